This design comes from an exercise in tuning for a short achievable clock period and few clock cycles on the open sky130 flow, not from production work.
At most, simulation tests tie the RTL to the original design; equivalence was not proved.
Order is by start time. A run may have started before the one above it ended, and the first run may already hold edits.
The series may have gaps, and a smaller design here may also do less where the tests do not look.
For run 2, only the layout was checked, not whether the RTL still works.
No activity file was given, so power comes from the tool's default toggle rates.

===== flow/run.sh =====
#!/bin/bash
# synth_recipe.tcl (not shown) runs the flow's synth.tcl, then flattens the netlist and writes it again
# the make line also repeats each setting of config.mk as NAME=value (left out here)
make -C /OpenROAD-flow-scripts/flow DESIGN_CONFIG=/design/flow/config.mk WORK_HOME=/design/flow/orfs CLKGATE_MAP_FILE= SYNTH_SCRIPT=/design/flow/synth_recipe.tcl finish

===== flow/config.mk =====
export PLATFORM = sky130hd
export DESIGN_NAME = rv_core
export DESIGN_NICKNAME = rv_core
export VERILOG_FILES = /design/flow/design.v
export SDC_FILE = /design/flow/constraint.sdc
export NUM_CORES = 4
export LEC_CHECK = 0
export CAP_MARGIN = 20
export CORE_MARGIN = 2
export CORE_UTILIZATION = 40
export SETUP_SLACK_MARGIN = 0.2
export SLEW_MARGIN = 20

===== flow/constraint.sdc =====
create_clock -name core_clock -period 13.5 [get_ports {clk}]
set_input_delay 2.7000 -clock core_clock [delete_from_list [all_inputs] [get_ports {clk}]]
set_output_delay 2.7000 -clock core_clock [all_outputs]
set_load 0.01 [all_outputs]

===== flow/design.v =====
`default_nettype none
package rv_isa_pkg;
  typedef logic [4:0] reg_idx_t;
  typedef logic [6:0] opcode_t;
  typedef logic [2:0] funct3_t;
  localparam opcode_t op_lui    = 7'b0110111;
  localparam opcode_t op_auipc  = 7'b0010111;
  localparam opcode_t op_jal    = 7'b1101111;
  localparam opcode_t op_jalr   = 7'b1100111;
  localparam opcode_t op_branch = 7'b1100011;
  localparam opcode_t op_load   = 7'b0000011;
  localparam opcode_t op_store  = 7'b0100011;
  localparam opcode_t op_imm    = 7'b0010011;
  localparam opcode_t op_reg    = 7'b0110011;
  localparam opcode_t op_system = 7'b1110011;
  localparam funct3_t f3_beq  = 3'b000;
  localparam funct3_t f3_bne  = 3'b001;
  localparam funct3_t f3_blt  = 3'b100;
  localparam funct3_t f3_bge  = 3'b101;
  localparam funct3_t f3_bltu = 3'b110;
  localparam funct3_t f3_bgeu = 3'b111;
  localparam funct3_t f3_mem_b  = 3'b000;
  localparam funct3_t f3_mem_h  = 3'b001;
  localparam funct3_t f3_mem_w  = 3'b010;
  localparam funct3_t f3_mem_bu = 3'b100;
  localparam funct3_t f3_mem_hu = 3'b101;
  localparam funct3_t f3_add  = 3'b000;
  localparam funct3_t f3_sll  = 3'b001;
  localparam funct3_t f3_slt  = 3'b010;
  localparam funct3_t f3_sltu = 3'b011;
  localparam funct3_t f3_xor  = 3'b100;
  localparam funct3_t f3_sr   = 3'b101;
  localparam funct3_t f3_or   = 3'b110;
  localparam funct3_t f3_and  = 3'b111;
  localparam logic [6:0] funct7_alt = 7'b0100000;
endpackage
`default_nettype wire
`default_nettype none
package rv_core_pkg;
  typedef logic [32-1:0]   word_t;
  typedef logic [32/8-1:0] byte_en_t;
  typedef enum logic [3:0] {
    alu_add,
    alu_sub,
    alu_sll,
    alu_slt,
    alu_sltu,
    alu_xor,
    alu_srl,
    alu_sra,
    alu_or,
    alu_and,
    alu_pass_b
  } alu_op_e;
  typedef enum logic [1:0] {
    wb_alu,
    wb_load,
    wb_link
  } wb_sel_e;
  typedef enum logic [1:0] {
    size_byte,
    size_half,
    size_word
  } mem_size_e;
endpackage
`default_nettype wire
`timescale 1ns/10ps
`default_nettype none
module rv_decoder (
  input  rv_core_pkg::word_t     insn,
  output rv_isa_pkg::reg_idx_t   rs1,
  output rv_isa_pkg::reg_idx_t   rs2,
  output rv_isa_pkg::reg_idx_t   rd,
  output rv_isa_pkg::funct3_t    funct3,
  output rv_core_pkg::word_t     imm,
  output rv_core_pkg::alu_op_e   alu_op,
  output logic                   alu_src_imm,
  output logic                   alu_src_pc,
  output rv_core_pkg::wb_sel_e   wb_sel,
  output logic                   reg_we,
  output logic                   is_branch,
  output logic                   is_jal,
  output logic                   is_jalr,
  output logic                   is_load,
  output logic                   is_store,
  output rv_core_pkg::mem_size_e mem_size,
  output logic                   load_unsigned,
  output logic                   halt
);
  rv_isa_pkg::opcode_t  opcode;
  logic [6:0]           funct7;
  logic                 funct7_ok;
  logic                 is_shift;
  rv_core_pkg::alu_op_e alu_fn;
  rv_core_pkg::word_t   imm_i;
  rv_core_pkg::word_t   imm_s;
  rv_core_pkg::word_t   imm_b;
  rv_core_pkg::word_t   imm_u;
  rv_core_pkg::word_t   imm_j;
  assign opcode = insn[6:0];
  assign rd     = insn[11:7];
  assign funct3 = insn[14:12];
  assign rs1    = insn[19:15];
  assign rs2    = insn[24:20];
  assign funct7 = insn[31:25];
  assign imm_i = {{20{insn[31]}}, insn[31:20]};
  assign imm_s = {{20{insn[31]}}, insn[31:25], insn[11:7]};
  assign imm_b = {{20{insn[31]}}, insn[7], insn[30:25], insn[11:8], 1'b0};
  assign imm_u = {insn[31:12], 12'b0};
  assign imm_j = {{12{insn[31]}}, insn[19:12], insn[20], insn[30:21], 1'b0};
  assign is_shift  = funct3 == rv_isa_pkg::f3_sll || funct3 == rv_isa_pkg::f3_sr;
  assign funct7_ok = funct7 == 7'b0 ||
                     (funct7 == rv_isa_pkg::funct7_alt &&
                      (funct3 == rv_isa_pkg::f3_sr ||
                       (funct3 == rv_isa_pkg::f3_add && opcode == rv_isa_pkg::op_reg)));
  always_comb begin
    case (funct3)
      rv_isa_pkg::f3_add: begin
        alu_fn = (opcode == rv_isa_pkg::op_reg && insn[30]) ? rv_core_pkg::alu_sub
                                                             : rv_core_pkg::alu_add;
      end
      rv_isa_pkg::f3_sll:  alu_fn = rv_core_pkg::alu_sll;
      rv_isa_pkg::f3_slt:  alu_fn = rv_core_pkg::alu_slt;
      rv_isa_pkg::f3_sltu: alu_fn = rv_core_pkg::alu_sltu;
      rv_isa_pkg::f3_xor:  alu_fn = rv_core_pkg::alu_xor;
      rv_isa_pkg::f3_sr:   alu_fn = insn[30] ? rv_core_pkg::alu_sra : rv_core_pkg::alu_srl;
      rv_isa_pkg::f3_or:   alu_fn = rv_core_pkg::alu_or;
      default:             alu_fn = rv_core_pkg::alu_and;
    endcase
  end
  always_comb begin
    imm           = '0;
    alu_op        = rv_core_pkg::alu_add;
    alu_src_imm   = 1'b0;
    alu_src_pc    = 1'b0;
    wb_sel        = rv_core_pkg::wb_alu;
    reg_we        = 1'b0;
    is_branch     = 1'b0;
    is_jal        = 1'b0;
    is_jalr       = 1'b0;
    is_load       = 1'b0;
    is_store      = 1'b0;
    mem_size      = rv_core_pkg::size_word;
    load_unsigned = 1'b0;
    halt          = 1'b0;
    case (opcode)
      rv_isa_pkg::op_lui: begin
        imm         = imm_u;
        alu_op      = rv_core_pkg::alu_pass_b;
        alu_src_imm = 1'b1;
        reg_we      = 1'b1;
      end
      rv_isa_pkg::op_auipc: begin
        imm         = imm_u;
        alu_src_imm = 1'b1;
        alu_src_pc  = 1'b1;
        reg_we      = 1'b1;
      end
      rv_isa_pkg::op_jal: begin
        imm    = imm_j;
        is_jal = 1'b1;
        wb_sel = rv_core_pkg::wb_link;
        reg_we = 1'b1;
      end
      rv_isa_pkg::op_jalr: begin
        imm = imm_i;
        if (funct3 == 3'b000) begin
          is_jalr = 1'b1;
          wb_sel  = rv_core_pkg::wb_link;
          reg_we  = 1'b1;
        end
      end
      rv_isa_pkg::op_branch: begin
        imm = imm_b;
        is_branch = funct3[2:1] != 2'b01;
      end
      rv_isa_pkg::op_load: begin
        imm           = imm_i;
        alu_src_imm   = 1'b1;
        wb_sel        = rv_core_pkg::wb_load;
        load_unsigned = funct3[2];
        case (funct3)
          rv_isa_pkg::f3_mem_b, rv_isa_pkg::f3_mem_bu: mem_size = rv_core_pkg::size_byte;
          rv_isa_pkg::f3_mem_h, rv_isa_pkg::f3_mem_hu: mem_size = rv_core_pkg::size_half;
          default:                                     mem_size = rv_core_pkg::size_word;
        endcase
        is_load = funct3 != 3'b011 && funct3[2:1] != 2'b11;
        reg_we  = is_load;
      end
      rv_isa_pkg::op_store: begin
        imm         = imm_s;
        alu_src_imm = 1'b1;
        case (funct3)
          rv_isa_pkg::f3_mem_b: mem_size = rv_core_pkg::size_byte;
          rv_isa_pkg::f3_mem_h: mem_size = rv_core_pkg::size_half;
          default:              mem_size = rv_core_pkg::size_word;
        endcase
        is_store = funct3[2] == 1'b0 && funct3 != 3'b011;
      end
      rv_isa_pkg::op_imm: begin
        imm         = imm_i;
        alu_op      = alu_fn;
        alu_src_imm = 1'b1;
        reg_we      = !is_shift || funct7_ok;
      end
      rv_isa_pkg::op_reg: begin
        alu_op = alu_fn;
        reg_we = funct7_ok;
      end
      rv_isa_pkg::op_system: begin
        halt = insn[31:7] == 25'b0;
      end
      default: begin
      end
    endcase
  end
endmodule
`default_nettype wire
`timescale 1ns/10ps
`default_nettype none
module rv_regfile (
  input  logic                 clk,
  input  logic                 rst,
  input  logic                 we,
  input  rv_isa_pkg::reg_idx_t rs1,
  input  rv_isa_pkg::reg_idx_t rs2,
  input  rv_isa_pkg::reg_idx_t rd,
  input  rv_core_pkg::word_t   rd_data,
  output rv_core_pkg::word_t   rs1_data,
  output rv_core_pkg::word_t   rs2_data
);
  rv_core_pkg::word_t regs [32];
  always_ff @(posedge clk) begin
    if (rst) begin
      for (int i = 0; i < 32; i++) begin
        regs[i] <= '0;
      end
    end else if (we && rd != '0) begin
      regs[rd] <= rd_data;
    end
  end
  assign rs1_data = regs[rs1];
  assign rs2_data = regs[rs2];
endmodule
`default_nettype wire
`timescale 1ns/10ps
`default_nettype none
module rv_pc_unit (
  input  logic                clk,
  input  logic                rst,
  input  logic                is_branch,
  input  logic                is_jal,
  input  logic                is_jalr,
  input  rv_isa_pkg::funct3_t funct3,
  input  rv_core_pkg::word_t  rs1_data,
  input  rv_core_pkg::word_t  rs2_data,
  input  rv_core_pkg::word_t  imm,
  output rv_core_pkg::word_t  pc,
  output rv_core_pkg::word_t  pc_plus4
);
  rv_core_pkg::word_t pc_next;
  rv_core_pkg::word_t target;
  rv_core_pkg::word_t jalr_sum;
  logic               taken;
  always_comb begin
    case (funct3)
      rv_isa_pkg::f3_beq:  taken = rs1_data == rs2_data;
      rv_isa_pkg::f3_bne:  taken = rs1_data != rs2_data;
      rv_isa_pkg::f3_blt:  taken = $signed(rs1_data) < $signed(rs2_data);
      rv_isa_pkg::f3_bge:  taken = $signed(rs1_data) >= $signed(rs2_data);
      rv_isa_pkg::f3_bltu: taken = rs1_data < rs2_data;
      rv_isa_pkg::f3_bgeu: taken = rs1_data >= rs2_data;
      default:             taken = 1'b0;
    endcase
  end
  assign pc_plus4 = pc + 32'd4;
  assign target   = pc + imm;
  assign jalr_sum = rs1_data + imm;
  always_comb begin
    if (is_jalr) begin
      pc_next = {jalr_sum[32-1:1], 1'b0};
    end else if (is_jal || (is_branch && taken)) begin
      pc_next = target;
    end else begin
      pc_next = pc_plus4;
    end
  end
  always_ff @(posedge clk) begin
    if (rst) begin
      pc <= 32'h0000_0000;
    end else begin
      pc <= pc_next;
    end
  end
endmodule
`default_nettype wire
`timescale 1ns/10ps
`default_nettype none
module rv_execute (
  input  rv_core_pkg::alu_op_e alu_op,
  input  logic                 alu_src_imm,
  input  logic                 alu_src_pc,
  input  rv_core_pkg::wb_sel_e wb_sel,
  input  rv_core_pkg::word_t   pc,
  input  rv_core_pkg::word_t   pc_plus4,
  input  rv_core_pkg::word_t   rs1_data,
  input  rv_core_pkg::word_t   rs2_data,
  input  rv_core_pkg::word_t   imm,
  input  rv_core_pkg::word_t   load_value,
  output rv_core_pkg::word_t   alu_result,
  output rv_core_pkg::word_t   rd_data
);
  rv_core_pkg::word_t op_a;
  rv_core_pkg::word_t op_b;
  logic [4:0]         shamt;
  assign op_a  = alu_src_pc ? pc : rs1_data;
  assign op_b  = alu_src_imm ? imm : rs2_data;
  assign shamt = op_b[4:0];
  always_comb begin
    case (alu_op)
      rv_core_pkg::alu_add:    alu_result = op_a + op_b;
      rv_core_pkg::alu_sub:    alu_result = op_a - op_b;
      rv_core_pkg::alu_sll:    alu_result = op_a << shamt;
      rv_core_pkg::alu_slt:    alu_result = rv_core_pkg::word_t'($signed(op_a) < $signed(op_b));
      rv_core_pkg::alu_sltu:   alu_result = rv_core_pkg::word_t'(op_a < op_b);
      rv_core_pkg::alu_xor:    alu_result = op_a ^ op_b;
      rv_core_pkg::alu_srl:    alu_result = op_a >> shamt;
      rv_core_pkg::alu_sra:    alu_result = rv_core_pkg::word_t'($signed(op_a) >>> shamt);
      rv_core_pkg::alu_or:     alu_result = op_a | op_b;
      rv_core_pkg::alu_and:    alu_result = op_a & op_b;
      rv_core_pkg::alu_pass_b: alu_result = op_b;
      default:                 alu_result = '0;
    endcase
  end
  always_comb begin
    case (wb_sel)
      rv_core_pkg::wb_load: rd_data = load_value;
      rv_core_pkg::wb_link: rd_data = pc_plus4;
      default:              rd_data = alu_result;
    endcase
  end
endmodule
`default_nettype wire
`timescale 1ns/10ps
`default_nettype none
module rv_lsu (
  input  logic                   is_load,
  input  logic                   is_store,
  input  logic                   load_unsigned,
  input  rv_core_pkg::mem_size_e mem_size,
  input  rv_core_pkg::word_t     alu_result,
  input  rv_core_pkg::word_t     rs2_data,
  input  rv_core_pkg::word_t     load_data_from_dmem,
  output rv_core_pkg::word_t     addr_to_dmem,
  output rv_core_pkg::word_t     store_data_to_dmem,
  output rv_core_pkg::byte_en_t  store_we_to_dmem,
  output rv_core_pkg::word_t     load_value
);
  logic [1:0]  offset;
  logic [7:0]  load_byte;
  logic [15:0] load_half;
  assign offset       = alu_result[1:0];
  assign addr_to_dmem = {alu_result[31:2], 2'b00};
  always_comb begin
    store_we_to_dmem = '0;
    case (mem_size)
      rv_core_pkg::size_byte: begin
        store_data_to_dmem = {4{rs2_data[7:0]}};
        store_we_to_dmem   = 4'b0001 << offset;
      end
      rv_core_pkg::size_half: begin
        store_data_to_dmem = {2{rs2_data[15:0]}};
        store_we_to_dmem   = offset[1] ? 4'b1100 : 4'b0011;
      end
      default: begin
        store_data_to_dmem = rs2_data;
        store_we_to_dmem   = 4'b1111;
      end
    endcase
    if (!is_store) begin
      store_we_to_dmem = '0;
    end
  end
  assign load_byte = load_data_from_dmem[8*offset +: 8];
  assign load_half = offset[1] ? load_data_from_dmem[31:16] : load_data_from_dmem[15:0];
  always_comb begin
    case (mem_size)
      rv_core_pkg::size_byte: begin
        load_value = {{24{load_byte[7] & !load_unsigned}}, load_byte};
      end
      rv_core_pkg::size_half: begin
        load_value = {{16{load_half[15] & !load_unsigned}}, load_half};
      end
      default: load_value = load_data_from_dmem;
    endcase
  end
endmodule
`default_nettype wire
`timescale 1ns/10ps
`default_nettype none
module rv_core (
  input  logic                  clk,
  input  logic                  rst,
  input  rv_core_pkg::word_t    insn_from_imem,
  input  rv_core_pkg::word_t    load_data_from_dmem,
  output rv_core_pkg::word_t    pc_to_imem,
  output rv_core_pkg::word_t    addr_to_dmem,
  output rv_core_pkg::word_t    store_data_to_dmem,
  output rv_core_pkg::byte_en_t store_we_to_dmem,
  output logic                  halt
);
  rv_isa_pkg::reg_idx_t   rs1;
  rv_isa_pkg::reg_idx_t   rs2;
  rv_isa_pkg::reg_idx_t   rd;
  rv_isa_pkg::funct3_t    funct3;
  rv_core_pkg::word_t     imm;
  rv_core_pkg::alu_op_e   alu_op;
  logic                   alu_src_imm;
  logic                   alu_src_pc;
  rv_core_pkg::wb_sel_e   wb_sel;
  logic                   reg_we;
  logic                   is_branch;
  logic                   is_jal;
  logic                   is_jalr;
  logic                   is_load;
  logic                   is_store;
  rv_core_pkg::mem_size_e mem_size;
  logic                   load_unsigned;
  rv_core_pkg::word_t     rs1_data;
  rv_core_pkg::word_t     rs2_data;
  rv_core_pkg::word_t     pc_plus4;
  rv_core_pkg::word_t     alu_result;
  rv_core_pkg::word_t     rd_data;
  rv_core_pkg::word_t     load_value;
  rv_pc_unit i_pc_unit (
    .clk       (clk),
    .rst       (rst),
    .is_branch (is_branch),
    .is_jal    (is_jal),
    .is_jalr   (is_jalr),
    .funct3    (funct3),
    .rs1_data  (rs1_data),
    .rs2_data  (rs2_data),
    .imm       (imm),
    .pc        (pc_to_imem),
    .pc_plus4  (pc_plus4)
  );
  rv_decoder i_decoder (
    .insn          (insn_from_imem),
    .rs1           (rs1),
    .rs2           (rs2),
    .rd            (rd),
    .funct3        (funct3),
    .imm           (imm),
    .alu_op        (alu_op),
    .alu_src_imm   (alu_src_imm),
    .alu_src_pc    (alu_src_pc),
    .wb_sel        (wb_sel),
    .reg_we        (reg_we),
    .is_branch     (is_branch),
    .is_jal        (is_jal),
    .is_jalr       (is_jalr),
    .is_load       (is_load),
    .is_store      (is_store),
    .mem_size      (mem_size),
    .load_unsigned (load_unsigned),
    .halt          (halt)
  );
  rv_regfile i_regfile (
    .clk      (clk),
    .rst      (rst),
    .we       (reg_we),
    .rs1      (rs1),
    .rs2      (rs2),
    .rd       (rd),
    .rd_data  (rd_data),
    .rs1_data (rs1_data),
    .rs2_data (rs2_data)
  );
  rv_execute i_execute (
    .alu_op      (alu_op),
    .alu_src_imm (alu_src_imm),
    .alu_src_pc  (alu_src_pc),
    .wb_sel      (wb_sel),
    .pc          (pc_to_imem),
    .pc_plus4    (pc_plus4),
    .rs1_data    (rs1_data),
    .rs2_data    (rs2_data),
    .imm         (imm),
    .load_value  (load_value),
    .alu_result  (alu_result),
    .rd_data     (rd_data)
  );
  rv_lsu i_lsu (
    .is_load             (is_load),
    .is_store            (is_store),
    .load_unsigned       (load_unsigned),
    .mem_size            (mem_size),
    .alu_result          (alu_result),
    .rs2_data            (rs2_data),
    .load_data_from_dmem (load_data_from_dmem),
    .addr_to_dmem        (addr_to_dmem),
    .store_data_to_dmem  (store_data_to_dmem),
    .store_we_to_dmem    (store_we_to_dmem),
    .load_value          (load_value)
  );
endmodule
`default_nettype wire

==> flow_summary.ini, run 1 <==
[clock_tree]
cts_buffers = 112
cts_tree = done
root_buffer = clkbuf_16
cts_resized = 0
cts_max_level = 3
cts.sinks = 1056
clk_pin_slew_ps = 50
insertion_delay_ps = 760
cts-hold-fix-buffers = 0
cts_setup_buffers = 0
cts.path.max_buffers = 3

[die]
core_area_um2 = 176000
rows = 154
die_h_um = 424
start_util = 0.402
num_io_pins = 167
die_w_um = 424
die_area_um2 = 180000

[finish]
drive_above_1_share = 0.186
layout_commonest_cell = edfxtp_1
fin_nets = 6423
final_cell_mix = edfxtp_1, a21oi_1, nor2_1
fin_util = 0.451
area_growth_pct = 12.2

[setup_path]
crit_path_start = insn_from_imem[18]
r2r_end = i_regfile.regs[9][31]
cp.required_ps = 10800
critPathKind = in2out
cp-endpoint = addr_to_dmem[30]
arrival_ps = 10200
r2r_slack_ps = 5740
reg2reg_from = i_regfile.regs[31][1]
cp-end-kind = output port
r2r_cells = 26
worstPathMaxFanout = 25
start_kind = input pin

[route]
finalWirelength_um = 325000
drt_first_iter_violations = 9584
vias_per_cell = 7.04
vias = 60600
wl_per_cell_um = 37.7
drc = 0
drt_first_pass_iters = 9
ant_nets = 0

[yosys]
synth_cell_types = 103
synth-seq-cells = 1056
syn_area_per_cell_um2 = 11.4
netlist_area_um2 = 70600
synth_edf_count = 1024
async_reset_ff_frac = 0
yosys_warnings = 5
syn_inst = 6163
ys_seq_area_frac = 0.445
ys.flop_type = edfxtp_1

[power]
cellPowerDensity_nw_per_um2 = 128
p_leak_nw = 28.8
p_total_mw = 10.2
ir_drop_mv = 0.103

[grt]
gr-total-overflow = 0
track_usage = 0.353
antenna_found_initial = 15
grt_pass1_wl_um = 450000
grt_start_max_net_pins = 98
grt_pass1_vias = 57800

[timing]
slew_viol_final = 0
finalCriticalPeriod_ps = 12900
clock.fmax_mhz = 77.5
rsz0062_at_grt = no
setup_violations = 0
hold_viol_final = 0
slew_headroom = 0.103
period_share = 0.956
worst_slew_pin_slew_ps = 1310
clock_skew_ps = 51.5
finalWorstSetupSlack_ps = 598

[placement]
port_buffers = 164
pre_cts_slack_ps = 859
dpl.hpwl_um = 218000
gp_congestion = 1.06

[worst_hold_path]
hp-class = reg2reg

[flow_run]
drv_cap = 0

[status]
status = timing/DRC/antenna clean
-- worst max-delay path, stage by stage --
cell	delay, ps
clkdlybuf4s50_1	530
buf_4	260
and3b_2	820
a22oi_1	150
o2111ai_1	380
a31oi_1	440
ha_1	390
fa_1	480
nor2b_1	160
o21ai_0	360
a311o_1	360
a31oi_1	270
a311o_1	520
a21oi_1	310
o31ai_1	170
a31o_2	300
a2111oi_0	480
nor3_1	100
o32ai_1	340
clkdlybuf4s50_1	660
-- per-stage QoR --
stage               area, um^2  setup TNS [ps]  hold slack [ps]  cells
finish                   79200               0              679   8606
global route             79100               0              716   8593
global placement         75300           -38.2              658   8384
CTS                      79100               0              667   8590
detailed placement       75400               0              662   8385
floorplan                70700               0              570   6196
-- metal layers --
metal | track usage | up-vias | part of all wire
li1 | - | 24200 | -
met3 | 0.0923 | 1189 | 0.13
met2 | 0.533 | 5050 | 0.44
met5 | 0.00484 | - | 0.00057
met4 | 0.260 | 11 | 0.088
met1 | 0.435 | 30100 | 0.34
-- cell type report --
class,count,area (um^2)
timing repair buffer,463,4150
multi-input combinational,4376,36400
fill,16300,96600
inverter,151,567
clock inverter,78,786
antenna,15,37.5
clock buffer,127,2920
sequential,1056,31400
tap,2340,2930
-- cells in the mapped netlist, drive strengths merged, types with 13 or more instances --
library cell / n / area share
nor2: 650 / 0.035
clkbuf: 377 / 0.020
and2: 26 / 0.0023
ha: 193 / 0.034
o2111ai: 41 / 0.0052
a2111oi: 19 / 0.0032
o211ai: 95 / 0.010
and3: 33 / 0.0029
o22a: 55 / 0.0068
xnor2: 49 / 0.0061
a22oi: 49 / 0.0052
buf: 236 / 0.021
xor2: 40 / 0.0050
o21a: 37 / 0.0039
a31oi: 114 / 0.010
a21o: 84 / 0.0089
a221oi: 58 / 0.0076
mux4: 502 / 0.16
inv: 149 / 0.0079
edfxtp: 1024 / 0.44
a221o: 14 / 0.0020
a22o: 21 / 0.0026
a222oi: 13 / 0.0018
a21boi: 24 / 0.0026
o31ai: 32 / 0.0035
o22ai: 25 / 0.0022
nand2b: 70 / 0.0062
or2: 24 / 0.0021
or3: 28 / 0.0025
o21ai: 188 / 0.013
a21oi: 650 / 0.046
a211o: 16 / 0.0020
mux2: 17 / 0.0027
dfxtp: 32 / 0.0091
nor3: 264 / 0.019
nand2: 258 / 0.014
nor2b: 34 / 0.0030
mux2i: 247 / 0.035
nor4: 13 / 0.0014
a211oi: 52 / 0.0055
nand4: 30 / 0.0027
nand3: 112 / 0.0079
o221ai: 26 / 0.0032
-- registers in the layout, summed over array words and instances (netlist names), named ones only --
name	count
i_regfile.regs	1024
i_pc_unit.pc	31
-- where the power goes --
group	internal [mW]	switching (mW)	leakage, nW
Clock	1.80	1.38	1.81
Combinational	1.00	2.21	16.1
Sequential	3.70	0.0641	10.8
Total	6.50	3.66	28.8
-- worst min-delay path by stage --
stage	slack, ps	from	to	cells past startpoint
2_1_floorplan	570	i_pc_unit.pc[1]	i_pc_unit.pc[1]	2
3_3_place_gp	660	i_pc_unit.pc[1]	i_pc_unit.pc[1]	2
3_5_place_dp	660	i_pc_unit.pc[1]	i_pc_unit.pc[1]	2
4_1_cts	670	i_pc_unit.pc[1]	i_pc_unit.pc[1]	2
5_1_grt	720	i_pc_unit.pc[1]	i_pc_unit.pc[1]	2
6_report	680	i_pc_unit.pc[1]	i_pc_unit.pc[1]	2
-- cells by family after synthesis --
kind of cell | count (synthesis) | synth area share
buffers and inverters | 764 | 0.0486
AOI/OAI and AO/OA | 1708 | 0.159
muxes | 766 | 0.198
and+or+nand+nor | 1582 | 0.103
adders and majority gates | 197 | 0.0354
other | 1 | 0.0000531
DFF | 1056 | 0.445
xor gates and xnor gates | 89 | 0.0110
Testbench counts, summed over its fixed seeds: cycles 620,852.
==> run 2: changes to the inputs <==
--- a/flow/design.v
+++ b/flow/design.v
@@ -409,100 +409,342 @@
   output rv_core_pkg::byte_en_t store_we_to_dmem,
   output logic                  halt
 );
-  rv_isa_pkg::reg_idx_t   rs1;
-  rv_isa_pkg::reg_idx_t   rs2;
-  rv_isa_pkg::reg_idx_t   rd;
-  rv_isa_pkg::funct3_t    funct3;
-  rv_core_pkg::word_t     imm;
-  rv_core_pkg::alu_op_e   alu_op;
-  logic                   alu_src_imm;
-  logic                   alu_src_pc;
-  rv_core_pkg::wb_sel_e   wb_sel;
-  logic                   reg_we;
-  logic                   is_branch;
-  logic                   is_jal;
-  logic                   is_jalr;
-  logic                   is_load;
-  logic                   is_store;
-  rv_core_pkg::mem_size_e mem_size;
-  logic                   load_unsigned;
-  rv_core_pkg::word_t     rs1_data;
-  rv_core_pkg::word_t     rs2_data;
-  rv_core_pkg::word_t     pc_plus4;
-  rv_core_pkg::word_t     alu_result;
-  rv_core_pkg::word_t     rd_data;
-  rv_core_pkg::word_t     load_value;
-  rv_pc_unit i_pc_unit (
-    .clk       (clk),
-    .rst       (rst),
-    .is_branch (is_branch),
-    .is_jal    (is_jal),
-    .is_jalr   (is_jalr),
-    .funct3    (funct3),
-    .rs1_data  (rs1_data),
-    .rs2_data  (rs2_data),
-    .imm       (imm),
-    .pc        (pc_to_imem),
-    .pc_plus4  (pc_plus4)
-  );
-  rv_decoder i_decoder (
-    .insn          (insn_from_imem),
-    .rs1           (rs1),
-    .rs2           (rs2),
-    .rd            (rd),
-    .funct3        (funct3),
-    .imm           (imm),
-    .alu_op        (alu_op),
-    .alu_src_imm   (alu_src_imm),
-    .alu_src_pc    (alu_src_pc),
-    .wb_sel        (wb_sel),
-    .reg_we        (reg_we),
-    .is_branch     (is_branch),
-    .is_jal        (is_jal),
-    .is_jalr       (is_jalr),
-    .is_load       (is_load),
-    .is_store      (is_store),
-    .mem_size      (mem_size),
-    .load_unsigned (load_unsigned),
-    .halt          (halt)
-  );
-  rv_regfile i_regfile (
-    .clk      (clk),
-    .rst      (rst),
-    .we       (reg_we),
-    .rs1      (rs1),
-    .rs2      (rs2),
-    .rd       (rd),
-    .rd_data  (rd_data),
-    .rs1_data (rs1_data),
-    .rs2_data (rs2_data)
-  );
-  rv_execute i_execute (
-    .alu_op      (alu_op),
-    .alu_src_imm (alu_src_imm),
-    .alu_src_pc  (alu_src_pc),
-    .wb_sel      (wb_sel),
-    .pc          (pc_to_imem),
-    .pc_plus4    (pc_plus4),
-    .rs1_data    (rs1_data),
-    .rs2_data    (rs2_data),
-    .imm         (imm),
-    .load_value  (load_value),
-    .alu_result  (alu_result),
-    .rd_data     (rd_data)
-  );
-  rv_lsu i_lsu (
-    .is_load             (is_load),
-    .is_store            (is_store),
-    .load_unsigned       (load_unsigned),
-    .mem_size            (mem_size),
-    .alu_result          (alu_result),
-    .rs2_data            (rs2_data),
-    .load_data_from_dmem (load_data_from_dmem),
-    .addr_to_dmem        (addr_to_dmem),
-    .store_data_to_dmem  (store_data_to_dmem),
-    .store_we_to_dmem    (store_we_to_dmem),
-    .load_value          (load_value)
-  );
+  localparam int BB   = 5;               
+  localparam int NB   = 1 << BB;
+  localparam int TAGW = 30 - BB;
+  localparam logic [1:0] K_BR  = 2'd0;   
+  localparam logic [1:0] K_JMP = 2'd1;   
+  localparam logic [1:0] K_RET = 2'd2;   
+  logic [31:0] pc_f;
+  logic [31:0] ras;
+  logic [NB-1:0]   btb_v;
+  logic [TAGW-1:0] btb_tag  [NB];
+  logic [29:0]     btb_tgt  [NB];
+  logic [1:0]      btb_kind [NB];
+  logic [1:0]      btb_ctr  [NB];
+  logic            u_we;
+  logic [BB-1:0]   u_idx;
+  logic [TAGW-1:0] u_tag;
+  logic [29:0]     u_tgt;
+  logic [1:0]      u_kind;
+  logic [1:0]      u_ctr;
+  logic        d_valid;
+  logic [31:0] d_pc, d_insn, d_pnpc;
+  logic        d_ptaken, d_hit;
+  logic [1:0]  d_ctr;
+  logic        x_valid;
+  logic [31:0] x_pc, x_pc4, x_tgt, x_pnpc, x_opa, x_opb, x_std, x_pres;
+  logic        x_fa1, x_fa2, x_fb1, x_fb2, x_fs1, x_fs2;
+  logic        x_s_add, x_s_sub, x_s_sll, x_s_srl, x_s_sra, x_s_slt, x_s_sltu;
+  logic        x_s_xor, x_s_or, x_s_and, x_s_pres;
+  logic        x_br, x_jal, x_jalr, x_ld, x_st, x_we, x_ecall, x_bogus, x_call, x_ret;
+  logic [2:0]  x_f3;
+  logic [4:0]  x_rd;
+  logic        x_ptaken, x_hit;
+  logic [1:0]  x_ctr;
+  logic        m_valid;
+  logic [31:0] m_res, m_addr, m_sd, m_pnpc, m_pc;
+  logic [3:0]  m_strb;
+  logic        m_ld, m_we, m_jalr, m_ecall, m_ret;
+  logic [4:0]  m_rd;
+  logic [2:0]  m_f3;
+  logic        w_we, w_ld;
+  logic [31:0] w_res, w_raw;
+  logic [4:0]  w_rd;
+  logic [2:0]  w_f3;
+  logic [1:0]  w_off;
+  logic [31:0] rf [32];
+  logic [BB-1:0] f_idx;
+  logic          f_hit, f_ptaken;
+  logic [1:0]    f_kind, f_ctr;
+  logic [31:0]   f_pc4, f_pnpc;
+  assign pc_to_imem = pc_f;
+  assign f_idx    = pc_f[BB+1:2];
+  assign f_hit    = btb_v[f_idx] && btb_tag[f_idx] == pc_f[31:BB+2];
+  assign f_kind   = btb_kind[f_idx];
+  assign f_ctr    = btb_ctr[f_idx];
+  assign f_ptaken = f_hit && (f_kind != K_BR || f_ctr[1]);
+  assign f_pc4    = pc_f + 32'd4;
+  assign f_pnpc   = !f_ptaken ? f_pc4 : (f_kind == K_RET) ? ras : {btb_tgt[f_idx], 2'b00};
+  logic [6:0]  op;
+  logic [2:0]  f3;
+  logic [4:0]  rd, rs1, rs2;
+  logic        i_lui, i_auipc, i_jal, i_jalr, i_br, i_ld, i_st, i_imm, i_reg, i_ecall;
+  logic        use1, use2, use_imm, wen, f7ok, f7alt;
+  logic [31:0] imm_i, imm_s, imm_b, imm_u, imm_j, imm, tadd;
+  logic [31:0] d_pc4, d_tgt, rv1, rv2, w_val;
+  logic        stall, redir_x, redir_m;
+  logic [31:0] tgt_x, tgt_m;
+  assign op  = d_insn[6:0];
+  assign rd  = d_insn[11:7];
+  assign f3  = d_insn[14:12];
+  assign rs1 = d_insn[19:15];
+  assign rs2 = d_insn[24:20];
+  assign i_lui   = op == 7'b0110111;
+  assign i_auipc = op == 7'b0010111;
+  assign i_jal   = op == 7'b1101111;
+  assign i_jalr  = op == 7'b1100111 && f3 == 3'b000;
+  assign i_br    = op == 7'b1100011 && f3[2:1] != 2'b01;
+  assign i_ld    = op == 7'b0000011 && f3 != 3'b011 && f3[2:1] != 2'b11;
+  assign i_st    = op == 7'b0100011 && f3[2] == 1'b0 && f3 != 3'b011;
+  assign i_imm   = op == 7'b0010011;
+  assign i_reg   = op == 7'b0110011;
+  assign i_ecall = op == 7'b1110011 && d_insn[31:7] == 25'b0;
+  assign f7alt = d_insn[31:25] == 7'b0100000;
+  assign f7ok  = d_insn[31:25] == 7'b0 ||
+                 (f7alt && (f3 == 3'b101 || (f3 == 3'b000 && i_reg)));
+  assign imm_i = {{20{d_insn[31]}}, d_insn[31:20]};
+  assign imm_s = {{20{d_insn[31]}}, d_insn[31:25], d_insn[11:7]};
+  assign imm_b = {{20{d_insn[31]}}, d_insn[7], d_insn[30:25], d_insn[11:8], 1'b0};
+  assign imm_u = {d_insn[31:12], 12'b0};
+  assign imm_j = {{12{d_insn[31]}}, d_insn[19:12], d_insn[20], d_insn[30:21], 1'b0};
+  assign use1    = i_jalr || i_br || i_ld || i_st || i_imm || i_reg;
+  assign use2    = i_br || i_st || i_reg;
+  assign use_imm = i_imm || i_ld || i_st || i_jalr;
+  assign imm     = i_st ? imm_s : imm_i;
+  assign wen     = (i_lui || i_auipc || i_jal || i_jalr || i_ld ||
+                    (i_imm && (!(f3 == 3'b001 || f3 == 3'b101) || f7ok)) ||
+                    (i_reg && f7ok)) && rd != 5'd0;
+  assign tadd  = i_jal ? imm_j : i_auipc ? imm_u : imm_b;
+  assign d_tgt = d_pc + tadd;
+  assign d_pc4 = d_pc + 32'd4;
+  logic [7:0]  wb_byte;
+  logic [15:0] wb_half;
+  assign wb_byte = w_raw[8*w_off +: 8];
+  assign wb_half = w_off[1] ? w_raw[31:16] : w_raw[15:0];
+  always_comb begin
+    if (!w_ld)                 w_val = w_res;
+    else if (w_f3[1:0] == 2'b00) w_val = {{24{wb_byte[7] & !w_f3[2]}}, wb_byte};
+    else if (w_f3[1:0] == 2'b01) w_val = {{16{wb_half[15] & !w_f3[2]}}, wb_half};
+    else                       w_val = w_raw;
+  end
+  assign rv1 = (w_we && w_rd == rs1) ? w_val : rf[rs1];
+  assign rv2 = (w_we && w_rd == rs2) ? w_val : rf[rs2];
+  logic a1, a2, b1, b2, ld_hz;
+  assign a1 = x_valid && x_we && x_rd == rs1;
+  assign a2 = m_valid && m_we && m_rd == rs1;
+  assign b1 = x_valid && x_we && x_rd == rs2;
+  assign b2 = m_valid && m_we && m_rd == rs2;
+  assign ld_hz = (use1 && ((a1 && x_ld) || (a2 && m_ld))) ||
+                 (use2 && ((b1 && x_ld) || (b2 && m_ld)));
+  assign stall = d_valid && ld_hz;
+  logic [31:0] a, b, sd, sum, dif, sll_r, srl_r, sra_r, res;
+  logic        eq, lt, ltu, cond, taken;
+  logic [3:0]  strb;
+  logic [31:0] sdata;
+  assign a  = x_fa1 ? m_res : x_fa2 ? w_res : x_opa;
+  assign b  = x_fb1 ? m_res : x_fb2 ? w_res : x_opb;
+  assign sd = x_fs1 ? m_res : x_fs2 ? w_res : x_std;
+  assign sum   = a + b;
+  assign dif   = a - b;
+  assign sll_r = a << b[4:0];
+  assign srl_r = a >> b[4:0];
+  assign sra_r = $signed(a) >>> b[4:0];
+  assign eq    = a == b;
+  assign lt    = $signed(a) < $signed(b);
+  assign ltu   = a < b;
+  assign res = ({32{x_s_add}}  & sum)   | ({32{x_s_sub}} & dif)   |
+               ({32{x_s_sll}}  & sll_r) | ({32{x_s_srl}} & srl_r) |
+               ({32{x_s_sra}}  & sra_r) |
+               {31'b0, (x_s_slt && lt) || (x_s_sltu && ltu)} |
+               ({32{x_s_xor}}  & (a ^ b)) | ({32{x_s_or}} & (a | b)) |
+               ({32{x_s_and}}  & (a & b)) | ({32{x_s_pres}} & x_pres);
+  always_comb begin
+    case (x_f3)
+      3'b000:  cond = eq;
+      3'b001:  cond = !eq;
+      3'b100:  cond = lt;
+      3'b101:  cond = !lt;
+      3'b110:  cond = ltu;
+      default: cond = !ltu;
+    endcase
+  end
+  assign taken = x_jal || (x_br && cond);
+  always_comb begin
+    case (x_f3[1:0])
+      2'b00: begin
+        strb  = 4'b0001 << sum[1:0];
+        sdata = {4{sd[7:0]}};
+      end
+      2'b01: begin
+        strb  = sum[1] ? 4'b1100 : 4'b0011;
+        sdata = {2{sd[15:0]}};
+      end
+      default: begin
+        strb  = 4'b1111;
+        sdata = sd;
+      end
+    endcase
+  end
+  assign tgt_m   = {m_addr[31:1], 1'b0};
+  assign redir_m = m_valid && m_jalr && tgt_m != m_pnpc;
+  assign redir_x = x_valid && !redir_m &&
+                   (((x_br || x_jal) && taken != x_ptaken) || x_bogus);
+  assign tgt_x   = taken ? x_tgt : x_pc4;
+  assign addr_to_dmem       = {m_addr[31:2], 2'b00};
+  assign store_data_to_dmem = m_sd;
+  assign store_we_to_dmem   = m_strb;
+  assign halt               = m_valid && m_ecall;
+  always_ff @(posedge clk) begin
+    if (rst) begin
+      pc_f <= 32'h0;
+    end else if (redir_m) begin
+      pc_f <= tgt_m;
+    end else if (redir_x) begin
+      pc_f <= tgt_x;
+    end else if (!stall) begin
+      pc_f <= f_pnpc;
+    end
+  end
+  always_ff @(posedge clk) begin
+    if (rst || redir_m || redir_x) begin
+      d_valid <= 1'b0;
+    end else if (!stall) begin
+      d_valid <= 1'b1;
+    end
+    if (!stall) begin
+      d_pc     <= pc_f;
+      d_insn   <= insn_from_imem;
+      d_pnpc   <= f_pnpc;
+      d_ptaken <= f_ptaken;
+      d_hit    <= f_hit;
+      d_ctr    <= f_ctr;
+    end
+  end
+  logic go_d;
+  assign go_d = d_valid && !stall && !redir_x && !redir_m;
+  always_ff @(posedge clk) begin
+    if (rst) begin
+      x_valid <= 1'b0;
+      x_we    <= 1'b0;
+    end else begin
+      x_valid <= go_d;
+      x_we    <= go_d && wen;
+    end
+    x_pc     <= d_pc;
+    x_pc4    <= d_pc4;
+    x_tgt    <= d_tgt;
+    x_pnpc   <= d_pnpc;
+    x_ptaken <= d_ptaken;
+    x_hit    <= d_hit;
+    x_ctr    <= d_ctr;
+    x_opa    <= rv1;
+    x_opb    <= use_imm ? imm : rv2;
+    x_std    <= rv2;
+    x_pres   <= i_lui ? imm_u : i_auipc ? d_tgt : d_pc4;
+    x_fa1    <= use1 && a1;
+    x_fa2    <= use1 && !a1 && a2;
+    x_fb1    <= !use_imm && use2 && b1;
+    x_fb2    <= !use_imm && use2 && !b1 && b2;
+    x_fs1    <= b1;
+    x_fs2    <= !b1 && b2;
+    x_s_add  <= ((i_imm || i_reg) && f3 == 3'b000 && !(i_reg && d_insn[30])) || i_ld || i_st;
+    x_s_sub  <= i_reg && f3 == 3'b000 && d_insn[30];
+    x_s_sll  <= (i_imm || i_reg) && f3 == 3'b001;
+    x_s_srl  <= (i_imm || i_reg) && f3 == 3'b101 && !d_insn[30];
+    x_s_sra  <= (i_imm || i_reg) && f3 == 3'b101 && d_insn[30];
+    x_s_slt  <= (i_imm || i_reg) && f3 == 3'b010;
+    x_s_sltu <= (i_imm || i_reg) && f3 == 3'b011;
+    x_s_xor  <= (i_imm || i_reg) && f3 == 3'b100;
+    x_s_or   <= (i_imm || i_reg) && f3 == 3'b110;
+    x_s_and  <= (i_imm || i_reg) && f3 == 3'b111;
+    x_s_pres <= i_lui || i_auipc || i_jal || i_jalr;
+    x_br     <= i_br;
+    x_jal    <= i_jal;
+    x_jalr   <= i_jalr;
+    x_ld     <= i_ld;
+    x_st     <= i_st;
+    x_ecall  <= i_ecall;
+    x_bogus  <= d_ptaken && !(i_br || i_jal || i_jalr);
+    x_call   <= (i_jal || i_jalr) && rd == 5'd1;
+    x_ret    <= i_jalr && rs1 == 5'd1 && rd == 5'd0;
+    x_f3     <= f3;
+    x_rd     <= rd;
+  end
+  logic go_x;
+  assign go_x = x_valid && !redir_m;
+  always_ff @(posedge clk) begin
+    if (rst) begin
+      m_valid <= 1'b0;
+      m_we    <= 1'b0;
+      m_strb  <= 4'b0;
+    end else begin
+      m_valid <= go_x;
+      m_we    <= go_x && x_we;
+      m_strb  <= (go_x && x_st) ? strb : 4'b0;
+    end
+    m_res   <= res;
+    m_addr  <= sum;
+    m_sd    <= sdata;
+    m_pnpc  <= x_pnpc;
+    m_pc    <= x_pc;
+    m_ld    <= x_ld;
+    m_jalr  <= x_jalr;
+    m_ret   <= x_ret;
+    m_ecall <= x_ecall;
+    m_rd    <= x_rd;
+    m_f3    <= x_f3;
+  end
+  always_ff @(posedge clk) begin
+    if (rst) begin
+      w_we <= 1'b0;
+    end else begin
+      w_we <= m_we;
+    end
+    w_ld  <= m_ld;
+    w_res <= m_res;
+    w_raw <= load_data_from_dmem;
+    w_rd  <= m_rd;
+    w_f3  <= m_f3;
+    w_off <= m_addr[1:0];
+  end
+  always_ff @(posedge clk) begin
+    if (rst) begin
+      for (int i = 0; i < 32; i++) rf[i] <= '0;
+    end else if (w_we) begin
+      rf[w_rd] <= w_val;
+    end
+  end
+  always_ff @(posedge clk) begin
+    if (rst) begin
+      ras <= '0;
+    end else if (go_x && x_call) begin
+      ras <= x_pc4;
+    end
+  end
+  always_ff @(posedge clk) begin
+    if (rst) begin
+      u_we <= 1'b0;
+    end else if (redir_m) begin
+      u_we   <= 1'b1;
+      u_idx  <= m_pc[BB+1:2];
+      u_tag  <= m_pc[31:BB+2];
+      u_tgt  <= tgt_m[31:2];
+      u_kind <= m_ret ? K_RET : K_JMP;
+      u_ctr  <= 2'b11;
+    end else begin
+      u_we   <= x_valid && ((x_br && (x_hit || taken)) || (x_jal && !x_hit));
+      u_idx  <= x_pc[BB+1:2];
+      u_tag  <= x_pc[31:BB+2];
+      u_tgt  <= x_tgt[31:2];
+      u_kind <= x_jal ? K_JMP : K_BR;
+      if (!x_hit)              u_ctr <= 2'b11;
+      else if (taken)          u_ctr <= (x_ctr == 2'b11) ? 2'b11 : x_ctr + 2'b01;
+      else                     u_ctr <= (x_ctr == 2'b00) ? 2'b00 : x_ctr - 2'b01;
+    end
+  end
+  always_ff @(posedge clk) begin
+    if (rst) begin
+      btb_v <= '0;
+    end else if (u_we) begin
+      btb_v[u_idx] <= 1'b1;
+    end
+    if (u_we) begin
+      btb_tag[u_idx]  <= u_tag;
+      btb_tgt[u_idx]  <= u_tgt;
+      btb_kind[u_idx] <= u_kind;
+      btb_ctr[u_idx]  <= u_ctr;
+    end
+  end
 endmodule
 `default_nettype wire
==> flow/flow/run.sh (new file) <==
#!/bin/bash
# Standard layout (the standard flow's synthesis, floorplan, placement, CTS and routing), with the
# timing repair asked to aim for slack well above zero at the design's clock period, so
# that it sizes and buffers the critical paths instead of stopping at the first met slack.
set -euo pipefail
export SETUP_SLACK_MARGIN=10
bash standard.sh > standard_flow.log 2>&1
==> flow/standard.sh (new file) <==
#!/bin/bash
# synth_recipe.tcl (not shown) runs the flow's synth.tcl, then flattens the netlist and writes it again
# the make line also repeats each setting of config.mk as NAME=value (left out here)
make -C /OpenROAD-flow-scripts/flow DESIGN_CONFIG=/design/flow/config.mk WORK_HOME=/design/flow/orfs CLKGATE_MAP_FILE= SYNTH_SCRIPT=/design/flow/synth_recipe.tcl "${@:-finish}"
--- a/flow/config.mk
+++ b/flow/config.mk
@@ -8,5 +8,4 @@
 export CAP_MARGIN = 20
 export CORE_MARGIN = 2
 export CORE_UTILIZATION = 40
-export SETUP_SLACK_MARGIN = 0.2
 export SLEW_MARGIN = 20
removed: flow/run.sh
==> run 2 against run 1 <==
Maximum frequency rose to 2.6 times the previous value. Critical path depth did not move. Clock skew up 30 ps. Die area is 130% higher. Count of clock-buffer cells in the layout up 393. Synthesized area is 130% higher. Cell area rose by 150%. Sequential power rose to 3.5 times the previous value. Cell count is 95% higher.
==> flow_summary.ini, run 2 <==
[status]
status = timing/DRC/antenna clean

[route]
wl_per_cell_um = 37.1
finalWirelength_um = 623000
drt_first_pass_iters = 6
drc = 0
vias = 107000
vias_per_cell = 6.33
ant_nets = 0
drt_first_iter_violations = 16800

[clock_tree]
cts_buffers = 388
cts_max_level = 5
cts.sinks = 3734
cts_tree = done
insertion_delay_ps = 990
clk_pin_slew_ps = 60
root_buffer = clkbuf_16
cts.path.max_buffers = 4

[finish]
multi_input_area_um2 = 59200
area_growth_pct = 20.7
largest_reg_flops = 1024
largest-register = rf
final_cell_mix = edfxtp_1, nor2_1, mux4_2
fin_nets = 11200
instances_no_fill = 16800
top_regs = rf x1024, btb_tgt x960, btb_tag x800
drive_above_1_share = 0.317
layout_commonest_cell = edfxtp_1
fill_cells = 33800
seqCellArea_um2 = 106000

[setup_path]
critPathKind = reg2reg
cp.required_ps = 14380
worstPathMaxFanout = 8
cp_top_family = simple AND/OR/NAND/NOR gates
crit_chain = buf_12 > mux2_4 > mux2i_4 > ha_4 > or3_4 > or4_4 > or4_4 > nor3_4 > xnor2_1 > nor3_2 > a311oi_4 > buf_6 > buf_6 > buf_6 > a31oi_4 > buf_12 > buf_16 > mux2i_1 > o21ai_0 > a221o_1
r2r_cells = 20
start_kind = flop
arrival_ps = 5760
max_stage_delay_ps = 550
cpMostUsedCell = buf_6
cp.buffers_inverters = 6
path_depth = 20
slowest_stage = or4_4
cp-end-kind = flop

[yosys]
synthTopCellsByArea = edfxtp_1, mux4_2, dfxtp_1, nor2_1, mux2i_1
synth_cell_types = 98
synthTopCellsByCount = edfxtp_1, nor2_1, mux4_2
ys_seq_area_frac = 0.648
yosysMostFrequentCell = edfxtp_1
ys.flop_type = edfxtp_1
syn_inst = 10400
syn_area_per_cell_um2 = 15.7
async_reset_ff_frac = 0
yosysTopAreaCell = edfxtp_1
synth_edf_count = 3076
yosysTopAreaCellShare = 0.567
synth-seq-cells = 3734
netlist_area_um2 = 163000
yosys_warnings = 1

[die]
num_io_pins = 167
die_area_um2 = 413000
rows = 234
start_util = 0.402
core_area_um2 = 406000
die_h_um = 642
die_w_um = 642

[grt]
grt_pass1_vias = 103000
track_usage = 0.292
grt_start_max_net_pins = 116
antenna_found_initial = 36
grt_pass1_wl_um = 843000
gr-total-overflow = 0

[power]
seqPwrFrac = 0.473
p_comb_frac = 0.145
p_leak_nw = 67.0
internal_power_mw = 20.5
cellPowerDensity_nw_per_um2 = 142
p_total_mw = 28.0
p_switching_mw = 7.48
p_sw_frac = 0.268
clkPwrFrac = 0.382
ir_drop_mv = 0.130

[placement]
port_buffers = 164
placedCellCount = 15400
dpl.hpwl_um = 344000
gp_congestion = 0.935

[worst_hold_path]
hp-class = reg2reg
whs_path_depth = 0

[timing]
period_share = 0.362
tns_ps = 0
clock.fmax_mhz = 205
rsz0062_at_grt = yes
holdWs_ps = 300
worst_slew_pin_slew_ps = 1200
clock_skew_ps = 81.9
hold_viol_final = 0
slew_viol_final = 0
finalCriticalPeriod_ps = 4890
slew_headroom = 0.193
setup_violations = 0

[flow_run]
drv_cap = 0
[run 2: changes by cell type after synthesis, moves of 70 or more]
| cell | change |
|---|---|
| nor3_1 | -219 |
| a31oi_1 | -87 |
| nand2_1 | +361 |
| nor2_1 | +748 |
| mux2_2 | +115 |
| mux4_2 | +669 |
| a21oi_1 | -328 |
| edfxtp_1 | +2052 |
| clkbuf_1 | +164 |
| dfxtp_1 | +626 |
| mux2i_1 | +183 |
| buf_1 | +70 |
| xor2_1 | +71 |
[run 2: area by class of cell]
class,count,share of cell area
antenna,53,0.000674
clock buffer,520,0.0548
clock inverter,199,0.00912
inverter,153,0.00334
multi-input combinational,5757,0.301
sequential,3734,0.538
tap,5428,0.0345
timing repair buffer,974,0.0586
timing repair inverter,1,0.000153
[run 2: repair_timing]
item	CTS	global route
hold buffers	0	0
setup endpoints to repair	3436	1357
pin swaps	208	138
setup buffers	393	108
gates cloned	126	20
gates resized for setup	1470	245
[run 2: logic make-up (layout without fill, tap and decap cells)]
logic type | Yosys count | after routing | synth area share
AO/OA/AOI/OAI | 1160 | 1163 | 0.0468
flip-flops | 3734 | 3734 | 0.648
AND/OR/NAND/NOR | 2421 | 2504 | 0.0615
adder cells (fa/ha/maj) | 138 | 138 | 0.0107
multiplexers | 1733 | 1734 | 0.197
buffers and inverters | 956 | 1847 | 0.0244
other | 1 | 55 | 0.0000230
XOR/XNOR | 216 | 216 | 0.0116
[run 2: power by group through the flow]
stage,registers [mW],clock network (mW),logic [mW]
after floorplan,13.1,0,2.06
after global placement,13.5,0,3.08
after detailed placement,13.5,0,3.08
after CTS,13.2,10.8,3.83
after global routing,13.2,11.2,4.17
final,13.2,10.7,4.07
[run 2: through the flow]
stage | setup WS, ps | util | cell area [um^2]
6_report | 8610 | 0.485 | 197000
5_1_grt | 8570 | 0.485 | 197000
4_1_cts | 8710 | 0.478 | 194000
3_5_place_dp | 7320 | 0.423 | 172000
3_3_place_gp | 7350 | 0.423 | 172000
2_1_floorplan | 8740 | - | 166000
[run 2: metal layers]
layer | track usage | share of wire
met1 | 0.389 | 0.37
met2 | 0.440 | 0.44
met3 | 0.0614 | 0.12
met4 | 0.178 | 0.075
met5 | 0 | 0.00015
[run 2: path summary, 6_finish.rpt]
check                                from         to  slack (ps)
worst min-delay path            x_pnpc[5]  m_pnpc[5]         300
worst min register to register  x_pnpc[5]  m_pnpc[5]         300
worst max-delay path                x_fa2   pc_f[30]        8610
worst max register to register      x_fa2   pc_f[30]        8610
==> run 3: changes to the inputs <==
--- a/flow/design.v
+++ b/flow/design.v
@@ -411,7 +411,9 @@
 );
   localparam int BB   = 5;               
   localparam int NB   = 1 << BB;
-  localparam int TAGW = 30 - BB;
+  localparam int TAGW = 6;               
+  localparam int HL   = 8;               
+  localparam int PB   = 8;               
   localparam logic [1:0] K_BR  = 2'd0;   
   localparam logic [1:0] K_JMP = 2'd1;   
   localparam logic [1:0] K_RET = 2'd2;   
@@ -421,49 +423,64 @@
   logic [TAGW-1:0] btb_tag  [NB];
   logic [29:0]     btb_tgt  [NB];
   logic [1:0]      btb_kind [NB];
-  logic [1:0]      btb_ctr  [NB];
+  logic [HL-1:0]   btb_hist [NB];    
+  logic [NB-1:0]   btb_pb;           
+  logic [1:0]      pht [1 << PB];    
   logic            u_we;
   logic [BB-1:0]   u_idx;
   logic [TAGW-1:0] u_tag;
   logic [29:0]     u_tgt;
   logic [1:0]      u_kind;
-  logic [1:0]      u_ctr;
+  logic            u_upd, u_taken, u_alloc;
+  logic [HL-1:0]   u_hist;
+  logic [PB-1:0]   u_pcb;
   logic        d_valid;
-  logic [31:0] d_pc, d_insn, d_pnpc;
+  logic [31:0] d_pc, d_insn, d_pnpc, d_pc4;
   logic        d_ptaken, d_hit;
-  logic [1:0]  d_ctr;
+  logic [HL-1:0] d_hist;
+  assign d_valid  = 1'b1;
+  assign d_pc     = pc_f;
+  assign d_insn   = insn_from_imem;
+  assign d_pnpc   = f_pnpc;
+  assign d_pc4    = f_pc4;
+  assign d_ptaken = f_ptaken;
+  assign d_hit    = f_hit;
+  assign d_hist   = f_hist;
   logic        x_valid;
-  logic [31:0] x_pc, x_pc4, x_tgt, x_pnpc, x_opa, x_opb, x_std, x_pres;
-  logic        x_fa1, x_fa2, x_fb1, x_fb2, x_fs1, x_fs2;
+  logic [31:0] x_pc, x_pc4, x_timm, x_pnpc, x_opa, x_opb, x_std, x_pres;
+  logic [31:0] x_tgt, x_rtgt, pres;
+  logic        x_auipc, co_tgt;
+  logic        x_fa1, x_fb1, x_fs1;
   logic        x_s_add, x_s_sub, x_s_sll, x_s_srl, x_s_sra, x_s_slt, x_s_sltu;
   logic        x_s_xor, x_s_or, x_s_and, x_s_pres;
-  logic        x_br, x_jal, x_jalr, x_ld, x_st, x_we, x_ecall, x_bogus, x_call, x_ret;
+  logic        x_brv, x_jmis, x_br, x_jal, x_jalr, x_ld, x_st, x_we, x_ecall, x_call, x_ret;
   logic [2:0]  x_f3;
+  logic        x_c_eq, x_c_lt, x_c_ltu, x_binv;
   logic [4:0]  x_rd;
   logic        x_ptaken, x_hit;
-  logic [1:0]  x_ctr;
+  logic [HL-1:0] x_hist;
   logic        m_valid;
-  logic [31:0] m_res, m_addr, m_sd, m_pnpc, m_pc;
+  logic [31:0] m_res, m_addr, m_sd, m_pnpc, m_pc, m_tgt;
+  logic        m_chk;
   logic [3:0]  m_strb;
-  logic        m_ld, m_we, m_jalr, m_ecall, m_ret;
+  logic        m_ld, m_we, m_jalr, m_halt, m_ret;
   logic [4:0]  m_rd;
   logic [2:0]  m_f3;
-  logic        w_we, w_ld;
-  logic [31:0] w_res, w_raw;
+  logic        w_we;
+  logic [31:0] w_res;
   logic [4:0]  w_rd;
-  logic [2:0]  w_f3;
-  logic [1:0]  w_off;
   logic [31:0] rf [32];
   logic [BB-1:0] f_idx;
   logic          f_hit, f_ptaken;
-  logic [1:0]    f_kind, f_ctr;
+  logic [1:0]    f_kind;
+  logic [HL-1:0] f_hist;
   logic [31:0]   f_pc4, f_pnpc;
   assign pc_to_imem = pc_f;
   assign f_idx    = pc_f[BB+1:2];
-  assign f_hit    = btb_v[f_idx] && btb_tag[f_idx] == pc_f[31:BB+2];
+  assign f_hit    = btb_v[f_idx] && btb_tag[f_idx] == pc_f[BB+2 +: TAGW];
   assign f_kind   = btb_kind[f_idx];
-  assign f_ctr    = btb_ctr[f_idx];
-  assign f_ptaken = f_hit && (f_kind != K_BR || f_ctr[1]);
+  assign f_hist   = btb_hist[f_idx];
+  assign f_ptaken = f_hit && (f_kind != K_BR || btb_pb[f_idx]);
   assign f_pc4    = pc_f + 32'd4;
   assign f_pnpc   = !f_ptaken ? f_pc4 : (f_kind == K_RET) ? ras : {btb_tgt[f_idx], 2'b00};
   logic [6:0]  op;
@@ -471,10 +488,11 @@
   logic [4:0]  rd, rs1, rs2;
   logic        i_lui, i_auipc, i_jal, i_jalr, i_br, i_ld, i_st, i_imm, i_reg, i_ecall;
   logic        use1, use2, use_imm, wen, f7ok, f7alt;
-  logic [31:0] imm_i, imm_s, imm_b, imm_u, imm_j, imm, tadd;
-  logic [31:0] d_pc4, d_tgt, rv1, rv2, w_val;
+  logic [31:0] imm_i, imm_s, imm_b, imm_u, imm_j, imm;
+  logic [31:0] rv1, rv2, w_val;
   logic        stall, redir_x, redir_m;
-  logic [31:0] tgt_x, tgt_m;
+  logic [31:0] tgt_m, pc_alt, pc_norm;
+  logic        mis;
   assign op  = d_insn[6:0];
   assign rd  = d_insn[11:7];
   assign f3  = d_insn[14:12];
@@ -505,61 +523,54 @@
   assign wen     = (i_lui || i_auipc || i_jal || i_jalr || i_ld ||
                     (i_imm && (!(f3 == 3'b001 || f3 == 3'b101) || f7ok)) ||
                     (i_reg && f7ok)) && rd != 5'd0;
-  assign tadd  = i_jal ? imm_j : i_auipc ? imm_u : imm_b;
-  assign d_tgt = d_pc + tadd;
-  assign d_pc4 = d_pc + 32'd4;
-  logic [7:0]  wb_byte;
-  logic [15:0] wb_half;
-  assign wb_byte = w_raw[8*w_off +: 8];
-  assign wb_half = w_off[1] ? w_raw[31:16] : w_raw[15:0];
+  assign w_val = w_res;
+  logic [7:0]  ld_byte;
+  logic [15:0] ld_half;
+  logic [31:0] m_val;
+  assign ld_byte = load_data_from_dmem[8*m_addr[1:0] +: 8];
+  assign ld_half = m_addr[1] ? load_data_from_dmem[31:16] : load_data_from_dmem[15:0];
   always_comb begin
-    if (!w_ld)                 w_val = w_res;
-    else if (w_f3[1:0] == 2'b00) w_val = {{24{wb_byte[7] & !w_f3[2]}}, wb_byte};
-    else if (w_f3[1:0] == 2'b01) w_val = {{16{wb_half[15] & !w_f3[2]}}, wb_half};
-    else                       w_val = w_raw;
+    if (!m_ld)                   m_val = m_res;
+    else if (m_f3[1:0] == 2'b00) m_val = {{24{ld_byte[7] & !m_f3[2]}}, ld_byte};
+    else if (m_f3[1:0] == 2'b01) m_val = {{16{ld_half[15] & !m_f3[2]}}, ld_half};
+    else                         m_val = load_data_from_dmem;
   end
-  assign rv1 = (w_we && w_rd == rs1) ? w_val : rf[rs1];
-  assign rv2 = (w_we && w_rd == rs2) ? w_val : rf[rs2];
+  assign rv1 = a2 ? m_val : (w_we && w_rd == rs1) ? w_val : rf[rs1];
+  assign rv2 = b2 ? m_val : (w_we && w_rd == rs2) ? w_val : rf[rs2];
   logic a1, a2, b1, b2, ld_hz;
   assign a1 = x_valid && x_we && x_rd == rs1;
   assign a2 = m_valid && m_we && m_rd == rs1;
   assign b1 = x_valid && x_we && x_rd == rs2;
   assign b2 = m_valid && m_we && m_rd == rs2;
-  assign ld_hz = (use1 && ((a1 && x_ld) || (a2 && m_ld))) ||
-                 (use2 && ((b1 && x_ld) || (b2 && m_ld)));
+  assign ld_hz = (use1 && a1 && x_ld) || (use2 && b1 && x_ld);
   assign stall = d_valid && ld_hz;
   logic [31:0] a, b, sd, sum, dif, sll_r, srl_r, sra_r, res;
-  logic        eq, lt, ltu, cond, taken;
+  logic        eq, lt, ltu, cond, taken, co_sum, co_dif;
   logic [3:0]  strb;
   logic [31:0] sdata;
-  assign a  = x_fa1 ? m_res : x_fa2 ? w_res : x_opa;
-  assign b  = x_fb1 ? m_res : x_fb2 ? w_res : x_opb;
-  assign sd = x_fs1 ? m_res : x_fs2 ? w_res : x_std;
-  assign sum   = a + b;
-  assign dif   = a - b;
+  assign a  = x_fa1 ? m_res : x_opa;
+  assign b  = x_fb1 ? m_res : x_opb;
+  assign sd = x_fs1 ? m_res : x_std;
+  rv_ks_add i_sum (.a(a), .b(b),  .cin(1'b0), .s(sum), .cout(co_sum));
+  rv_ks_add i_dif (.a(a), .b(~b), .cin(1'b1), .s(dif), .cout(co_dif));
   assign sll_r = a << b[4:0];
   assign srl_r = a >> b[4:0];
   assign sra_r = $signed(a) >>> b[4:0];
   assign eq    = a == b;
-  assign lt    = $signed(a) < $signed(b);
-  assign ltu   = a < b;
+  assign ltu   = !co_dif;
+  assign lt    = ltu ^ a[31] ^ b[31];
   assign res = ({32{x_s_add}}  & sum)   | ({32{x_s_sub}} & dif)   |
                ({32{x_s_sll}}  & sll_r) | ({32{x_s_srl}} & srl_r) |
                ({32{x_s_sra}}  & sra_r) |
                {31'b0, (x_s_slt && lt) || (x_s_sltu && ltu)} |
                ({32{x_s_xor}}  & (a ^ b)) | ({32{x_s_or}} & (a | b)) |
-               ({32{x_s_and}}  & (a & b)) | ({32{x_s_pres}} & x_pres);
-  always_comb begin
-    case (x_f3)
-      3'b000:  cond = eq;
-      3'b001:  cond = !eq;
-      3'b100:  cond = lt;
-      3'b101:  cond = !lt;
-      3'b110:  cond = ltu;
-      default: cond = !ltu;
-    endcase
-  end
-  assign taken = x_jal || (x_br && cond);
+               ({32{x_s_and}}  & (a & b)) | ({32{x_s_pres}} & pres);
+  logic c00, c10, c01;
+  rv_br_cmp i_c00 (.a(x_opa), .b(x_opb), .c_eq(x_c_eq), .c_lt(x_c_lt), .c_ltu(x_c_ltu), .cond(c00));
+  rv_br_cmp i_c10 (.a(m_res), .b(x_opb), .c_eq(x_c_eq), .c_lt(x_c_lt), .c_ltu(x_c_ltu), .cond(c10));
+  rv_br_cmp i_c01 (.a(x_opa), .b(m_res), .c_eq(x_c_eq), .c_lt(x_c_lt), .c_ltu(x_c_ltu), .cond(c01));
+  assign cond  = x_fa1 ? (x_fb1 ? x_c_eq : c10) : (x_fb1 ? c01 : c00);
+  assign taken = x_jal || (x_br && (cond ^ x_f3[0]));
   always_comb begin
     case (x_f3[1:0])
       2'b00: begin
@@ -576,39 +587,24 @@
       end
     endcase
   end
-  assign tgt_m   = {m_addr[31:1], 1'b0};
-  assign redir_m = m_valid && m_jalr && tgt_m != m_pnpc;
-  assign redir_x = x_valid && !redir_m &&
-                   (((x_br || x_jal) && taken != x_ptaken) || x_bogus);
-  assign tgt_x   = taken ? x_tgt : x_pc4;
+  assign tgt_m   = m_jalr ? {m_addr[31:1], 1'b0} : m_tgt;
+  assign redir_m = m_chk && tgt_m != m_pnpc;
+  assign mis     = x_jmis || (x_brv && (cond ^ x_binv));
+  assign redir_x = mis && !redir_m;
+  rv_ks_add i_tgt (.a(x_pc), .b(x_timm), .cin(1'b0), .s(x_tgt), .cout(co_tgt));
+  assign x_rtgt  = x_ptaken ? x_pc4 : x_tgt;
+  assign pres    = x_auipc ? x_tgt : x_pres;
+  assign pc_alt  = redir_m ? tgt_m : x_rtgt;
+  assign pc_norm = redir_m ? tgt_m : stall ? x_pnpc : f_pnpc;
   assign addr_to_dmem       = {m_addr[31:2], 2'b00};
   assign store_data_to_dmem = m_sd;
   assign store_we_to_dmem   = m_strb;
-  assign halt               = m_valid && m_ecall;
+  assign halt               = m_halt;
   always_ff @(posedge clk) begin
     if (rst) begin
       pc_f <= 32'h0;
-    end else if (redir_m) begin
-      pc_f <= tgt_m;
-    end else if (redir_x) begin
-      pc_f <= tgt_x;
-    end else if (!stall) begin
-      pc_f <= f_pnpc;
-    end
-  end
-  always_ff @(posedge clk) begin
-    if (rst || redir_m || redir_x) begin
-      d_valid <= 1'b0;
-    end else if (!stall) begin
-      d_valid <= 1'b1;
-    end
-    if (!stall) begin
-      d_pc     <= pc_f;
-      d_insn   <= insn_from_imem;
-      d_pnpc   <= f_pnpc;
-      d_ptaken <= f_ptaken;
-      d_hit    <= f_hit;
-      d_ctr    <= f_ctr;
+    end else begin
+      pc_f <= mis ? pc_alt : pc_norm;
     end
   end
   logic go_d;
@@ -617,27 +613,29 @@
     if (rst) begin
       x_valid <= 1'b0;
       x_we    <= 1'b0;
+      x_brv   <= 1'b0;
+      x_jmis  <= 1'b0;
     end else begin
       x_valid <= go_d;
       x_we    <= go_d && wen;
+      x_brv   <= go_d && i_br;
+      x_jmis  <= go_d && ((i_jal && !d_ptaken) || (d_ptaken && !(i_br || i_jal || i_jalr)));
     end
     x_pc     <= d_pc;
     x_pc4    <= d_pc4;
-    x_tgt    <= d_tgt;
+    x_timm   <= i_jal ? imm_j : i_auipc ? imm_u : imm_b;
+    x_auipc  <= i_auipc;
     x_pnpc   <= d_pnpc;
     x_ptaken <= d_ptaken;
     x_hit    <= d_hit;
-    x_ctr    <= d_ctr;
+    x_hist   <= d_hist;
     x_opa    <= rv1;
     x_opb    <= use_imm ? imm : rv2;
     x_std    <= rv2;
-    x_pres   <= i_lui ? imm_u : i_auipc ? d_tgt : d_pc4;
+    x_pres   <= i_lui ? imm_u : d_pc4;
     x_fa1    <= use1 && a1;
-    x_fa2    <= use1 && !a1 && a2;
     x_fb1    <= !use_imm && use2 && b1;
-    x_fb2    <= !use_imm && use2 && !b1 && b2;
     x_fs1    <= b1;
-    x_fs2    <= !b1 && b2;
     x_s_add  <= ((i_imm || i_reg) && f3 == 3'b000 && !(i_reg && d_insn[30])) || i_ld || i_st;
     x_s_sub  <= i_reg && f3 == 3'b000 && d_insn[30];
     x_s_sll  <= (i_imm || i_reg) && f3 == 3'b001;
@@ -655,10 +653,13 @@
     x_ld     <= i_ld;
     x_st     <= i_st;
     x_ecall  <= i_ecall;
-    x_bogus  <= d_ptaken && !(i_br || i_jal || i_jalr);
     x_call   <= (i_jal || i_jalr) && rd == 5'd1;
     x_ret    <= i_jalr && rs1 == 5'd1 && rd == 5'd0;
     x_f3     <= f3;
+    x_c_eq   <= f3[2:1] == 2'b00;
+    x_c_lt   <= f3[2:1] == 2'b10;
+    x_c_ltu  <= f3[2:1] == 2'b11;
+    x_binv   <= f3[0] ^ d_ptaken;
     x_rd     <= rd;
   end
   logic go_x;
@@ -666,10 +667,14 @@
   always_ff @(posedge clk) begin
     if (rst) begin
       m_valid <= 1'b0;
+      m_chk   <= 1'b0;
+      m_halt  <= 1'b0;
       m_we    <= 1'b0;
       m_strb  <= 4'b0;
     end else begin
       m_valid <= go_x;
+      m_chk   <= go_x && (x_jalr || (!mis && taken));
+      m_halt  <= go_x && x_ecall;
       m_we    <= go_x && x_we;
       m_strb  <= (go_x && x_st) ? strb : 4'b0;
     end
@@ -678,10 +683,10 @@
     m_sd    <= sdata;
     m_pnpc  <= x_pnpc;
     m_pc    <= x_pc;
+    m_tgt   <= x_tgt;
     m_ld    <= x_ld;
     m_jalr  <= x_jalr;
     m_ret   <= x_ret;
-    m_ecall <= x_ecall;
     m_rd    <= x_rd;
     m_f3    <= x_f3;
   end
@@ -691,12 +696,8 @@
     end else begin
       w_we <= m_we;
     end
-    w_ld  <= m_ld;
-    w_res <= m_res;
-    w_raw <= load_data_from_dmem;
+    w_res <= m_val;
     w_rd  <= m_rd;
-    w_f3  <= m_f3;
-    w_off <= m_addr[1:0];
   end
   always_ff @(posedge clk) begin
     if (rst) begin
@@ -716,21 +717,44 @@
     if (rst) begin
       u_we <= 1'b0;
     end else if (redir_m) begin
-      u_we   <= 1'b1;
+      u_we   <= m_jalr;
       u_idx  <= m_pc[BB+1:2];
-      u_tag  <= m_pc[31:BB+2];
+      u_tag  <= m_pc[BB+2 +: TAGW];
       u_tgt  <= tgt_m[31:2];
       u_kind <= m_ret ? K_RET : K_JMP;
-      u_ctr  <= 2'b11;
+      u_upd  <= 1'b0;
+      u_alloc <= 1'b1;
     end else begin
-      u_we   <= x_valid && ((x_br && (x_hit || taken)) || (x_jal && !x_hit));
+      u_we   <= x_valid && ((x_br && (x_hit || taken)) || (x_jal && (!x_hit || mis)));
       u_idx  <= x_pc[BB+1:2];
-      u_tag  <= x_pc[31:BB+2];
+      u_tag  <= x_pc[BB+2 +: TAGW];
       u_tgt  <= x_tgt[31:2];
       u_kind <= x_jal ? K_JMP : K_BR;
-      if (!x_hit)              u_ctr <= 2'b11;
-      else if (taken)          u_ctr <= (x_ctr == 2'b11) ? 2'b11 : x_ctr + 2'b01;
-      else                     u_ctr <= (x_ctr == 2'b00) ? 2'b00 : x_ctr - 2'b01;
+      u_upd  <= x_valid && x_br && x_hit;
+      u_alloc <= !x_hit;
+    end
+  end
+  always_ff @(posedge clk) begin
+    u_taken <= taken;
+    u_hist  <= x_hist;
+    u_pcb   <= x_pc[PB+1:2];
+  end
+  logic [PB-1:0] pi_old, pi_new;
+  logic [HL-1:0] h_new;
+  logic [1:0]    c_old, c_new;
+  logic          pb_new;
+  assign pi_old = u_hist[PB-1:0] ^ u_pcb;
+  assign h_new  = {u_hist[HL-2:0], u_taken};
+  assign pi_new = h_new[PB-1:0] ^ u_pcb;
+  assign c_old  = pht[pi_old];
+  assign c_new  = u_taken ? ((c_old == 2'b11) ? 2'b11 : c_old + 2'b01)
+                          : ((c_old == 2'b00) ? 2'b00 : c_old - 2'b01);
+  assign pb_new = (pi_new == pi_old) ? c_new[1] : pht[pi_new][1];
+  always_ff @(posedge clk) begin
+    if (rst) begin
+      for (int i = 0; i < (1 << PB); i++) pht[i] <= 2'b10;
+    end else if (u_we && u_upd) begin
+      pht[pi_old] <= c_new;
     end
   end
   always_ff @(posedge clk) begin
@@ -743,8 +767,53 @@
       btb_tag[u_idx]  <= u_tag;
       btb_tgt[u_idx]  <= u_tgt;
       btb_kind[u_idx] <= u_kind;
-      btb_ctr[u_idx]  <= u_ctr;
+      btb_hist[u_idx] <= u_alloc ? {{(HL-1){1'b0}}, 1'b1} : h_new;
+      btb_pb[u_idx]   <= u_alloc || pb_new;
+    end
+  end
+endmodule
+module rv_br_cmp (
+  input  logic [31:0] a,
+  input  logic [31:0] b,
+  input  logic        c_eq,
+  input  logic        c_lt,
+  input  logic        c_ltu,
+  output logic        cond
+);
+  logic [31:0] d;
+  logic        co, ltu;
+  rv_ks_add i_sub (.a(a), .b(~b), .cin(1'b1), .s(d), .cout(co));
+  assign ltu  = !co;
+  assign cond = (c_eq && a == b) || (c_lt && (ltu ^ a[31] ^ b[31])) || (c_ltu && ltu);
+endmodule
+module rv_ks_add (
+  input  logic [31:0] a,
+  input  logic [31:0] b,
+  input  logic        cin,
+  output logic [31:0] s,
+  output logic        cout
+);
+  logic [31:0] p0;
+  logic [31:0] g [6];
+  logic [31:0] p [6];
+  always_comb begin
+    p0      = a ^ b;
+    g[0]    = a & b;
+    p[0]    = p0;
+    g[0][0] = g[0][0] | (p0[0] & cin);
+    for (int l = 1; l < 6; l++) begin
+      for (int i = 0; i < 32; i++) begin
+        if (i >= (1 << (l - 1))) begin
+          g[l][i] = g[l-1][i] | (p[l-1][i] & g[l-1][i - (1 << (l - 1))]);
+          p[l][i] = p[l-1][i] & p[l-1][i - (1 << (l - 1))];
+        end else begin
+          g[l][i] = g[l-1][i];
+          p[l][i] = p[l-1][i];
+        end
+      end
     end
+    s    = p0 ^ {g[5][30:0], cin};
+    cout = g[5][31];
   end
 endmodule
 `default_nettype wire
==> run 3 against run 2 <==
Cell count up 15%. Clock power rose by 6%. Combinational power up about 70%. Critical path depth fell by 4. Non-clock buffer count grew 557. Die area grew 8.0%. Synthesized area increased by 8.1%. Sequential power about the same. Highest routed layer unchanged.
==> flow_summary.ini, run 3 <==
[finish]
fin_nets = 13400
layout_commonest_cell = edfxtp_1
final_cell_mix = edfxtp_1, mux4_2, and2_1
area_growth_pct = 29.2
top_regs = rf x1024, btb_tgt x960, pht x512
largest_reg_flops = 1024
drive_above_1_share = 0.399
largest-register = rf

[yosys]
yosys_warnings = 4
synthTopCellsByCount = edfxtp_1, mux4_2, and2_1
yosysTopAreaCell = edfxtp_1
synth-seq-cells = 3721
yosysMostFrequentCell = edfxtp_1
ys.flop_type = edfxtp_1
async_reset_ff_frac = 0
yosysTopAreaCellShare = 0.526
synth_cell_types = 89
ys_seq_area_frac = 0.598
syn_inst = 12200
synth_edf_count = 3085
netlist_area_um2 = 176000
synthTopCellsByArea = edfxtp_1, mux4_2, dfxtp_1, and2_1, mux2i_1
syn_area_per_cell_um2 = 14.5

[grt]
grt_pass1_wl_um = 1010000
track_usage = 0.329
grt_start_max_net_pins = 76
grt_pass1_vias = 122000
antenna_found_initial = 70
gr-total-overflow = 0

[timing]
setup_violations = 0
slew_viol_final = 0
finalCriticalPeriod_ps = 4590
clock.fmax_mhz = 218
tns_ps = 0
rsz0062_at_grt = yes
slew_headroom = 0.141
worst_slew_pin_slew_ps = 1280
period_share = 0.340
holdWs_ps = 332
hold_viol_final = 0
clock_skew_ps = 108

[setup_path]
slowest_stage = or4_4
start_kind = flop
r2r_slack_ps = 8910
critPathKind = reg2reg
worstPathMaxFanout = 26
crit_chain = xnor2_4 > nor2_1 > buf_4 > nand2_1 > buf_6 > a311oi_1 > nand4_1 > o2111ai_2 > or4_4 > nor3_4 > maj3_4 > nand2_8 > a31oi_4 > buf_6 > buf_12 > o31ai_4
cpMostUsedCell = buf_6
cp.required_ps = 14240
cp-end-kind = flop
cp_top_family = simple AND/OR/NAND/NOR gates
max_stage_delay_ps = 510
cp.buffers_inverters = 4
arrival_ps = 5320

[clock_tree]
cts.path.max_buffers = 4
cts_tree = done
insertion_delay_ps = 1050
cts_buffers = 401
root_buffer = clkbuf_16
cts.sinks = 3721
cts_max_level = 5
clk_pin_slew_ps = 60

[die]
start_util = 0.402
num_io_pins = 167
core_area_um2 = 438000
rows = 243
die_w_um = 668
die_h_um = 668
die_area_um2 = 446000

[route]
met2_length_um = 328000
drc = 0
wl_met1_um = 263000
vias_per_cell = 6.58
drt_first_pass_iters = 13
vias = 127000
ant_nets = 0
drt_first_iter_violations = 22100
wl_per_cell_um = 39.6
finalWirelength_um = 766000
top_layer = met5
wl_met3_um = 105000

[flow_run]
drv_cap = 0

[placement]
port_buffers = 164
gp_congestion = 0.991
dpl.hpwl_um = 397000

[power]
cellPowerDensity_nw_per_um2 = 139
p_total_mw = 31.6
p_leak_nw = 78.8
ir_drop_mv = 0.118

[worst_hold_path]
hp-class = reg2reg

[status]
status = timing/DRC/antenna clean
## run 3: cell types whose count changed in the layout (fill, tap and decap cells not counted), moves of 105 or more
cell     delta
nand3_2   +180
mux2i_1   -148
inv_1     +105
buf_4     +134
and2_1    +986
o21ai_2   +207
nor2_1    -908
nor3_4    +178
buf_12    +133
mux4_2    +136
buf_16    +188
## run 3: worst paths after layout
check / from / to / cells after the start
max: m_pc[7] / btb_pb[5] / 16
min: x_hist[4] / u_hist[4] / 0
max reg2reg: m_pc[7] / btb_pb[5] / 16
min reg2reg: x_hist[4] / u_hist[4] / 0
## run 3: layout make-up
type	count	area, um^2
timing repair inverter	3	52.6
antenna	63	158
sequential	3721	106000
tap	5880	7360
timing repair buffer	1531	22800
clock buffer	517	10900
multi-input combinational	7123	76900
clock inverter	231	2480
inverter	271	1110
fill	35300	211000
## run 3: what timing repair did
action	CTS	global route
gates cloned	255	56
setup buffers	471	248
pin swaps	380	306
gates resized for setup	2072	834
hold buffers	0	0
setup endpoints to repair	4170	2035
hold endpoints to repair	0	0
## run 3: worst reg2reg max path, delay by kind of cell (launching register included)
kind | cells | cell delay, ps
AND/OR/NAND/NOR | 6 | 1300
adder cells (fa/ha/maj) | 1 | 330
AO/OA/AOI/OAI | 4 | 760
flip-flops | 1 | 470
XOR/XNOR | 1 | 490
buffers and inverters | 4 | 910
## run 3: cells by family after synthesis
| group | after synthesis | share of synthesized area |
|---|---|---|
| xor+xnor | 202 | 0.0102 |
| fa+ha+maj | 233 | 0.0167 |
| buf+inv | 1334 | 0.0316 |
| flops | 3721 | 0.598 |
| mux | 1736 | 0.192 |
| simple gates | 3293 | 0.0946 |
| compound gates | 1637 | 0.0565 |
| other cells | 1 | 0.0000213 |
## run 3: routing by layer
metal | GRT usage | vias to the layer above
li1 | - | 49000
met1 | 0.413 | 65100
met2 | 0.482 | 10400
met3 | 0.105 | 2739
met4 | 0.236 | 27
met5 | 0.000543 | -
## run 3: metrics by stage
step | cells | setup slack, ps | utilization | area [um^2]
after floorplan | 12200 | 8660 | - | 185000
after global placement | 17500 | 6480 | 0.431 | 189000
after detailed placement | 17500 | 6540 | 0.431 | 189000
after CTS | 19000 | 9070 | 0.502 | 220000
after global routing | 19300 | 9000 | 0.519 | 227000
final | 19300 | 8910 | 0.519 | 228000
## run 3: power by group
part	internal, mW	total, mW	switching, mW
sequential	12.8	13.4	0.607
combinational	2.97	6.92	3.95
clock	6.48	11.3	4.87
total	22.2	31.6	9.43
Testbench counts for the RTL of run 3, summed over its fixed seeds: cycles 639,130.

-- static timing again, ports no longer ideal --
In the flow no input, the clock included, has a driving cell. The finished layouts below were timed again as built, in two steps. Step 1: set_driving_cell puts a clkbuf_16 on clk and a buf_2 on each other input, an assumption about the parent block. Step 2 moves the port delays by t, midway between the first and last clock arrival at a register: inputs arrive t later, outputs are due t later. That takes back most of the time a late clock gives input paths. Slacks: ideal ports / drivers / drivers and shift; pairs: ideal ports / drivers.
run	t (ns)	setup slack, ns	hold slack, ns	worst setup path after step 2	worst data-port slew with drivers (ns)
run 1	0.818	0.598 / 0.571 / 0.571	0.679 / 0.679 / 0.679	input to output	0.24
run 2	1.071	8.614 / 8.614 / 8.014	0.300 / 0.300 / 0.300	input to register	0.33
run 3	1.122	8.913 / 8.757 / 7.635	0.332 / 0.332 / 0.332	input to register	0.65
After both steps setup and hold are still met in every run listed. For run 3, which loses most, drivers alone change the setup slack by -0.156 ns; drivers and shift together by -1.278 ns.
